What follows belongs to an exercise in optimizing a design on an open flow for small area and few clock cycles; a production flow would make more cautious choices. Function was checked by simulation only, so behaviour that the tests miss may differ from the original. The runs stand in the order in which they began. Some may have run side by side, so a run need not build on the results above it, and the first need not be the original design. Some runs may be left out. An edit can pass the tests and still lose a function that they never use. Power figures rest on the tool's default switching activity, not on a simulated workload.

===== config.mk =====
export PLATFORM = sky130hd
export DESIGN_NAME = sha256_feeder
export DESIGN_NICKNAME = sha256_feeder
export VERILOG_FILES = /design/flow/design.v
export SDC_FILE = /design/flow/constraint.sdc
export NUM_CORES = 4
export LEC_CHECK = 0
export CAP_MARGIN = 20
export CORE_MARGIN = 2
export CORE_UTILIZATION = 40
export SLEW_MARGIN = 20

===== constraint.sdc =====
create_clock -name core_clock -period 5.0 [get_ports {clk}]
set_input_delay 1.0000 -clock core_clock [delete_from_list [all_inputs] [get_ports {clk}]]
set_output_delay 1.0000 -clock core_clock [all_outputs]
set_load 0.01 [all_outputs]

===== design.v =====
module sha256_feeder (
    input  logic         clk,
    input  logic         rst,
    input  logic         in_valid,
    output logic         in_ready,
    input  logic [31:0]  in_data,
    input  logic         in_last,
    input  logic [2:0]   in_bytes,
    output logic         core_rst_n,
    output logic         core_calcu_en,
    output logic [31:0]  core_word,
    input  logic         core_calcu_rdy,
    output logic         core_read_en,
    input  logic [31:0]  core_word_out,
    output logic [255:0] digest,
    output logic         digest_valid
);
    typedef enum logic [1:0] {CRST, IDLE, SEND, READ} state_t;
    state_t             state;
    logic [15:0][31:0]  fb;          
    logic [15:0]        fv;          
    logic [15:0]        ld;          
    logic [3:0]         cnt;         
    logic [29:0]        wc;          
    logic [1:0]         lb;          
    logic               last_seen;   
    logic               mk_done;     
    logic               fin_q;       
    logic               lenfit_q;    
    logic [223:0]       dig_sr;
    logic               dv;
    logic full, compact, start_ok, go, sending, pop, push, store;
    logic fin, tail, marker, lenfit_now, rd_last;
    assign full    = &fv;
    assign compact = &(fv[14:0] | ~fv[15:1]);
    assign start_ok = last_seen ? compact : full;
    assign go      = (state == IDLE) && start_ok && core_calcu_rdy;
    assign sending = go || (state == SEND);
    assign pop     = sending && fv[0];
    assign in_ready = !last_seen && !full;
    assign push     = in_valid && in_ready;
    assign store    = push && (in_bytes != 3'd0);
    assign fin    = (state == SEND) ? fin_q : last_seen;
    assign tail   = fin && fv[0] && !fv[1] && (lb != 2'd0);
    assign marker = fin && !fv[0] && !mk_done;
    assign lenfit_now = mk_done || ((lb == 2'd0) ? !fv[13] : !fv[14]);
    assign rd_last = (state == READ) && cnt[3];
    assign core_rst_n    = !((state == CRST) || rd_last);
    assign core_calcu_en = go;
    assign core_read_en  = (state == READ) && !cnt[3] && core_calcu_rdy;
    assign digest_valid  = dv;
    always_comb begin
        if (fv[0]) begin
            core_word = fb[0];
            if (tail) begin
                case (lb)
                    2'd1:    core_word = {fb[0][31:24], 24'h80_0000};
                    2'd2:    core_word = {fb[0][31:16], 16'h8000};
                    default: core_word = {fb[0][31:8], 8'h80};
                endcase
            end
        end else if (marker) begin
            core_word = 32'h8000_0000;
        end else if (fin_q && lenfit_q && (state == SEND) && (cnt[3:1] == 3'b111)) begin
            core_word = cnt[0] ? {wc[26:0], lb, 3'b0} : {29'b0, wc[29:27]};
        end else begin
            core_word = 32'h0;
        end
    end
    always_comb begin
        ld[0] = !fv[0] || pop;
        for (int i = 1; i < 16; i++) ld[i] = !fv[i] || ld[i-1];
    end
    always_ff @(posedge clk) begin
        if (rst) begin
            state     <= CRST;
            fv        <= '0;
            cnt       <= '0;
            wc        <= '0;
            lb        <= '0;
            last_seen <= 1'b0;
            mk_done   <= 1'b0;
            fin_q     <= 1'b0;
            lenfit_q  <= 1'b0;
            dv        <= 1'b0;
            digest    <= '0;
        end else begin
            dv <= 1'b0;
            for (int i = 0; i < 15; i++) if (ld[i]) fv[i] <= fv[i+1];
            if (ld[15]) fv[15] <= store;
            if (push) begin
                if (in_bytes[2]) wc <= wc + 30'd1;
                if (in_last) begin
                    last_seen <= 1'b1;
                    lb        <= in_bytes[1:0];
                end
            end
            if (sending && (tail || marker)) mk_done <= 1'b1;
            case (state)
                CRST: state <= IDLE;
                IDLE: begin
                    cnt <= 4'd0;
                    if (go) begin
                        state    <= SEND;
                        cnt      <= 4'd1;
                        fin_q    <= last_seen;
                        lenfit_q <= lenfit_now;
                    end
                end
                SEND: begin
                    cnt <= cnt + 4'd1;
                    if (cnt == 4'd15) begin
                        if (fin_q && lenfit_q) begin
                            state     <= READ;
                            cnt       <= 4'd0;
                            last_seen <= 1'b0;
                            mk_done   <= 1'b0;
                            wc        <= '0;
                        end else begin
                            state <= IDLE;
                        end
                    end
                end
                READ: begin
                    if (core_read_en) cnt <= cnt + 4'd1;
                    if (cnt[3]) begin
                        digest <= {dig_sr, core_word_out};
                        dv     <= 1'b1;
                        state  <= IDLE;
                    end
                end
                default: state <= CRST;
            endcase
        end
    end
    always_ff @(posedge clk) begin
        for (int i = 0; i < 15; i++) if (ld[i]) fb[i] <= fb[i+1];
        if (ld[15]) fb[15] <= in_data;
        dig_sr <= {dig_sr[191:0], core_word_out};
    end
endmodule

===== run.sh =====
#!/bin/bash
# synth_recipe.tcl (not shown) runs the flow's synth.tcl, then flattens the netlist and writes it again
# the make line also repeats each setting of config.mk as NAME=value (left out here)
make -C /OpenROAD-flow-scripts/flow DESIGN_CONFIG=/design/flow/config.mk WORK_HOME=/design/flow/orfs CLKGATE_MAP_FILE= SYNTH_SCRIPT=/design/flow/synth_recipe.tcl finish

==> results of run 1 <==
-- synthesized netlist by cell type (all sizes together) (2+ instances only) --
| cell | instances | area [µm²] |
|---|---|---|
| nand2 | 548 | 2057 |
| xor2 | 23 | 201.4 |
| a22o | 31 | 271.5 |
| or3 | 2 | 12.51 |
| mux2 | 2 | 22.52 |
| nand4b | 2 | 17.52 |
| clkbuf | 98 | 367.9 |
| nand3 | 35 | 185.2 |
| and3 | 8 | 50.05 |
| xnor2 | 5 | 43.79 |
| o21ai | 12 | 60.05 |
| a21oi | 282 | 1411 |
| mux2i | 4 | 40.04 |
| a31oi | 4 | 25.02 |
| o31ai | 2 | 15.01 |
| buf | 12 | 68.81 |
| o22ai | 2 | 12.51 |
| ha | 10 | 125.1 |
| nor3 | 4 | 20.02 |
| edfxtp | 512 | 15370 |
| a211o | 3 | 26.28 |
| nor2 | 56 | 210.2 |
| a21o | 4 | 30.03 |
| and2 | 7 | 43.79 |
| inv | 25 | 93.84 |
| nand4 | 23 | 143.9 |
| nor4 | 7 | 50.05 |
| and4 | 8 | 70.07 |
| nor2b | 2 | 20.02 |
| dfxtp | 539 | 10790 |
| o311a | 2 | 20.02 |
-- kinds of logic (layout without fill, tap and decap cells) --
logic type                 Yosys count  count (layout)  share of synthesized area
muxes                                6               6                   0.001954
and+or+nand+nor                    709             709                    0.09183
adders and majority gates           10              10                   0.003908
DFF                               1051            1051                     0.8172
xor gates and xnor gates            28              28                   0.007659
buffers and inverters              135             602                    0.01657
AOI/OAI and AO/OA                  349             349                    0.06092
-- per-layer routing --
layer | wire length (µm) | vias up | track usage
li1 | - | 8698 | -
met3 | 3864 | 127 | 0.03762
met1 | 28420 | 8267 | 0.2034
met2 | 29670 | 513 | 0.2402
met4 | 2640 | 0 | 0.07552
met5 | 0 | - | 0
-- path summary, 6_finish.rpt --
check	end	slack (ns)	start
worst max-delay path	core_calcu_en	0.60	fv[0]
worst min-delay path	dig_sr[145]	0.34	dig_sr[113]
worst max register to register	fb[493]	1.60	fv[0]
worst min register to register	dig_sr[145]	0.34	dig_sr[113]
-- sequential cells by signal, summed over array words and instances (netlist names) --
| signal | flops |
|---|---|
| fb | 512 |
| digest | 256 |
| dig_sr | 224 |
| wc | 30 |
| fv | 16 |
| cnt | 4 |
| lb | 2 |
| state | 2 |
| dv | 1 |
| fin_q | 1 |
| last_seen | 1 |
| lenfit_q | 1 |
| mk_done | 1 |
-- where the power goes --
part,internal [mW],leakage (nW),switching [mW]
Combinational,0.114,2.62,0.158
Sequential,9.34,9.85,0.138
Clock,4.83,1.77,3.17
-- area by class of cell --
class	count	area share
Timing Repair Buffer	386	0.09535
Clock buffer	134	0.07099
Clock inverter	57	0.01825
Inverter	25	0.002324
Tap cell	1050	0.03254
Multi-Input combinational cell	1102	0.1325
Sequential cell	1051	0.6480
==> impl_metrics.yaml, run 1 <==
drt:
  dr.first_iter.drc_count: 1109
  routed_via_density: 4.627
  vias: 17610
  antenna_left: 0
  drc: 0
  wl_per_cell_um: 16.97
  wirelength_um: 64590
  drtPass1Iterations: 5
synthesis:
  ys_types: 51
  ys_seq_area_frac: 0.8172
  yosysWarnings: 1
  syn_area_um2: 32020
  synthesis.nets: 2370
  ys_async_sr_fraction: 0
  synth_ff_type: "dfxtp_1"
  synth_edf_count: 512
  ys_ff_latch: 1051
  syn_area_per_cell_um2: 13.99
  synthCells: 2288
setup_path:
  required_ns: 4.00
  path_depth: 7
  cp_num_buf_inv: 1
  critPathTopFamily: "simple AND/OR/NAND/NOR gates"
  endpoint_kind: "primary output"
  critical_path_class: "reg -> out"
  cp_cell_sequence: "and2_1 > o21bai_1 > and4_1 > and3_1 > a21oi_1 > nor2_1 > clkdlybuf4s50_1"
  startpoint_type: "register"
  r2r.worst_path.cells: 7
  critical_path.max_fanout: 21
  cp_slowest_cell: "dfxtp_1"
  cp_slowest_stage_delay_ns: 0.86
  cp.arrival_ns: 3.40
grt:
  grt_pass1_vias: 16910
  grt_first_pass_wirelength_um: 98570
  grt_max_degree: 195
  antenna_found_initial: 0
  overflow: 0
  gr-usage-all-layers: 0.1546
sta:
  max_slew_margin: 0.3525
  whs_ns: 0.3406
  fin_crit_ns: 4.403
  fmax_ghz: 0.2271
  fin_setup_tns_ns: 0
  setup_violations: 0
  drv_slew: 0
  period_share: 0.8805
  rsz0062_at_grt: "false"
  tightest_slew_ns: 0.9712
  setup_slack_ns: 0.5974
  hold_viol_final: 0
  fin_skew_ns: 0.01951
cells_and_area:
  layout_commonest_cell: "nand2_1"
  multi_input_area_um2: 5351
  drive_gt1_frac: 0.07296
  final_cell_mix: "nand2_1 (547), dfxtp_1 (539), edfxtp_1 (512)"
  fillers: 6635
  post-route-util: 0.5103
  finalInstanceArea_um2: 40380
  antenna_cells: 0
  seq_area_um2: 26170
  num-nets-final: 2751
  syn_to_final_growth_pct: 26.10
  fin_cells: 3805
power_and_ir_drop:
  peakVddDrop_v: 0.0002581
  finalPower_mw: 17.76
  power_density_nw_per_um2: 439.8
  p_leak_nw: 14.24
status:
  status: "finished clean"
placed_design:
  io_buffers: 364
  post_dp_cell_area_um2: 36770
  gp_congestion: 0.8520
  dp_hpwl_um: 43590
  dp.cells: 3614
  place_ws_ns: 1.294
floorplanning:
  dieArea_um2: 82330
  fp.dieW_um: 286.9
  core-area_um2: 79130
  io_pins: 365
  num_rows: 103
  start_util: 0.4047
  die_h_um: 286.9
clocking:
  clk_latency_ns: 0.65
  cts_sinks: 1051
  cts_hold_buffers: 0
  cts_tree: "done"
  htreeDepth: 3
  root_buffer: "clkbuf_16"
  clk_pin_slew_ns: 0.06
  numCtsBuffers: 103
  clk_path_buf_depth: 3
  post-cts-setup-buffer-count: 0
  cts_resized: 0
worst_hold_path:
  hold-path-cell-count: 0
  min_path_type: "reg -> reg"
run:
  maxCapViolCount: 0
Testbench counts, summed over its fixed seeds: cycles 30,671.
==> inputs of run 2 (changes only) <==
--- a/config.mk
+++ b/config.mk
@@ -10,2 +10,3 @@
 export CORE_UTILIZATION = 40
+export CTS_BUF_LIST = sky130_fd_sc_hd__clkbuf_4
 export SLEW_MARGIN = 20
==> run 2 against run 1 <==
Net effect: clock power down 13%; still clean on timing, DRC and antenna; sequential share of layout area is 0.45 points higher; utilization down 0.35 points; largest cell class unchanged; synthesized area stayed put.
==> impl_metrics.yaml, run 2 <==
status:
  status: "finished clean"
clocking:
  htreeDepth: 5
  clk_latency_ns: 1.05
  root_buffer: "clkbuf_4"
  cts_tree: "done"
  clk_path_buf_depth: 4
  cts_sinks: 1051
  clk_pin_slew_ns: 0.07
  numCtsBuffers: 284
cells_and_area:
  post-route-util: 0.5068
  fillers: 6791
  drive_gt1_frac: 0.1519
  largest_register_ffs: 512
  finalInstanceArea_um2: 40100
  final_cell_mix: "nand2_1 (547), dfxtp_1 (538), edfxtp_1 (512)"
  top_register: "fb"
  top_regs: "fb x512, digest x256, dig_sr x224"
  syn_to_final_growth_pct: 25.25
  num-nets-final: 2932
  layout_commonest_cell: "nand2_1"
synthesis:
  synth_ff_type: "dfxtp_1"
  synthCells: 2288
  synth_edf_count: 512
  ys_ff_latch: 1051
  syn_area_um2: 32020
  yosys.area.top_type: "edfxtp_1"
  ys_seq_area_frac: 0.8172
  yosysMostFrequentCell: "nand2_1"
  yosysWarnings: 1
  netlist_top_cells_count: "nand2_1 (548), dfxtp_1 (539), edfxtp_1 (512)"
  ys_top_cells_by_area: "edfxtp_1 (48%), dfxtp_1 (34%), nand2_1 (6.4%)"
  ys_async_sr_fraction: 0
  synthesis.nets: 2370
  syn_area_per_cell_um2: 13.99
  synth_top_cell_area_share: 0.4802
  ys_types: 51
drt:
  dr.first_iter.drc_count: 966
  vias: 18590
  wl_per_cell_um: 16.20
  antenna_left: 0
  routed_via_density: 4.570
  wirelength_um: 65900
  drtPass1Iterations: 5
  drc: 0
grt:
  grt_pass1_vias: 18470
  gr-usage-all-layers: 0.1589
  overflow: 0
  grt_max_degree: 195
  antenna_found_initial: 2
  grt_first_pass_wirelength_um: 101000
setup_path:
  critical_path.max_fanout: 10
  r2r_slack_ns: 1.92
  critical_path_class: "reg -> out"
  cp.arrival_ns: 3.64
  r2r.worst_path.cells: 5
  timing.rr.end: "fb[103]"
  endpoint_kind: "primary output"
  startpoint_type: "register"
  r2r_start: "fv[10]"
  required_ns: 4.00
floorplanning:
  num_rows: 103
  die_h_um: 286.9
  io_pins: 365
  fp.dieW_um: 286.9
  dieArea_um2: 82330
  core-area_um2: 79130
  start_util: 0.4047
sta:
  drv_slew: 0
  fin_setup_tns_ns: 0
  setup_violations: 0
  period_share: 0.9286
  fin_skew_ns: 0.08521
  fin_crit_ns: 4.643
  rsz0062_at_grt: "false"
  max_slew_margin: 0.3110
  fmax_ghz: 0.2154
  hold_viol_final: 0
  tightest_slew_ns: 1.033
run:
  maxCapViolCount: 0
worst_hold_path:
  hold-path-cell-count: 0
  min_to: "dig_sr[162]"
  min_path_type: "reg -> reg"
  worstHoldStart: "dig_sr[130]"
placed_design:
  post_dp_cell_area_um2: 36770
  gp_congestion: 0.8520
  dp_hpwl_um: 43590
  io_buffers: 364
power_and_ir_drop:
  p_leak_nw: 14.47
  peakVddDrop_v: 0.0001849
  power_density_nw_per_um2: 417.2
run 2: per-layer routing:
metal / share of wire / routed length [µm] / up-vias / GRT usage
met2: 0.47 / 30800 / 609 / 0.2437
met3: 0.066 / 4338 / 120 / 0.05833
met4: 0.037 / 2436 / 0 / 0.08216
met1: 0.43 / 28320 / 8652 / 0.1971
li1: - / - / 9207 / -
met5: 0 / 0 / - / 0
run 2: kinds of logic after synthesis:
logic type | count (synthesis) | share of synthesized area
buffers and inverters | 135 | 0.01657
xor gates and xnor gates | 28 | 0.007659
and+or+nand+nor | 709 | 0.09183
muxes | 6 | 0.001954
DFF | 1051 | 0.8172
adders and majority gates | 10 | 0.003908
AOI/OAI and AO/OA | 349 | 0.06092
run 2: worst max-delay path, stage by stage, from the launching register on:
cell             delay, ns
dfxtp_1               0.34
inv_1                 0.11
ha_2                  0.32
mux2i_2               0.32
nor4b_2               0.09
buf_4                 0.17
nand2_1               0.12
and2_1                0.33
o21ai_0               0.18
nand2_1               0.09
clkdlybuf4s50_1       0.54
run 2: worst max-delay path by stage:
stage / start / to / slack, ns / cells past startpoint
2_1_floorplan: core_calcu_rdy / fb[128] / 1.93 / 4
5_1_grt: state[0] / core_word[7] / 0.03 / 10
6_report: state[0] / core_word[7] / 0.36 / 10
3_3_place_gp: fv[0] / core_calcu_en / 1.33 / 7
4_1_cts: state[0] / core_word[7] / 0.11 / 10
3_5_place_dp: fv[0] / core_calcu_en / 1.29 / 7
run 2: what timing repair did:
| item | 4_1_cts | 5_1_grt |
|---|---|---|
| hold buffers | 0 | 0 |
| setup buffers | 0 | 0 |
| resized for setup | 0 | 3 |
| setup endpoints to repair | 0 | 12 |
run 2: final cells by class:
type,count,area [µm²],share of cell area
Multi-Input combinational cell,1102,5358,0.1336
Sequential cell,1051,26170,0.6525
Antenna cell,2,5.005,0.0001248
Timing Repair Buffer,386,3850,0.09600
Inverter,25,93.84,0.002340
Clock inverter,50,306.5,0.007644
Tap cell,1050,1314,0.03276
Clock buffer,401,3010,0.07507
run 2: where the power goes:
part	internal, mW	switching (mW)
registers	9.34	0.137
clock network	3.86	3.12
logic	0.115	0.158
run 2: stage by stage:
step / hold slack, ns / setup slack, ns / std cells / total power, mW
floorplan: 0.3306 / 1.929 / 2288 / 9.747
global placement: 0.3351 / 1.330 / 3613 / 9.923
detailed placement: 0.3355 / 1.294 / 3614 / 9.941
CTS: 0.2827 / 0.1081 / 4065 / 17.05
global route: 0.3124 / 0.03341 / 4067 / 17.58
finish: 0.3253 / 0.3569 / 4067 / 16.73
==> inputs of run 3 (changes only) <==
--- a/config.mk
+++ b/config.mk
@@ -10,3 +10,4 @@
 export CORE_UTILIZATION = 40
-export CTS_BUF_LIST = sky130_fd_sc_hd__clkbuf_4
+export CTS_BUF_LIST = sky130_fd_sc_hd__clkbuf_8
+export CTS_CLUSTER_SIZE = 40
 export SLEW_MARGIN = 20
==> run 3 against run 2 <==
Net effect: still clean on timing, DRC and antenna; fmax grew 1.5%; cell area decreased by 0.34%; sequential share of layout area is 0.22 points higher; wire length decreased by 0.68%; cell count down 3.8%; highest routed layer unchanged.
==> impl_metrics.yaml, run 3 <==
status:
  status: "finished clean"
cells_and_area:
  top_regs: "fb x512, digest x256, dig_sr x224"
  num-nets-final: 2814
  largest_register_ffs: 512
  top_register: "fb"
  syn_to_final_growth_pct: 24.83
  final_cell_mix: "nand2_1 (547), dfxtp_1 (539), edfxtp_1 (512)"
  layout_commonest_cell: "nand2_1"
  drive_gt1_frac: 0.08913
synthesis:
  netlist_top_cells_count: "nand2_1 (548), dfxtp_1 (539), edfxtp_1 (512)"
  ys_types: 51
  yosysMostFrequentCell: "nand2_1"
  ys_ff_latch: 1051
  synth_ff_type: "dfxtp_1"
  yosysWarnings: 1
  syn_area_um2: 32020
  ys_seq_area_frac: 0.8172
  yosys.area.top_type: "edfxtp_1"
  synth_fa_ha_area_frac: 0.003908
  synthXorXnorAreaFrac: 0.007659
  ys_top_cells_by_area: "edfxtp_1 (48%), dfxtp_1 (34%), nand2_1 (6.4%)"
  synth_comb_area_leader: "simple AND/OR/NAND/NOR gates"
  syn_area_per_cell_um2: 13.99
  synth-simple-area-share: 0.09183
  synth_compound_area_frac: 0.06092
  synthesis.nets: 2370
  synthMuxAreaShare: 0.001954
  synthCells: 2288
  synth_edf_count: 512
  ys_async_sr_fraction: 0
  synth_top_cell_area_share: 0.4802
setup_path:
  critical_path_class: "reg -> out"
  path_depth: 10
  cp.arrival_ns: 3.57
  timing.rr.end: "fb[480]"
  cp-endpoint: "core_word[7]"
  crit_start: "state[0]"
  r2r.worst_path.cells: 7
  crit_path_frequent_cell: "nand2_1"
  cp_num_buf_inv: 3
  cp_cell_sequence: "inv_1 > ha_1 > mux2i_1 > nor4b_2 > buf_4 > nand2_1 > and2_1 > o21ai_0 > nand2_1 > clkdlybuf4s50_1"
  critical_path.max_fanout: 10
  cp_slowest_cell: "clkdlybuf4s50_1"
  cp_slowest_stage_delay_ns: 0.54
  r2r_start: "fv[0]"
  startpoint_type: "register"
  r2r_slack_ns: 1.61
  required_ns: 4.00
  critPathTopFamily: "buffers and inverters"
  endpoint_kind: "primary output"
clocking:
  post-cts-setup-buffer-count: 0
  cts_sinks: 1051
  root_buffer: "clkbuf_8"
  htreeDepth: 4
  clk_path_buf_depth: 3
  cts_tree: "done"
  cts_resized: 0
  clk_pin_slew_ns: 0.06
  cts_hold_buffers: 0
  numCtsBuffers: 166
  clk_latency_ns: 0.80
sta:
  fin_setup_tns_ns: 0
  setup_violations: 0
  period_share: 0.9148
  tightest_slew_ns: 1.113
  fin_skew_ns: 0.04582
  fmax_ghz: 0.2186
  hold_viol_final: 0
  fin_crit_ns: 4.574
  max_slew_margin: 0.2578
  drv_slew: 0
  rsz0062_at_grt: "false"
  whs_ns: 0.3344
power_and_ir_drop:
  power_density_nw_per_um2: 415.1
  peakVddDrop_v: 0.0002440
  p_leak_nw: 14.34
grt:
  antenna_found_initial: 1
  grt_max_degree: 195
  grt_pass1_vias: 17560
  gr-usage-all-layers: 0.1575
  grt_first_pass_wirelength_um: 99880
  overflow: 0
floorplanning:
  fp.dieW_um: 286.9
  io_pins: 365
  num_rows: 103
  start_util: 0.4047
  core-area_um2: 79130
  dieArea_um2: 82330
  die_h_um: 286.9
placed_design:
  dp_hpwl_um: 43590
  io_buffers: 364
  gp_congestion: 0.8520
drt:
  dr.first_iter.drc_count: 1104
  drc: 0
  wirelength_um: 65460
  vias: 17990
  routed_via_density: 4.597
  wl_per_cell_um: 16.73
  antenna_left: 0
  drtPass1Iterations: 5
worst_hold_path:
  min_path_type: "reg -> reg"
run:
  maxCapViolCount: 0
## run 3: cell count changes in the layout (fill, tap and decap cells not counted), moves of 3 or more
cell,previous run,this run
inv_2,5,0
clkbuf_8,1,183
inv_1,25,87
inv_12,0,3
inv_6,0,3
clkinv_2,8,17
inv_8,0,6
clkinv_1,32,16
clkbuf_4,401,0
## run 3: cell families (layout without fill, tap and decap cells)
kind of cell,count (synthesis),count (layout)
AO/OA/AOI/OAI,349,349
XOR/XNOR,28,28
adder cells (fa/ha/maj),10,10
buffers and inverters,135,708
flip-flops,1051,1051
multiplexers,6,6
other,0,2
AND/OR/NAND/NOR,709,709
## run 3: cell type report
| cell class | count | area, µm² |
|---|---|---|
| Inverter | 25 | 93.84 |
| Timing Repair Buffer | 386 | 3850 |
| Multi-Input combinational cell | 1102 | 5351 |
| Tap cell | 1050 | 1314 |
| Fill cell | 6750 | 39160 |
| Clock inverter | 115 | 684.4 |
| Clock buffer | 182 | 2505 |
| Sequential cell | 1051 | 26170 |
| Antenna cell | 2 | 5.005 |
## run 3: how the worst min path moves through the flow
stage / startpoint / end / cells after the start
2_1_floorplan: dig_sr[68] / dig_sr[100] / 0
3_3_place_gp: dig_sr[148] / dig_sr[180] / 0
3_5_place_dp: dig_sr[59] / dig_sr[91] / 0
4_1_cts: dig_sr[107] / dig_sr[139] / 0
5_1_grt: dig_sr[151] / dig_sr[183] / 0
6_report: dig_sr[130] / dig_sr[162] / 0
## run 3: stage by stage
step | instance area [µm²] | instances | power [mW] | worst slack (ns) | util
after floorplan | 32020 | 2288 | 9.747 | 1.929 | -
after global placement | 36760 | 3613 | 9.923 | 1.330 | 0.4646
after detailed placement | 36770 | 3614 | 9.941 | 1.294 | 0.4647
after CTS | 39960 | 3911 | 16.84 | 0.3819 | 0.5050
after global routing | 39970 | 3912 | 17.31 | 0.1626 | 0.5051
final | 39970 | 3913 | 16.59 | 0.4260 | 0.5051
## run 3: metal layers
metal / vias to the layer above / track usage / part of all wire
met3: 137 / 0.05111 / 0.067
met5: - / 0 / 0
met2: 598 / 0.2405 / 0.46
li1: 8859 / - / -
met1: 8394 / 0.2005 / 0.43
met4: 0 / 0.08190 / 0.041
## run 3: report_power, final
group	internal [mW]	switching, mW
Sequential	9.35	0.138
Clock	3.60	3.23
Combinational	0.114	0.158
==> inputs of run 4 (changes only) <==
==> flow/run.sh (new file) <==
#!/bin/bash
# Standard layout, with plain buf_1 port buffers and no CTS dummy loads.
set -euo pipefail
export BUFFER_PORTS_ARGS="-buffer_cell sky130_fd_sc_hd__buf_1"
export CTS_ARGS="-sink_clustering_enable -repair_clock_nets -dont_use_dummy_load ${CTS_EXTRA:-}"
bash standard.sh > standard.log 2>&1
==> standard.sh (new file) <==
#!/bin/bash
# synth_recipe.tcl (not shown) runs the flow's synth.tcl, then flattens the netlist and writes it again
# the make line also repeats each setting of config.mk as NAME=value (left out here)
make -C /OpenROAD-flow-scripts/flow DESIGN_CONFIG=/design/flow/config.mk WORK_HOME=/design/flow/orfs CLKGATE_MAP_FILE= SYNTH_SCRIPT=/design/flow/synth_recipe.tcl "${@:-finish}"
--- a/config.mk
+++ b/config.mk
@@ -10,4 +10,2 @@
 export CORE_UTILIZATION = 40
-export CTS_BUF_LIST = sky130_fd_sc_hd__clkbuf_8
-export CTS_CLUSTER_SIZE = 40
 export SLEW_MARGIN = 20
removed: run.sh
==> run 4 against run 3 <==
Net effect: sequential cell count unchanged; sequential power about the same; clock skew up 0.0078 ns; register-to-register slack gained 0.05 ns; cell area shrank 7.3%; non-clock buffer count rose by 1; via count fell by 2.7%; wire length down 6.7%; still clean; combinational power shrank 15%; synthesized area unchanged.
==> impl_metrics.yaml, run 4 <==
status:
  status: "finished clean"
cells_and_area:
  syn_to_final_growth_pct: 15.75
  drive_gt1_frac: 0.05212
  num-nets-final: 2751
  fillers: 7044
  largest_register_ffs: 512
  top_regs: "fb x512, digest x256, dig_sr x224"
  final_cell_mix: "nand2_1 (547), dfxtp_1 (539), edfxtp_1 (512)"
  layout_commonest_cell: "nand2_1"
  top_register: "fb"
drt:
  wirelength_um: 61070
  antenna_left: 0
  drc: 0
  drtPass1Iterations: 5
  routed_via_density: 4.705
  vias: 17500
  dr.first_iter.drc_count: 1257
  wl_per_cell_um: 16.42
clocking:
  clk_path_buf_depth: 3
  numCtsBuffers: 102
  root_buffer: "clkbuf_16"
  cts_sinks: 1051
  clk_latency_ns: 0.62
  cts_tree: "done"
  cts_resized: 0
  cts_hold_buffers: 0
  post-cts-setup-buffer-count: 0
  clk_pin_slew_ns: 0.06
  htreeDepth: 3
sta:
  fmax_ghz: 0.2381
  whs_ns: 0.3135
  fin_skew_ns: 0.05360
  drv_slew: 0
  fin_crit_ns: 4.200
  rsz0062_at_grt: "false"
  max_slew_margin: 0.2787
  hold_viol_final: 0
  period_share: 0.8400
  setup_slack_ns: 0.8001
  setup_violations: 0
  tightest_slew_ns: 1.082
  fin_setup_tns_ns: 0
grt:
  met2_usage: 0.2244
  overflow: 0
  grtUsageMet3: 0.03579
  busiest_layer: "met2"
  grt_util_met1: 0.1934
  gr-usage-all-layers: 0.1465
  antenna_found_initial: 0
  grt_pass1_vias: 16730
  grt_max_degree: 195
  grt_first_pass_wirelength_um: 94010
setup_path:
  critPathTopFamily: "simple AND/OR/NAND/NOR gates"
  cp_cell_sequence: "inv_1 > ha_1 > mux2i_1 > nor4b_2 > nand2_1 > and2_1 > a22o_1 > buf_1"
  cp_slowest_stage_delay_ns: 0.63
  cp_slowest_cell: "nor4b_2"
  cp_num_buf_inv: 2
  critical_path.max_fanout: 10
  required_ns: 4.00
  r2r_start: "fv[0]"
  cp.arrival_ns: 3.20
  endpoint_kind: "primary output"
  crit_start: "state[0]"
  critical_path_class: "reg -> out"
  startpoint_type: "register"
synthesis:
  synthesis.nets: 2370
  ys_types: 51
  syn_area_um2: 32020
  synth_top_cell_area_share: 0.4802
  yosysWarnings: 1
  synthCells: 2288
  ys_top_cells_by_area: "edfxtp_1 (48%), dfxtp_1 (34%), nand2_1 (6.4%)"
  yosysMostFrequentCell: "nand2_1"
  ys_ff_latch: 1051
  yosys.area.top_type: "edfxtp_1"
  synth_edf_count: 512
  netlist_top_cells_count: "nand2_1 (548), dfxtp_1 (539), edfxtp_1 (512)"
  synth_ff_type: "dfxtp_1"
  ys_seq_area_frac: 0.8172
  ys_async_sr_fraction: 0
  syn_area_per_cell_um2: 13.99
worst_hold_path:
  min_path_type: "reg -> reg"
  worstHoldStart: "dig_sr[37]"
run:
  maxCapViolCount: 0
power_and_ir_drop:
  peakVddDrop_v: 0.0002544
  p_leak_nw: 12.89
  power_density_nw_per_um2: 431.2
  finalPower_mw: 15.98
floorplanning:
  core-area_um2: 79130
  io_pins: 365
  num_rows: 103
  start_util: 0.4047
  dieArea_um2: 82330
  die_h_um: 286.9
  fp.dieW_um: 286.9
placed_design:
  io_buffers: 364
  place_ws_ns: 1.404
  gp_congestion: 0.9013
  dp_hpwl_um: 42330
-- run 4: report_power, final --
| part | leakage, nW | switching (mW) | internal [mW] |
|---|---|---|---|
| Sequential | 9.85 | 0.135 | 9.35 |
| Combinational | 1.78 | 0.159 | 0.0711 |
| Clock | 1.26 | 2.72 | 3.55 |
-- run 4: path summary, 6_finish.rpt --
kind / endpoint / slack [ns] / cells past startpoint
setup / recovery: core_word[10] / 0.80 / 8
hold / removal: dig_sr[69] / 0.31 / 0
setup reg to reg: fb[490] / 1.66 / 7
hold reg to reg: dig_sr[69] / 0.31 / 0
-- run 4: logic make-up after synthesis --
family,share of synthesized area
fa+ha+maj,0.003908
buf+inv,0.01657
compound gates,0.06092
xor+xnor,0.007659
simple gates,0.09183
flops,0.8172
mux,0.001954
-- run 4: area by class of cell --
cell class	count	area, µm²	area share
diodes	2	5.005	0.0001350
flip-flops and latches	1051	26170	0.7060
multi-input cells	1102	5351	0.1444
well taps	1050	1314	0.03545
inverters	25	93.84	0.002532
clock buffers	102	2552	0.06887
repair buffers	387	1580	0.04264
-- run 4: per-stage QoR --
step	std cells	utilization	instance area, µm²
6_report	3719	0.4684	37060
5_1_grt	3717	0.4683	37060
4_1_cts	3717	0.4683	37060
3_5_place_dp	3615	0.4361	34500
3_3_place_gp	3614	0.4359	34490
2_1_floorplan	2288	-	32020
-- run 4: metal layers --
| layer | share of wire | up-vias |
|---|---|---|
| met3 | 0.066 | 151 |
| met5 | 0 | - |
| met2 | 0.45 | 529 |
| met1 | 0.44 | 8208 |
| met4 | 0.044 | 0 |
| li1 | - | 8610 |
==> inputs of run 5 (changes only) <==
==> flow/run.sh (replaced) <==
#!/bin/bash
# Standard layout, with plain buf_1 port buffers and no CTS dummy loads.
set -euo pipefail
export BUFFER_PORTS_ARGS="-buffer_cell sky130_fd_sc_hd__buf_1"
export CTS_ARGS="-sink_clustering_enable -repair_clock_nets -dont_use_dummy_load -buf_list sky130_fd_sc_hd__clkbuf_8 -sink_clustering_size 16 -sink_clustering_max_diameter 60"
bash standard.sh > standard.log 2>&1
--- a/config.mk
+++ b/config.mk
@@ -9,3 +9,3 @@
 export CORE_MARGIN = 2
-export CORE_UTILIZATION = 40
+export CORE_UTILIZATION = 70
 export SLEW_MARGIN = 20
==> run 5 against run 4 <==
Net effect: critical path depth did not move; cell count fell by 13%; clock power fell by 42%; sequential power barely moved; largest cell class unchanged; global-route usage rose by 9.1 points; worst setup slack improved by 0.052 ns; power fell by 17%; combinational power barely moved; first-iteration DRC count rose by 34%; hold slack improved by 0.018 ns; sequential share of layout area rose by 4.3 points; synthesized area did not move; highest routed layer unchanged.
==> impl_metrics.yaml, run 5 <==
status:
  status: "finished clean"
floorplanning:
  fp.dieW_um: 217.9
  die_h_um: 217.9
  start_util: 0.7071
  io_pins: 365
  dieArea_um2: 47470
  num_rows: 78
  core-area_um2: 45280
synthesis:
  syn_area_per_cell_um2: 13.99
  ys_ff_latch: 1051
  yosysMostFrequentCell: "nand2_1"
  yosys.area.top_type: "edfxtp_1"
  synth_top_cell_area_share: 0.4802
  ys_async_sr_fraction: 0
  syn_area_um2: 32020
  synth_ff_type: "dfxtp_1"
  synth_edf_count: 512
  ys_seq_area_frac: 0.8172
  synthCells: 2288
  netlist_top_cells_count: "nand2_1 (548), dfxtp_1 (539), edfxtp_1 (512)"
  ys_types: 51
  ys_top_cells_by_area: "edfxtp_1 (48%), dfxtp_1 (34%), nand2_1 (6.4%)"
  synthesis.nets: 2370
  yosysWarnings: 1
power_and_ir_drop:
  seqPwrFrac: 0.709
  switching_share: 0.1928
  intPower_mw: 10.77
  peakVddDrop_v: 0.0003169
  p_leak_nw: 12.15
  power_density_nw_per_um2: 381.6
  share_comb_of_total_power: 0.017
  finalPower_mw: 13.34
  clockPowerShare: 0.274
  switchingPower_mw: 2.571
setup_path:
  crit_start: "state[0]"
  required_ns: 4.00
  startpoint_type: "register"
  cp-endpoint: "core_word[19]"
  cp.arrival_ns: 3.15
  r2r.worst_path.cells: 7
  timing.rr.end: "fb[431]"
  r2r_slack_ns: 1.66
  critical_path.max_fanout: 10
  critical_path_class: "reg -> out"
  endpoint_kind: "primary output"
  r2r_start: "fv[0]"
sta:
  fin_crit_ns: 4.148
  period_share: 0.8296
  setup_slack_ns: 0.8520
  whs_ns: 0.3317
  hold_viol_final: 0
  setup_violations: 0
  fmax_ghz: 0.2411
  fin_skew_ns: 0.04791
  drv_slew: 0
  rsz0062_at_grt: "false"
  tightest_slew_ns: 1.020
  max_slew_margin: 0.3198
  fin_setup_tns_ns: 0
placed_design:
  gp_congestion: 0.9044
  dp.cells: 3160
  post_dp_cell_area_um2: 33900
  io_buffers: 364
  dp_hpwl_um: 38360
  place_ws_ns: 1.414
drt:
  routed_via_density: 5.413
  wirelength_um: 56220
  wl_per_cell_um: 17.37
  dr.first_iter.drc_count: 1681
  drc: 0
  drtPass1Iterations: 6
  antenna_left: 0
  vias: 17520
grt:
  grt_max_degree: 207
  overflow: 0
  grt_pass1_vias: 16230
  grt_first_pass_wirelength_um: 87030
  antenna_found_initial: 0
  gr-usage-all-layers: 0.2379
run:
  maxCapViolCount: 0
clocking:
  numCtsBuffers: 76
  cts_resized: 0
  root_buffer: "clkbuf_8"
  clk_latency_ns: 0.66
  post-cts-setup-buffer-count: 0
  htreeDepth: 3
  clk_path_buf_depth: 3
  clk_pin_slew_ns: 0.09
  cts_sinks: 1051
  cts_tree: "done"
  cts_hold_buffers: 0
cells_and_area:
  finalInstanceArea_um2: 34950
  largest_register_ffs: 512
  fillers: 2796
  post-route-util: 0.7719
  antenna_cells: 0
  fin_cells: 3236
  syn_to_final_growth_pct: 9.160
  top_register: "fb"
  drive_gt1_frac: 0.04173
  top_regs: "fb x512, digest x256, dig_sr x224"
  layout_commonest_cell: "nand2_1"
  final_cell_mix: "nand2_1 (544), dfxtp_1 (539), edfxtp_1 (512)"
  num-nets-final: 2720
worst_hold_path:
  min_path_type: "reg -> reg"
  worstHoldStart: "dig_sr[6]"
run 5: logic make-up after synthesis:
group,synth area share
mux,0.001954
buf+inv,0.01657
simple gates,0.09183
fa+ha+maj,0.003908
flops,0.8172
compound gates,0.06092
xor+xnor,0.007659
run 5: routing by layer:
metal	track usage	part of all wire	vias up
met5	0	0	-
met2	0.3592	0.45	651
li1	-	-	8548
met3	0.05356	0.073	123
met1	0.3387	0.44	8193
met4	0.1018	0.036	0
run 5: cell type report:
| class | count | area (µm²) | share of cell area |
|---|---|---|---|
| sequential | 1051 | 26170 | 0.7486 |
| multi-input combinational | 1102 | 5354 | 0.1532 |
| timing repair buffer | 382 | 1543 | 0.04414 |
| clock buffer | 76 | 1046 | 0.02993 |
| tap | 600 | 750.7 | 0.02148 |
| inverter | 25 | 93.84 | 0.002685 |
run 5: power groups by stage:
| stage | logic (mW) | registers, mW | clock network, mW |
|---|---|---|---|
| global placement | 0.218 | 9.64 | 0 |
| global route | 0.254 | 9.50 | 4.08 |
| detailed placement | 0.225 | 9.66 | 0 |
| floorplan | 0.152 | 9.60 | 0 |
| finish | 0.229 | 9.46 | 3.65 |
| CTS | 0.226 | 9.46 | 3.77 |
run 5: worst min-delay path by stage:
| stage | to | slack [ns] | cells past startpoint |
|---|---|---|---|
| floorplan | dig_sr[100] | 0.33 | 0 |
| finish | dig_sr[38] | 0.33 | 0 |
| CTS | dig_sr[38] | 0.33 | 0 |
| detailed placement | dig_sr[194] | 0.34 | 0 |
| global placement | dig_sr[208] | 0.33 | 0 |
| global route | dig_sr[38] | 0.32 | 0 |
run 5: worst max-delay path, stage by stage (launching register included):
cell,delay (ns)
dfxtp_1,0.35
inv_1,0.11
ha_1,0.40
mux2i_1,0.22
nor4b_2,0.58
nand2_1,0.20
o21a_1,0.32
a22o_1,0.23
buf_1,0.13
==> inputs of run 6 (changes only) <==
==> flow/run.sh (replaced) <==
#!/bin/bash
# Standard layout, with plain buf_1 port buffers and no CTS dummy loads.
set -euo pipefail
export BUFFER_PORTS_ARGS="-buffer_cell sky130_fd_sc_hd__buf_1"
export CTS_ARGS="-sink_clustering_enable -repair_clock_nets -dont_use_dummy_load -buf_list sky130_fd_sc_hd__clkbuf_16 -sink_clustering_size 30 -sink_clustering_max_diameter 60"
bash standard.sh > standard.log 2>&1
==> run 6 against run 5 <==
Net effect: sequential share of layout area shrank 0.33 points; power grew 3.1%; combinational power is essentially flat; worst setup slack gained 0.060 ns; critical path depth is the same; utilization grew 0.34 points; first-iteration DRC count grew 5.4%; synthesized cell count is the same; still clean on timing, DRC and antenna.
==> impl_metrics.yaml, run 6 <==
sta:
  fin_skew_ns: 0.04686
  rsz0062_at_grt: "false"
  fin_crit_ns: 4.088
  setup_violations: 0
  hold_viol_final: 0
  fmax_ghz: 0.2446
  drv_slew: 0
  fin_setup_tns_ns: 0
  period_share: 0.8176
  max_slew_margin: 0.3127
  setup_slack_ns: 0.9121
  tightest_slew_ns: 1.031
drt:
  drtPass1Iterations: 10
  routed_via_density: 5.497
  wirelength_um: 58900
  wl_per_cell_um: 18.36
  vias: 17630
  dr.first_iter.drc_count: 1772
  antenna_left: 0
  drc: 0
clocking:
  post-cts-setup-buffer-count: 0
  clk_path_buf_depth: 3
  cts_resized: 0
  cts_tree: "done"
  clk_pin_slew_ns: 0.10
  clk_latency_ns: 0.62
  cts_sinks: 1051
  htreeDepth: 2
  numCtsBuffers: 48
  cts_hold_buffers: 0
  root_buffer: "clkbuf_16"
grt:
  antenna_found_initial: 0
  overflow: 0
  gr-usage-all-layers: 0.2491
  grt_first_pass_wirelength_um: 90940
  grt_pass1_vias: 16490
  grt_max_degree: 207
synthesis:
  yosysWarnings: 1
  synth_ff_type: "dfxtp_1"
  ys_top_cells_by_area: "edfxtp_1 (48%), dfxtp_1 (34%), nand2_1 (6.4%)"
  syn_area_per_cell_um2: 13.99
  ys_ff_latch: 1051
  synth_edf_count: 512
  synthCells: 2288
  yosysMostFrequentCell: "nand2_1"
  synthesis.nets: 2370
  ys_async_sr_fraction: 0
  yosys.area.top_type: "edfxtp_1"
  synth_top_cell_area_share: 0.4802
  ys_types: 51
  ys_seq_area_frac: 0.8172
  netlist_top_cells_count: "nand2_1 (548), dfxtp_1 (539), edfxtp_1 (512)"
  syn_area_um2: 32020
placed_design:
  post_dp_cell_area_um2: 33900
  gp_congestion: 0.9044
  io_buffers: 364
  dp_hpwl_um: 38360
  place_ws_ns: 1.414
setup_path:
  critical_path.max_fanout: 10
  cp.arrival_ns: 3.09
  critPathTopFamily: "simple AND/OR/NAND/NOR gates"
  crit_start: "state[0]"
  required_ns: 4.00
  startpoint_type: "register"
  cp_num_buf_inv: 2
  endpoint_kind: "primary output"
  critical_path_class: "reg -> out"
  cp_slowest_stage_delay_ns: 0.56
  r2r_start: "fv[0]"
  cp_cell_sequence: "inv_1 > ha_1 > mux2i_1 > nor4b_2 > nand2_1 > o21a_1 > a22o_1 > buf_1"
  cp_slowest_cell: "nor4b_2"
floorplanning:
  io_pins: 365
  fp.dieW_um: 217.9
  core-area_um2: 45280
  die_h_um: 217.9
  num_rows: 78
  start_util: 0.7071
  dieArea_um2: 47470
run:
  maxCapViolCount: 0
power_and_ir_drop:
  peakVddDrop_v: 0.0004336
  p_leak_nw: 12.20
  power_density_nw_per_um2: 391.8
  finalPower_mw: 13.76
cells_and_area:
  top_regs: "fb x512, digest x256, dig_sr x224"
  syn_to_final_growth_pct: 9.644
  num-nets-final: 2692
  post-route-util: 0.7753
  final_cell_mix: "nand2_1 (544), dfxtp_1 (539), edfxtp_1 (512)"
  layout_commonest_cell: "nand2_1"
  fillers: 2778
  top_register: "fb"
  finalInstanceArea_um2: 35110
  antenna_cells: 0
  largest_register_ffs: 512
  drive_gt1_frac: 0.03144
worst_hold_path:
  worstHoldStart: "dig_sr[181]"
  min_path_type: "reg -> reg"
status:
  status: "finished clean"
==> run 6: cell families (layout without fill, tap and decap cells) <==
| family | count (synthesis) | count (layout) | synth area share |
|---|---|---|---|
| AO/OA/AOI/OAI | 349 | 349 | 0.06092 |
| multiplexers | 6 | 6 | 0.001954 |
| flip-flops | 1051 | 1051 | 0.8172 |
| adder cells (fa/ha/maj) | 10 | 10 | 0.003908 |
| buffers and inverters | 135 | 455 | 0.01657 |
| XOR/XNOR | 28 | 28 | 0.007659 |
| AND/OR/NAND/NOR | 709 | 709 | 0.09183 |
==> run 6: power by group <==
part	leakage (nW)	total, mW	switching (mW)	internal [mW]
combinational	1.76	0.231	0.160	0.0706
sequential	9.85	9.47	0.139	9.33
clock	0.592	4.06	2.34	1.72
==> run 6: final timing paths <==
path	endpoint	slack, ns	cells past startpoint
max	core_word[20]	0.91	8
min	dig_sr[213]	0.31	0
max reg2reg	fb[432]	1.60	7
min reg2reg	dig_sr[213]	0.31	0
==> run 6: layout make-up <==
| cell class | count | area [µm²] | share of cell area |
|---|---|---|---|
| timing repair buffer | 382 | 1543 | 0.04394 |
| inverter | 25 | 93.84 | 0.002673 |
| sequential | 1051 | 26170 | 0.7453 |
| tap | 600 | 750.7 | 0.02138 |
| clock buffer | 48 | 1201 | 0.03421 |
| multi-input combinational | 1102 | 5354 | 0.1525 |
==> run 6: metrics by stage <==
| step | std cells | hold slack (ns) |
|---|---|---|
| final | 3208 | 0.3080 |
| after global placement | 3160 | 0.3350 |
| after global routing | 3208 | 0.3020 |
| after CTS | 3208 | 0.3080 |
| after detailed placement | 3160 | 0.3353 |
| after floorplan | 2288 | 0.3306 |
==> run 6: metal layers <==
layer	vias up	part of all wire	wire, µm	GRT usage
met3	134	0.070	4130	0.04840
met4	0	0.037	2191	0.08866
li1	8499	-	-	-
met1	8335	0.42	24770	0.3480
met2	666	0.47	27810	0.3972
met5	-	0	0	0
==> inputs of run 7 (changes only) <==
--- a/design.v
+++ b/design.v
@@ -29,6 +29,5 @@
     logic               lenfit_q;    
-    logic [223:0]       dig_sr;
     logic               dv;
     logic full, compact, start_ok, go, sending, pop, push, store;
-    logic fin, tail, marker, lenfit_now, rd_last;
+    logic fin, tail, marker, lenfit_now, rd_last, brk;
     assign full    = &fv;
@@ -39,3 +38,4 @@
     assign pop     = sending && fv[0];
-    assign in_ready = !last_seen && !full;
+    assign brk      = (state == READ);
+    assign in_ready = !last_seen && (brk ? !(&fv[15:7]) : !full);
     assign push     = in_valid && in_ready;
@@ -70,4 +70,6 @@
     always_comb begin
-        ld[0] = !fv[0] || pop;
-        for (int i = 1; i < 16; i++) ld[i] = !fv[i] || ld[i-1];
+        ld[0] = !fv[0] || pop || brk;
+        for (int i = 1; i < 7; i++) ld[i] = !fv[i] || ld[i-1];
+        ld[7] = !fv[7] || (ld[6] && !brk);
+        for (int i = 8; i < 16; i++) ld[i] = !fv[i] || ld[i-1];
     end
@@ -88,3 +90,5 @@
             dv <= 1'b0;
-            for (int i = 0; i < 15; i++) if (ld[i]) fv[i] <= fv[i+1];
+            for (int i = 0; i < 6; i++) if (ld[i]) fv[i] <= fv[i+1];
+            if (ld[6]) fv[6] <= fv[7] && !brk;
+            for (int i = 7; i < 15; i++) if (ld[i]) fv[i] <= fv[i+1];
             if (ld[15]) fv[15] <= store;
@@ -126,3 +130,4 @@
                     if (cnt[3]) begin
-                        digest <= {dig_sr, core_word_out};
+                        digest <= {fb[0], fb[1], fb[2], fb[3], fb[4], fb[5], fb[6],
+                                   core_word_out};
                         dv     <= 1'b1;
@@ -136,5 +141,4 @@
     always_ff @(posedge clk) begin
-        for (int i = 0; i < 15; i++) if (ld[i]) fb[i] <= fb[i+1];
+        for (int i = 0; i < 15; i++) if (ld[i]) fb[i] <= (i == 6 && brk) ? core_word_out : fb[i+1];
         if (ld[15]) fb[15] <= in_data;
-        dig_sr <= {dig_sr[191:0], core_word_out};
     end
==> flow/run.sh (replaced) <==
#!/bin/bash
# Standard layout, with plain buf_1 port buffers and no CTS dummy loads.
set -euo pipefail
export BUFFER_PORTS_ARGS="-buffer_cell sky130_fd_sc_hd__buf_1"
export CTS_ARGS="-sink_clustering_enable -repair_clock_nets -dont_use_dummy_load -buf_list sky130_fd_sc_hd__clkbuf_8 -sink_clustering_size 16 -sink_clustering_max_diameter 60"
bash standard.sh > standard.log 2>&1
==> run 7 against run 6 <==
Net effect: largest cell class unchanged; first-iteration DRC count grew 9.5%; via count decreased by 0.49%; synthesized area fell by 12%; still clean on timing, DRC and antenna.
==> impl_metrics.yaml, run 7 <==
sta:
  max_slew_margin: 0.2531
  fin_skew_ns: 0.06350
  fmax_ghz: 0.2287
  setup_slack_ns: 0.6273
  tightest_slew_ns: 1.120
  whs_ns: 0.3950
  setup_violations: 0
  fin_setup_tns_ns: 0
  period_share: 0.8745
  fin_crit_ns: 4.373
  rsz0062_at_grt: "false"
  drv_slew: 0
  hold_viol_final: 0
cells_and_area:
  syn_to_final_growth_pct: 9.404
  largest_register_ffs: 512
  final_cell_mix: "nand2_1 (533), edfxtp_1 (512), buf_1 (363)"
  top_regs: "fb x512, digest x256, wc x30"
  antenna_cells: 0
  top_register: "fb"
  layout_commonest_cell: "nand2_1"
  num-nets-final: 2531
  drive_gt1_frac: 0.05274
clocking:
  cts_hold_buffers: 0
  cts_resized: 0
  clk_latency_ns: 0.70
  root_buffer: "clkbuf_8"
  numCtsBuffers: 58
  cts_sinks: 827
  clk_pin_slew_ns: 0.10
  htreeDepth: 2
  cts_tree: "done"
  clk_path_buf_depth: 3
  post-cts-setup-buffer-count: 0
drt:
  routed_via_density: 5.906
  wl_per_cell_um: 21.90
  vias: 17550
  drtPass1Iterations: 6
  wirelength_um: 65060
  antenna_left: 0
  drc: 0
  dr.first_iter.drc_count: 1940
floorplanning:
  num_rows: 73
  dieArea_um2: 41780
  core-area_um2: 39730
  fp.dieW_um: 204.4
  die_h_um: 204.4
  io_pins: 365
  start_util: 0.7076
setup_path:
  r2r_start: "state[0]"
  timing.rr.end: "fb[418]"
  startpoint_type: "register"
  required_ns: 4.00
  cp_slowest_stage_delay_ns: 0.57
  critical_path_class: "reg -> out"
  cp_cell_sequence: "nand4_1 > or3_1 > buf_4 > or3_1 > a21o_1 > inv_2 > buf_1"
  r2r_slack_ns: 1.54
  critPathTopFamily: "simple AND/OR/NAND/NOR gates"
  crit_path_frequent_cell: "or3_1"
  cp_slowest_cell: "dfxtp_1"
  cp.arrival_ns: 3.37
  cp_num_buf_inv: 3
  path_depth: 7
  crit_start: "fv[12]"
  endpoint_kind: "primary output"
  critical_path.max_fanout: 26
  r2r.worst_path.cells: 6
synthesis:
  ys_seq_area_frac: 0.7712
  ys_async_sr_fraction: 0
  synthesis.nets: 2207
  synthCells: 2124
  ys_top_cells_by_area: "edfxtp_1 (55%), dfxtp_1 (22%), nand2_1 (7.1%)"
  yosysWarnings: 1
  syn_area_um2: 28110
  synth_ff_type: "edfxtp_1"
  netlist_top_cells_count: "nand2_1 (534), edfxtp_1 (512), dfxtp_1 (315)"
  yosysMostFrequentCell: "nand2_1"
  synth_top_cell_area_share: 0.5469
  ys_ff_latch: 827
  ys_types: 59
  synth_edf_count: 512
  syn_area_per_cell_um2: 13.24
  yosys.area.top_type: "edfxtp_1"
grt:
  grt_first_pass_wirelength_um: 96050
  antenna_found_initial: 0
  gr-usage-all-layers: 0.3064
  grt_max_degree: 219
  overflow: 0
  grt_pass1_vias: 16710
run:
  maxCapViolCount: 0
worst_hold_path:
  min_to: "fb[444]"
  hold-path-cell-count: 0
  min_path_type: "reg -> reg"
  worstHoldStart: "fb[476]"
power_and_ir_drop:
  peakVddDrop_v: 0.0003318
  power_density_nw_per_um2: 356.1
  p_leak_nw: 10.31
status:
  status: "finished clean"
placed_design:
  io_buffers: 364
  dp_hpwl_um: 45190
  place_ws_ns: 1.334
  gp_congestion: 0.9457
==> run 7: cell count changes after synthesis, sizes merged, moves of 10 or more <==
cell     previous run  this run
nand3              35        13
mux2                2        32
nand2             548       534
o2111ai             0        15
dfxtp             539       315
o211ai              0        12
xor2               23        13
nand4              23        10
clkbuf             98       109
nor2               56        42
or3                 2        12
==> run 7: worst max-delay path by stage <==
stage and endpoint:
4_1_cts core_word[4], 3_5_place_dp core_word[4], 3_3_place_gp core_word[15], 2_1_floorplan fb[224], 6_report core_calcu_en, 5_1_grt core_word[8]
==> run 7: final cells by class <==
cell class | instances | area (µm²)
Timing Repair Buffer | 386 | 1613
Clock buffer | 58 | 798.3
Inverter | 33 | 123.9
Tap cell | 525 | 656.9
Sequential cell | 827 | 21680
Fill cell | 2441 | 8975
Multi-Input combinational cell | 1142 | 5884
==> run 7: per-stage QoR <==
| stage | power, mW | utilization | cell area (µm²) | instances |
|---|---|---|---|---|
| 6_report | 10.95 | 0.7741 | 30760 | 2971 |
| 5_1_grt | 11.28 | 0.7741 | 30760 | 2971 |
| 3_3_place_gp | 8.142 | 0.7526 | 29900 | 2911 |
| 3_5_place_dp | 8.167 | 0.7526 | 29900 | 2911 |
| 2_1_floorplan | 7.961 | - | 28110 | 2124 |
| 4_1_cts | 11.00 | 0.7727 | 30700 | 2969 |
==> run 7: kinds of logic after synthesis <==
group / count (synthesis) / synth area share
xor+xnor: 20 / 0.006231
buf+inv: 155 / 0.02154
flops: 827 / 0.7712
mux: 38 / 0.01495
compound gates: 395 / 0.08105
fa+ha+maj: 11 / 0.004896
simple gates: 678 / 0.1001
==> run 7: report_power, final <==
part / total [mW] / internal, mW / switching, mW
registers: 7.72 / 7.54 / 0.181
logic: 0.302 / 0.103 / 0.199
clock network: 2.93 / 1.04 / 1.89
==> run 7: layer usage <==
layer  share of wire  global-route usage  vias to the layer above
met3           0.078             0.04974                      128
li1                -                   -                     8083
met2            0.50              0.5103                      829
met4           0.039              0.1271                        0
met1            0.39              0.4064                     8508
met5               0                   0                        -
Testbench counts for the RTL of run 7, summed over its fixed seeds: cycles 32,924.
==> inputs of run 8 (changes only) <==
--- a/design.v
+++ b/design.v
@@ -17,7 +17,8 @@
 );
+    localparam int N = 15;           
     typedef enum logic [1:0] {CRST, IDLE, SEND, READ} state_t;
     state_t             state;
-    logic [15:0][31:0]  fb;          
-    logic [15:0]        fv;          
-    logic [15:0]        ld;          
+    logic [N-1:0][31:0] fb;          
+    logic [N-1:0]       fv;          
+    logic [N-1:0]       ld;          
     logic [3:0]         cnt;         
@@ -27,10 +28,9 @@
     logic               mk_done;     
-    logic               fin_q;       
-    logic               lenfit_q;    
+    logic               len_q;       
     logic               dv;
     logic full, compact, start_ok, go, sending, pop, push, store;
-    logic fin, tail, marker, lenfit_now, rd_last, brk;
+    logic tail, marker, len_now, rd_last, brk;
     assign full    = &fv;
-    assign compact = &(fv[14:0] | ~fv[15:1]);
-    assign start_ok = last_seen ? compact : full;
+    assign compact = &(fv[N-2:0] | ~fv[N-1:1]);
+    assign start_ok = last_seen ? compact : (full && in_valid);
     assign go      = (state == IDLE) && start_ok && core_calcu_rdy;
@@ -39,9 +39,10 @@
     assign brk      = (state == READ);
-    assign in_ready = !last_seen && (brk ? !(&fv[15:7]) : !full);
+    assign in_ready = !last_seen && (brk ? !(&fv[N-1:7]) :
+                      (!full || ((state == SEND) && fv[0]) ||
+                       ((state == IDLE) && core_calcu_rdy)));
     assign push     = in_valid && in_ready;
     assign store    = push && (in_bytes != 3'd0);
-    assign fin    = (state == SEND) ? fin_q : last_seen;
-    assign tail   = fin && fv[0] && !fv[1] && (lb != 2'd0);
-    assign marker = fin && !fv[0] && !mk_done;
-    assign lenfit_now = mk_done || ((lb == 2'd0) ? !fv[13] : !fv[14]);
+    assign tail    = last_seen && fv[0] && !(|fv[N-1:1]) && (lb != 2'd0);
+    assign marker  = last_seen && !fv[0] && !mk_done;
+    assign len_now = last_seen && !fv[0] && mk_done;
     assign rd_last = (state == READ) && cnt[3];
@@ -63,4 +64,6 @@
             core_word = 32'h8000_0000;
-        end else if (fin_q && lenfit_q && (state == SEND) && (cnt[3:1] == 3'b111)) begin
-            core_word = cnt[0] ? {wc[26:0], lb, 3'b0} : {29'b0, wc[29:27]};
+        end else if ((cnt == 4'd14) && len_now) begin
+            core_word = {29'b0, wc[29:27]};
+        end else if ((cnt == 4'd15) && len_q) begin
+            core_word = {wc[26:0], lb, 3'b0};
         end else begin
@@ -73,3 +76,3 @@
         ld[7] = !fv[7] || (ld[6] && !brk);
-        for (int i = 8; i < 16; i++) ld[i] = !fv[i] || ld[i-1];
+        for (int i = 8; i < N; i++) ld[i] = !fv[i] || ld[i-1];
     end
@@ -84,6 +87,4 @@
             mk_done   <= 1'b0;
-            fin_q     <= 1'b0;
-            lenfit_q  <= 1'b0;
+            len_q     <= 1'b0;
             dv        <= 1'b0;
-            digest    <= '0;
         end else begin
@@ -92,4 +93,4 @@
             if (ld[6]) fv[6] <= fv[7] && !brk;
-            for (int i = 7; i < 15; i++) if (ld[i]) fv[i] <= fv[i+1];
-            if (ld[15]) fv[15] <= store;
+            for (int i = 7; i < N-1; i++) if (ld[i]) fv[i] <= fv[i+1];
+            if (ld[N-1]) fv[N-1] <= store;
             if (push) begin
@@ -107,6 +108,4 @@
                     if (go) begin
-                        state    <= SEND;
-                        cnt      <= 4'd1;
-                        fin_q    <= last_seen;
-                        lenfit_q <= lenfit_now;
+                        state <= SEND;
+                        cnt   <= 4'd1;
                     end
@@ -114,5 +113,6 @@
                 SEND: begin
-                    cnt <= cnt + 4'd1;
+                    cnt   <= cnt + 4'd1;
+                    len_q <= (cnt == 4'd14) && len_now;
                     if (cnt == 4'd15) begin
-                        if (fin_q && lenfit_q) begin
+                        if (len_q) begin
                             state     <= READ;
@@ -130,4 +130,2 @@
                     if (cnt[3]) begin
-                        digest <= {fb[0], fb[1], fb[2], fb[3], fb[4], fb[5], fb[6],
-                                   core_word_out};
                         dv     <= 1'b1;
@@ -140,5 +138,11 @@
     end
+    logic dg_ld, dg_hold;
+    assign dg_ld   = !rst && rd_last;
+    assign dg_hold = !rst && !rd_last;
+    always_ff @(posedge clk)
+        digest <= (digest & {256{dg_hold}}) |
+                  ({fb[0], fb[1], fb[2], fb[3], fb[4], fb[5], fb[6], core_word_out} & {256{dg_ld}});
     always_ff @(posedge clk) begin
-        for (int i = 0; i < 15; i++) if (ld[i]) fb[i] <= (i == 6 && brk) ? core_word_out : fb[i+1];
-        if (ld[15]) fb[15] <= in_data;
+        for (int i = 0; i < N-1; i++) if (ld[i]) fb[i] <= (i == 6 && brk) ? core_word_out : fb[i+1];
+        if (ld[N-1]) fb[N-1] <= in_data;
     end
==> run 8 against run 7 <==
Net effect: still clean on timing, DRC and antenna; utilization is 0.92 points higher; non-clock buffer count is 1 lower; cell count is 21% lower; count of clock-buffer cells in the layout is 2 lower; largest power group unchanged.
==> impl_metrics.yaml, run 8 <==
status:
  status: "finished clean"
synthesis:
  synth_comb_area_leader: "compound AO/OA/AOI/OAI gates"
  ys_types: 55
  synthesis.nets: 1592
  synth_ff_type: "edfxtp_1"
  synth_fa_ha_area_frac: 0.005831
  synth_edf_count: 480
  synthCells: 1508
  ys_ff_latch: 793
  ys_top_cells_by_area: "edfxtp_1 (56%), dfxtp_1 (24%), a22o_1 (9.7%)"
  synthXorXnorAreaFrac: 0.008844
  ys_seq_area_frac: 0.8032
  yosys.area.top_type: "edfxtp_1"
  netlist_top_cells_count: "edfxtp_1 (480), dfxtp_1 (313), a22o_1 (286)"
  yosysMostFrequentCell: "edfxtp_1"
  syn_area_per_cell_um2: 17.07
  ys_async_sr_fraction: 0
  synth_compound_area_frac: 0.1143
  syn_area_um2: 25750
  synthMuxAreaShare: 0.01618
  synth-simple-area-share: 0.03620
  yosysWarnings: 1
  synth_top_cell_area_share: 0.5598
setup_path:
  cp.arrival_ns: 3.09
  cp_slowest_stage_delay_ns: 0.92
  cp_num_buf_inv: 2
  critPathTopFamily: "simple AND/OR/NAND/NOR gates"
  critical_path.max_fanout: 23
  cp_slowest_cell: "dfxtp_1"
  required_ns: 4.00
  critical_path_class: "reg -> out"
  endpoint_kind: "primary output"
  r2r_slack_ns: 1.30
  cp_cell_sequence: "and4_1 > nand3_2 > nor4_2 > a21oi_2 > inv_1 > buf_1"
  startpoint_type: "register"
clocking:
  numCtsBuffers: 56
  cts_resized: 0
  clk_pin_slew_ns: 0.10
  cts_tree: "done"
  clk_path_buf_depth: 3
  htreeDepth: 2
  clk_latency_ns: 0.65
  cts_hold_buffers: 0
  cts_sinks: 793
  root_buffer: "clkbuf_8"
  post-cts-setup-buffer-count: 0
placed_design:
  gp_congestion: 0.9506
  dp_hpwl_um: 38540
  io_buffers: 364
  post_dp_cell_area_um2: 27670
drt:
  wirelength_um: 54920
  wl_per_cell_um: 23.50
  antenna_left: 0
  dr.first_iter.drc_count: 1348
  drc: 0
  routed_via_density: 6.136
  drtPass1Iterations: 5
  vias: 14340
grt:
  grt_pass1_vias: 13660
  grt_first_pass_wirelength_um: 81630
  grt_max_degree: 104
  overflow: 0
  gr-usage-all-layers: 0.2839
  antenna_found_initial: 0
sta:
  hold_viol_final: 0
  drv_slew: 0
  fin_crit_ns: 4.088
  fmax_ghz: 0.2446
  max_slew_margin: 0.2551
  rsz0062_at_grt: "false"
  period_share: 0.8176
  setup_violations: 0
  fin_skew_ns: 0.04332
  tightest_slew_ns: 1.117
  fin_setup_tns_ns: 0
power_and_ir_drop:
  power_density_nw_per_um2: 364.4
  peakVddDrop_v: 0.0002973
  p_leak_nw: 10.20
floorplanning:
  dieArea_um2: 38330
  start_util: 0.7067
  num_rows: 70
  fp.dieW_um: 195.8
  io_pins: 365
  core-area_um2: 36430
  die_h_um: 195.8
cells_and_area:
  fillers: 2057
  layout_commonest_cell: "edfxtp_1"
  largest_register_ffs: 480
  top_regs: "fb x480, digest x256, wc x30"
  drive_gt1_frac: 0.07223
  final_cell_mix: "edfxtp_1 (480), buf_1 (364), dfxtp_1 (313)"
  finalInstanceArea_um2: 28540
  top_register: "fb"
  syn_to_final_growth_pct: 10.84
  num-nets-final: 1955
  antenna_cells: 0
worst_hold_path:
  min_path_type: "reg -> reg"
run:
  maxCapViolCount: 0
[run 8: cell types whose count changed in the layout (fill, tap and decap cells not counted), sizes merged, moves of 11 or more]
| cell | change |
|---|---|
| a22o | +256 |
| nor2 | +12 |
| o2111ai | -13 |
| nand3 | +15 |
| o211ai | -12 |
| a21oi | -261 |
| nand2 | -503 |
| inv | -11 |
| edfxtp | -32 |
[run 8: cell families after synthesis]
kind of cell / count (synthesis)
multiplexers: 37
buffers and inverters: 103
adder cells (fa/ha/maj): 12
AO/OA/AOI/OAI: 356
flip-flops: 793
XOR/XNOR: 26
AND/OR/NAND/NOR: 181
[run 8: worst paths after layout]
| kind | from | end | depth (start not counted) |
|---|---|---|---|
| hold / removal | fb[419] | fb[387] | 0 |
| hold reg to reg | fb[419] | fb[387] | 0 |
| setup reg to reg | fv[0] | fb[68] | 7 |
| setup / recovery | fv[0] | core_calcu_en | 6 |
[run 8: metrics by stage]
stage | setup WS (ns) | util | hold WS (ns) | total power, mW | instances
floorplan | 0.6328 | - | 0.4003 | 7.588 | 1508
global placement | 1.370 | 0.7593 | 0.4001 | 7.740 | 2277
detailed placement | 1.255 | 0.7593 | 0.4045 | 7.763 | 2277
CTS | 0.9199 | 0.7805 | 0.3972 | 10.46 | 2333
global route | 0.7588 | 0.7833 | 0.4043 | 10.72 | 2337
finish | 0.9120 | 0.7833 | 0.4033 | 10.40 | 2337
[run 8: final cells by class]
class / instances / area [µm²] / share of cell area
sequential: 793 / 20680 / 0.7246
multi-input combinational: 612 / 4782 / 0.1676
timing repair buffer: 385 / 1634 / 0.05726
clock buffer: 56 / 770.7 / 0.02701
tap: 468 / 585.6 / 0.02052
inverter: 23 / 86.33 / 0.003025
[run 8: layer usage]
layer / wire length (µm) / up-vias / global-route usage
li1: - / 6492 / -
met1: 21850 / 7073 / 0.3853
met2: 26030 / 664 / 0.4522
met3: 4516 / 111 / 0.05742
met4: 2526 / 0 / 0.1316
met5: 0 / - / 0
[run 8: worst reg2reg max path, cell delays in order, from the launching register on]
cell,delay (ns)
dfxtp_1,0.62
and2_1,0.40
o21ai_1,0.24
a21oi_1,0.12
a21oi_2,0.43
inv_1,0.18
nor3_2,0.44
nand3_2,0.76
[run 8: where the power goes]
part           internal, mW  switching (mW)
Combinational        0.0978           0.176
Clock                  1.00            1.78
Sequential             7.19           0.153
Total                  8.29            2.11
Testbench counts for the RTL of run 8, summed over its fixed seeds: cycles 32,916.
==> inputs of run 9 (changes only) <==
==> flow/run.sh (replaced) <==
#!/bin/bash
# Standard layout, with plain buf_1 port buffers and no CTS dummy loads.
set -euo pipefail
export BUFFER_PORTS_ARGS="-buffer_cell sky130_fd_sc_hd__buf_1"
export CTS_ARGS="-sink_clustering_enable -repair_clock_nets -dont_use_dummy_load -buf_list sky130_fd_sc_hd__clkbuf_8 -sink_clustering_size 22 -sink_clustering_max_diameter 50"
bash standard.sh > standard.log 2>&1
==> run 9 against run 8 <==
Net effect: clock power decreased by 5%; critical endpoint is now core_word[23]; register-to-register slack improved by 0.07 ns; power decreased by 1.5%; wire length decreased by 0.60%; die area unchanged; non-clock buffer count unchanged; utilization decreased by 0.24 points; synthesized area unchanged; count of clock-buffer cells in the layout decreased by 7; worst setup slack got worse by 0.034 ns; first-iteration DRC count increased by 3.0%.
==> impl_metrics.yaml, run 9 <==
clocking:
  cts_sinks: 793
  clk_pin_slew_ns: 0.11
  cts_hold_buffers: 0
  cts_tree: "done"
  root_buffer: "clkbuf_8"
  post-cts-setup-buffer-count: 0
  htreeDepth: 2
  numCtsBuffers: 49
  clk_latency_ns: 0.66
  clk_path_buf_depth: 3
  cts_resized: 0
power_and_ir_drop:
  power_density_nw_per_um2: 360.2
  peakVddDrop_v: 0.0002983
  p_leak_nw: 10.16
  finalPower_mw: 10.25
setup_path:
  critical_path.max_fanout: 28
  cp.arrival_ns: 3.12
  endpoint_kind: "primary output"
  startpoint_type: "register"
  critical_path_class: "reg -> out"
  required_ns: 4.00
synthesis:
  ys_top_cells_by_area: "edfxtp_1 (56%), dfxtp_1 (24%), a22o_1 (9.7%)"
  yosysWarnings: 1
  synthesis.nets: 1592
  synth_ff_type: "edfxtp_1"
  syn_area_um2: 25750
  synthCells: 1508
  yosys.area.top_type: "edfxtp_1"
  netlist_top_cells_count: "edfxtp_1 (480), dfxtp_1 (313), a22o_1 (286)"
  synth_top_cell_area_share: 0.5598
  ys_types: 55
  syn_area_per_cell_um2: 17.07
  ys_ff_latch: 793
  synth_edf_count: 480
  ys_seq_area_frac: 0.8032
  ys_async_sr_fraction: 0
  yosysMostFrequentCell: "edfxtp_1"
placed_design:
  dp_hpwl_um: 38540
  place_ws_ns: 1.255
  io_buffers: 364
  gp_congestion: 0.9506
cells_and_area:
  top_regs: "fb x480, digest x256, wc x30"
  drive_gt1_frac: 0.06874
  fillers: 2077
  antenna_cells: 0
  syn_to_final_growth_pct: 10.50
  multi_input_area_um2: 4782
  largest_register_ffs: 480
  num-nets-final: 1948
  top_register: "fb"
  final_cell_mix: "edfxtp_1 (480), buf_1 (364), dfxtp_1 (313)"
  layout_commonest_cell: "edfxtp_1"
  seq_area_um2: 20680
drt:
  dr.first_iter.drc_count: 1389
  antenna_left: 0
  routed_via_density: 6.124
  drc: 0
  wirelength_um: 54590
  vias: 14270
  wl_per_cell_um: 23.43
  drtPass1Iterations: 5
sta:
  fin_crit_ns: 4.122
  fmax_ghz: 0.2426
  tightest_slew_ns: 1.126
  period_share: 0.8245
  rsz0062_at_grt: "false"
  setup_slack_ns: 0.8776
  hold_viol_final: 0
  setup_violations: 0
  max_slew_margin: 0.2493
  fin_setup_tns_ns: 0
  drv_slew: 0
  fin_skew_ns: 0.05935
status:
  status: "finished clean"
floorplanning:
  num_rows: 70
  fp.dieW_um: 195.8
  die_h_um: 195.8
  dieArea_um2: 38330
  io_pins: 365
  start_util: 0.7067
  core-area_um2: 36430
grt:
  overflow: 0
  gr-usage-all-layers: 0.2804
  grt_max_degree: 104
  grt_first_pass_wirelength_um: 80610
  grt_pass1_vias: 13470
  antenna_found_initial: 1
worst_hold_path:
  min_path_type: "reg -> reg"
run:
  maxCapViolCount: 0
## run 9: cells by family after synthesis
kind of cell,share of synthesized area
buf+inv,0.01540
flops,0.8032
mux,0.01618
simple gates,0.03620
compound gates,0.1143
xor+xnor,0.008844
fa+ha+maj,0.005831
## run 9: per-stage QoR
step             util  hold WS, ns  instances  cell area (µm²)
3_3_place_gp   0.7593       0.4001       2277            27670
6_report       0.7808       0.3745       2330            28450
2_1_floorplan       -       0.4003       1508            25750
5_1_grt        0.7808       0.3772       2330            28450
3_5_place_dp   0.7593       0.4045       2277            27670
4_1_cts        0.7778       0.3734       2326            28340
## run 9: routing by layer
layer	global-route usage	vias to the layer above	routed length [µm]
li1	-	6468	-
met1	0.3802	7053	21730
met2	0.4481	640	25950
met3	0.06464	105	4542
met4	0.1148	2	2364
met5	0	-	13
## run 9: report_power, final
group | internal, mW | leakage [nW] | switching, mW
registers | 7.19 | 7.60 | 0.153
clock network | 0.884 | 0.352 | 1.74
logic | 0.0978 | 2.20 | 0.175
## run 9: final timing paths
path	cells after the start	start	endpoint	slack, ns
max	8	cnt[3]	core_word[23]	0.88
min	0	fb[447]	fb[415]	0.37
max reg2reg	7	fv[0]	fb[91]	1.37
min reg2reg	0	fb[447]	fb[415]	0.37
## run 9: cell type report
type                            count  share of cell area
Clock buffer                       49             0.02370
Inverter                           23            0.003035
Multi-Input combinational cell    612              0.1681
Sequential cell                   793              0.7269
Tap cell                          468             0.02058
Timing Repair Buffer              385             0.05770
## run 9: critical path, cell delays in order, from the launching register on
cell	delay, ns
dfxtp_1	0.55
nand4_1	0.16
nor3b_1	0.92
nor4_4	0.06
buf_4	0.27
nand2_1	0.09
o21ai_0	0.12
a21o_1	0.18
buf_1	0.12
==> inputs of run 10 (changes only) <==
==> flow/run.sh (replaced) <==
#!/bin/bash
# Standard layout, with plain buf_1 port buffers and no CTS dummy loads.
set -euo pipefail
export BUFFER_PORTS_ARGS="-buffer_cell sky130_fd_sc_hd__buf_1"
export CTS_ARGS="-sink_clustering_enable -repair_clock_nets -dont_use_dummy_load -buf_list sky130_fd_sc_hd__clkbuf_4 -sink_clustering_size 10 -sink_clustering_max_diameter 40"
bash standard.sh > standard.log 2>&1
==> run 10 against run 9 <==
Net effect: global-route usage is 0.41 points higher; critical path type unchanged; highest routed layer unchanged; wire length is 1.3% higher; sequential power hardly changed; clock skew is 0.040 ns higher; critical endpoint is now core_calcu_en; largest power group unchanged; still clean on timing, DRC and antenna.
==> impl_metrics.yaml, run 10 <==
clocking:
  numCtsBuffers: 96
  cts_hold_buffers: 0
  clk_latency_ns: 0.81
  root_buffer: "clkbuf_4"
  htreeDepth: 3
  cts_sinks: 793
  cts_tree: "done"
  clk_pin_slew_ns: 0.08
  clk_path_buf_depth: 3
  cts_resized: 0
  post-cts-setup-buffer-count: 0
sta:
  rsz0062_at_grt: "false"
  period_share: 0.8329
  tightest_slew_ns: 1.130
  whs_ns: 0.3764
  fin_skew_ns: 0.09898
  hold_viol_final: 0
  fin_setup_tns_ns: 0
  fmax_ghz: 0.2401
  fin_crit_ns: 4.164
  max_slew_margin: 0.2451
  setup_violations: 0
  drv_slew: 0
floorplanning:
  dieArea_um2: 38330
  io_pins: 365
  start_util: 0.7067
  die_h_um: 195.8
  num_rows: 70
  fp.dieW_um: 195.8
  core-area_um2: 36430
synthesis:
  synth_ff_type: "edfxtp_1"
  ys_ff_latch: 793
  synthXorXnorAreaFrac: 0.008844
  synthMuxAreaShare: 0.01618
  synthesis.nets: 1592
  synth-simple-area-share: 0.03620
  netlist_top_cells_count: "edfxtp_1 (480), dfxtp_1 (313), a22o_1 (286)"
  yosysWarnings: 1
  ys_seq_area_frac: 0.8032
  syn_area_um2: 25750
  synth_fa_ha_area_frac: 0.005831
  yosysMostFrequentCell: "edfxtp_1"
  synth_compound_area_frac: 0.1143
  ys_types: 55
  syn_area_per_cell_um2: 17.07
  synth_top_cell_area_share: 0.5598
  ys_top_cells_by_area: "edfxtp_1 (56%), dfxtp_1 (24%), a22o_1 (9.7%)"
  synth_edf_count: 480
  synthCells: 1508
  synth_comb_area_leader: "compound AO/OA/AOI/OAI gates"
  ys_async_sr_fraction: 0
  yosys.area.top_type: "edfxtp_1"
setup_path:
  cp.arrival_ns: 3.16
  required_ns: 4.00
  cp_cell_sequence: "and4_1 > nand3_2 > nor4_2 > a21oi_2 > inv_1 > buf_1"
  critical_path.max_fanout: 23
  cp_num_buf_inv: 2
  startpoint_type: "register"
  cp_slowest_cell: "dfxtp_1"
  critPathTopFamily: "simple AND/OR/NAND/NOR gates"
  endpoint_kind: "primary output"
  cp_slowest_stage_delay_ns: 0.92
  critical_path_class: "reg -> out"
power_and_ir_drop:
  power_density_nw_per_um2: 362.2
  switching_share: 0.2080
  p_leak_nw: 10.24
  switchingPower_mw: 2.147
  share_comb_of_total_power: 0.027
  intPower_mw: 8.174
  peakVddDrop_v: 0.0003264
  clockPowerShare: 0.261
  seqPwrFrac: 0.712
run:
  maxCapViolCount: 0
cells_and_area:
  layout_commonest_cell: "edfxtp_1"
  syn_to_final_growth_pct: 10.67
  top_regs: "fb x480, digest x256, wc x30"
  post-route-util: 0.7820
  top_register: "fb"
  drive_gt1_frac: 0.09167
  final_cell_mix: "edfxtp_1 (480), buf_1 (364), dfxtp_1 (313)"
  largest_register_ffs: 480
  num-nets-final: 1995
drt:
  wirelength_um: 55310
  wl_per_cell_um: 23.25
  vias: 14520
  antenna_left: 0
  drtPass1Iterations: 6
  drc: 0
  routed_via_density: 6.103
  dr.first_iter.drc_count: 1202
placed_design:
  gp_congestion: 0.9506
  io_buffers: 364
  dp_hpwl_um: 38540
grt:
  gr-usage-all-layers: 0.2846
  grt_first_pass_wirelength_um: 81880
  grt_max_degree: 104
  antenna_found_initial: 2
  grt_pass1_vias: 13960
  overflow: 0
status:
  status: "finished clean"
worst_hold_path:
  min_path_type: "in -> reg"
-- run 10: cell counts after synthesis --
No cell type changed its count.
-- run 10: power groups by stage --
stage | logic [mW] | registers (mW) | clock network [mW]
2_1_floorplan | 0.178 | 7.41 | 0
6_report | 0.276 | 7.35 | 2.70
5_1_grt | 0.297 | 7.37 | 3.01
3_3_place_gp | 0.262 | 7.48 | 0
4_1_cts | 0.269 | 7.35 | 2.76
3_5_place_dp | 0.267 | 7.50 | 0
-- run 10: worst register-to-register path: stages (launching register included) --
cell     delay (ns)
dfxtp_1        0.61
and2_1         0.40
o21ai_1        0.24
a21oi_1        0.12
a21oi_2        0.43
inv_1          0.18
nor3_2         0.44
nand3_2        0.76
-- run 10: cell type report --
class,count,area (µm²)
Antenna cell,2,5.005
Fill cell,2106,7941
Tap cell,468,585.6
Clock buffer,96,720.7
Multi-Input combinational cell,612,4782
Sequential cell,793,20680
Timing Repair Buffer,385,1634
Inverter,23,86.33
-- run 10: through the flow --
| stage | cell area [µm²] | instances | setup WS [ns] | total power, mW |
|---|---|---|---|---|
| final | 28490 | 2379 | 0.8355 | 10.32 |
| after global routing | 28490 | 2378 | 0.5990 | 10.69 |
| after CTS | 28390 | 2373 | 0.7836 | 10.37 |
| after detailed placement | 27670 | 2277 | 1.255 | 7.763 |
| after global placement | 27670 | 2277 | 1.370 | 7.740 |
| after floorplan | 25750 | 1508 | 0.6328 | 7.588 |
-- run 10: routing by layer --
metal | wire (µm) | track usage
met2 | 26320 | 0.4503
met5 | 13 | 0
met4 | 2314 | 0.1336
met3 | 4665 | 0.06378
met1 | 22000 | 0.3837
-- run 10: worst paths after layout --
kind                                  start            end  slack (ns)  depth (start not counted)
worst max-delay path                  fv[0]  core_calcu_en        0.84                          6
worst min register to register      fb[381]        fb[349]        0.38                          0
worst max register to register        fv[0]         fb[93]        1.32                          7
worst min-delay path            in_data[17]        fb[465]        0.38                          1
-- run 10: kinds of logic after synthesis --
family,count (synthesis)
AND/OR/NAND/NOR,181
AO/OA/AOI/OAI,356
XOR/XNOR,26
flip-flops,793
adder cells (fa/ha/maj),12
buffers and inverters,103
multiplexers,37
==> inputs of run 11 (changes only) <==
--- a/design.v
+++ b/design.v
@@ -48,3 +48,3 @@
     assign rd_last = (state == READ) && cnt[3];
-    assign core_rst_n    = !((state == CRST) || rd_last);
+    assign core_rst_n    = (state != CRST);
     assign core_calcu_en = go;
@@ -131,3 +131,3 @@
                         dv     <= 1'b1;
-                        state  <= IDLE;
+                        state  <= CRST;
                     end
==> flow/run.sh (replaced) <==
#!/bin/bash
# Standard layout, with plain buf_1 port buffers and no CTS dummy loads.
set -euo pipefail
export BUFFER_PORTS_ARGS="-buffer_cell sky130_fd_sc_hd__buf_1"
export CTS_ARGS="-sink_clustering_enable -repair_clock_nets -dont_use_dummy_load -buf_list sky130_fd_sc_hd__clkbuf_8 -sink_clustering_size 16 -sink_clustering_max_diameter 60"
bash standard.sh > standard.log 2>&1
==> run 11 against run 10 <==
Net effect: power shrank 1.4%; synthesized area grew 0.63%; critical path depth grew 1; largest cell class unchanged; worst setup slack lost 0.081 ns; clock power grew 2%; clock skew shrank 0.074 ns; synthesized cell count grew 5.9%; still clean; non-clock buffer count shrank 5.
==> impl_metrics.yaml, run 11 <==
status:
  status: "finished clean"
drt:
  vias: 14680
  wl_per_cell_um: 21.92
  antenna_left: 0
  wirelength_um: 52770
  routed_via_density: 6.100
  dr.first_iter.drc_count: 1124
  drc: 0
  drtPass1Iterations: 5
sta:
  max_slew_margin: 0.2246
  fin_skew_ns: 0.02460
  drv_slew: 0
  fmax_ghz: 0.2355
  rsz0062_at_grt: "false"
  fin_setup_tns_ns: 0
  hold_viol_final: 0
  fin_crit_ns: 4.246
  period_share: 0.8491
  setup_violations: 0
  tightest_slew_ns: 1.163
synthesis:
  yosys.area.top_type: "edfxtp_1"
  synth_edf_count: 480
  synth_compound_area_frac: 0.1268
  ys_types: 63
  ys_async_sr_fraction: 0
  synth_comb_area_leader: "compound AO/OA/AOI/OAI gates"
  syn_area_per_cell_um2: 16.22
  synth_top_cell_area_share: 0.5563
  synth_ff_type: "edfxtp_1"
  synthCells: 1597
  yosysWarnings: 1
  ys_top_cells_by_area: "edfxtp_1 (56%), dfxtp_1 (24%), a22o_1 (9.4%)"
  synthMuxAreaShare: 0.001545
  netlist_top_cells_count: "edfxtp_1 (480), dfxtp_1 (313), a22o_1 (277)"
  synthXorXnorAreaFrac: 0.002366
  ys_seq_area_frac: 0.7981
  synthesis.nets: 1675
  yosysMostFrequentCell: "edfxtp_1"
  syn_area_um2: 25910
  synth-simple-area-share: 0.05032
  synth_fa_ha_area_frac: 0.002897
  ys_ff_latch: 793
clocking:
  cts_resized: 0
  cts_hold_buffers: 0
  cts_tree: "done"
  clk_pin_slew_ns: 0.10
  clk_path_buf_depth: 3
  numCtsBuffers: 55
  post-cts-setup-buffer-count: 0
  htreeDepth: 2
  root_buffer: "clkbuf_8"
  clk_latency_ns: 0.65
  cts_sinks: 793
cells_and_area:
  num-nets-final: 2019
  final_cell_mix: "edfxtp_1 (480), buf_1 (364), dfxtp_1 (313)"
  layout_commonest_cell: "edfxtp_1"
  multi_input_area_um2: 4888
  post-route-util: 0.7803
  syn_to_final_growth_pct: 9.986
  largest_register_ffs: 480
  top_regs: "fb x480, digest x256, wc x30"
  drive_gt1_frac: 0.04899
  seq_area_um2: 20680
  antenna_cells: 0
  top_register: "fb"
  fillers: 2109
floorplanning:
  start_util: 0.7094
  num_rows: 70
  die_h_um: 196.4
  fp.dieW_um: 196.4
  io_pins: 365
  core-area_um2: 36520
  dieArea_um2: 38570
power_and_ir_drop:
  intPower_mw: 8.176
  seqPwrFrac: 0.715
  switchingPower_mw: 1.996
  power_density_nw_per_um2: 356.9
  clockPowerShare: 0.272
  peakVddDrop_v: 0.0003046
  share_comb_of_total_power: 0.014
  p_leak_nw: 10.19
  switching_share: 0.1962
grt:
  grt_max_degree: 209
  overflow: 0
  grt_pass1_vias: 13970
  gr-usage-all-layers: 0.2709
  grt_first_pass_wirelength_um: 79470
  antenna_found_initial: 0
placed_design:
  gp_congestion: 0.9091
  io_buffers: 364
  dp_hpwl_um: 36620
setup_path:
  endpoint_kind: "primary output"
  startpoint_type: "register"
  cp_slowest_stage_delay_ns: 0.71
  r2r_slack_ns: 1.80
  critical_path_class: "reg -> out"
  required_ns: 4.00
  cp.arrival_ns: 3.25
  cp_cell_sequence: "inv_1 > ha_1 > or3_1 > nor4_1 > nor2b_1 > a22o_1 > buf_1"
  cp_slowest_cell: "nor4_1"
  critical_path.max_fanout: 7
run:
  maxCapViolCount: 0
worst_hold_path:
  min_path_type: "reg -> reg"
==> run 11: cell count changes in the layout (fill, tap and decap cells not counted), sizes merged, moves of 9 or more <==
cell | before | now
or3 | 3 | 18
mux2 | 34 | 0
a21oi | 25 | 39
o211ai | 0 | 10
xnor2 | 14 | 1
clkbuf | 96 | 55
nor2 | 54 | 43
o31ai | 3 | 13
nand2 | 31 | 122
o21ai | 17 | 31
nor3 | 16 | 7
nand3 | 28 | 17
==> run 11: path summary, 6_finish.rpt <==
kind / from / end / cells past startpoint
worst max-delay path: lb[0] / core_word[0] / 7
worst min-delay path: fb[291] / fb[259] / 0
worst max register to register: fv[8] / fb[368] / 5
worst min register to register: fb[291] / fb[259] / 0
==> run 11: power by group through the flow <==
stage	clock (mW)	combinational (mW)	sequential (mW)
2_1_floorplan	0	0.0858	7.35
3_3_place_gp	0	0.135	7.41
5_1_grt	3.03	0.154	7.29
4_1_cts	2.84	0.139	7.27
3_5_place_dp	0	0.138	7.42
6_report	2.76	0.141	7.27
==> run 11: area by class of cell <==
class	count	share of cell area
flip-flops and latches	793	0.7257
clock buffers	55	0.02656
inverters	20	0.002634
well taps	468	0.02055
multi-input cells	691	0.1715
repair buffers	380	0.05304
==> run 11: kinds of logic (layout without fill, tap and decap cells) <==
group	count (synthesis)	after routing
mux	4	4
xor+xnor	7	7
fa+ha+maj	6	6
flops	793	793
compound gates	405	405
simple gates	269	269
buf+inv	113	455
==> run 11: critical path: cells and delay by family (launching register included) <==
kind / cells / cell delay [ns]
buffers and inverters: 2 / 0.24
AND/OR/NAND/NOR: 3 / 1.41
adder cells (fa/ha/maj): 1 / 0.24
flip-flops: 1 / 0.42
AO/OA/AOI/OAI: 1 / 0.30
==> run 11: layer usage <==
metal	vias up	wire, µm	global-route usage
li1	6768	-	-
met1	7226	21220	0.3595
met2	585	25220	0.4401
met3	103	3960	0.05287
met4	0	2362	0.1268
met5	-	0	0
==> run 11: per-stage QoR <==
step	area [µm²]	total power, mW	hold slack, ns	instances	worst slack (ns)
after global routing	28500	10.48	0.4258	2407	0.6221
after floorplan	25910	7.437	0.4003	1597	0.2693
after detailed placement	27740	7.558	0.4045	2352	1.323
after CTS	28500	10.25	0.4167	2407	0.7270
final	28500	10.17	0.4163	2407	0.7544
after global placement	27740	7.541	0.4006	2352	1.296
Testbench counts for the RTL of run 11, summed over its fixed seeds: cycles 32,918.
==> inputs of run 12 (changes only) <==
--- a/config.mk
+++ b/config.mk
@@ -9,3 +9,3 @@
 export CORE_MARGIN = 2
-export CORE_UTILIZATION = 70
+export CORE_UTILIZATION = 80
 export SLEW_MARGIN = 20
==> run 12 against run 11 <==
Net effect: synthesized cell count stayed put; non-clock buffer count did not move; count of clock-buffer cells in the layout up 1; die area is 12% lower; sequential power about the same; power is 1.4% higher; utilization increased by 12 points; cell count fell by 2.7%; largest power group unchanged; highest routed layer unchanged.
==> impl_metrics.yaml, run 12 <==
setup_path:
  required_ns: 4.00
  r2r_start: "fv[8]"
  critical_path.max_fanout: 7
  cp_cell_sequence: "inv_1 > ha_1 > or3_1 > nor4_1 > nor2b_1 > a22o_1 > buf_1"
  crit_start: "lb[0]"
  startpoint_type: "register"
  endpoint_kind: "primary output"
  cp_slowest_cell: "nor4_1"
  cp_slowest_stage_delay_ns: 0.79
  cp.arrival_ns: 3.32
  critical_path_class: "reg -> out"
drt:
  antenna_left: 0
  routed_via_density: 6.893
  wirelength_um: 66390
  drc: 0
  dr.first_iter.drc_count: 2091
  wl_per_cell_um: 28.35
  drtPass1Iterations: 6
  vias: 16140
sta:
  hold_viol_final: 0
  rsz0062_at_grt: "false"
  fin_skew_ns: 0.1043
  whs_ns: 0.4113
  max_slew_margin: 0.2712
  setup_violations: 0
  fmax_ghz: 0.2313
  drv_slew: 0
  tightest_slew_ns: 1.089
  period_share: 0.8647
  fin_crit_ns: 4.323
  fin_setup_tns_ns: 0
synthesis:
  synth_ff_type: "edfxtp_1"
  yosys.area.top_type: "edfxtp_1"
  synthesis.nets: 1675
  netlist_top_cells_count: "edfxtp_1 (480), dfxtp_1 (313), a22o_1 (277)"
  synthCells: 1597
  yosysMostFrequentCell: "edfxtp_1"
  ys_top_cells_by_area: "edfxtp_1 (56%), dfxtp_1 (24%), a22o_1 (9.4%)"
  ys_async_sr_fraction: 0
  synth_edf_count: 480
  synth_top_cell_area_share: 0.5563
  ys_ff_latch: 793
  ys_types: 63
  ys_seq_area_frac: 0.7981
  syn_area_per_cell_um2: 16.22
  yosysWarnings: 1
  syn_area_um2: 25910
power_and_ir_drop:
  p_leak_nw: 10.22
  power_density_nw_per_um2: 362.2
  finalPower_mw: 10.31
  peakVddDrop_v: 0.0003664
clocking:
  clk_path_buf_depth: 3
  clk_latency_ns: 0.66
  cts_sinks: 793
  htreeDepth: 2
  clk_pin_slew_ns: 0.10
  cts_tree: "done"
  root_buffer: "clkbuf_8"
  numCtsBuffers: 56
  cts_hold_buffers: 0
  post-cts-setup-buffer-count: 0
  cts_resized: 0
placed_design:
  gp_congestion: 0.9239
  io_buffers: 364
  dp_hpwl_um: 41320
cells_and_area:
  syn_to_final_growth_pct: 9.895
  post-route-util: 0.8977
  top_register: "fb"
  antenna_cells: 0
  largest_register_ffs: 480
  layout_commonest_cell: "edfxtp_1"
  drive_gt1_frac: 0.05103
  final_cell_mix: "edfxtp_1 (480), buf_1 (364), dfxtp_1 (312)"
  num-nets-final: 2020
  top_regs: "fb x480, digest x256, wc x30"
  fillers: 1122
floorplanning:
  num_rows: 65
  core-area_um2: 31720
  start_util: 0.8169
  fp.dieW_um: 184.0
  io_pins: 365
  die_h_um: 184.0
  dieArea_um2: 33840
grt:
  gr-usage-all-layers: 0.3918
  antenna_found_initial: 0
  overflow: 0
  grt_max_degree: 257
  grt_first_pass_wirelength_um: 97050
  grt_pass1_vias: 15740
worst_hold_path:
  min_path_type: "reg -> reg"
  worstHoldStart: "fb[349]"
status:
  status: "finished clean"
run:
  maxCapViolCount: 0
[run 12: cell counts after synthesis]
Identical to the previous run, type by type.
[run 12: through the flow]
stage / instances / worst slack (ns) / cell area (µm²)
global placement: 2283 / 1.089 / 27620
finish: 2342 / 0.6766 / 28470
global route: 2342 / 0.5021 / 28470
floorplan: 1597 / 0.2693 / 25910
detailed placement: 2283 / 0.9532 / 27630
CTS: 2339 / 0.3527 / 28400
[run 12: final timing paths]
path	slack (ns)	cells past startpoint	to
worst max-delay path	0.68	7	core_word[1]
worst min register to register	0.41	0	fb[317]
worst min-delay path	0.41	0	fb[317]
worst max register to register	1.53	5	fb[268]
[run 12: logic make-up after synthesis]
kind of cell,after synthesis,synth area share
and+or+nand+nor,269,0.05032
muxes,4,0.001545
adders and majority gates,6,0.002897
DFF,793,0.7981
buffers and inverters,113,0.01796
xor gates and xnor gates,7,0.002366
AOI/OAI and AO/OA,405,0.1268
[run 12: final cells by class]
type / count / area, µm² / share of cell area
Multi-Input combinational cell: 691 / 4897 / 0.1720
Sequential cell: 793 / 20680 / 0.7263
Timing Repair Buffer: 380 / 1546 / 0.05431
Inverter: 20 / 75.07 / 0.002637
Clock buffer: 56 / 770.7 / 0.02707
Tap cell: 402 / 503.0 / 0.01766
[run 12: routing by layer]
| metal | GRT usage | routed length [µm] |
|---|---|---|
| met1 | 0.4644 | 21540 |
| met2 | 0.6513 | 32560 |
| met3 | 0.09786 | 7428 |
| met4 | 0.2426 | 4858 |
| met5 | 0 | 0 |
[run 12: worst max-delay path, delay by kind of cell, from the launching register on]
family	cells	cell delay, ns
compound gates	1	0.28
simple gates	3	1.51
flops	1	0.46
buf+inv	2	0.25
fa+ha+maj	1	0.25
[run 12: power breakdown]
part	internal, mW	switching (mW)
Sequential	7.15	0.150
Clock	1.00	1.86
Combinational	0.0449	0.108
Total	8.20	2.12
==> inputs of run 13 (changes only) <==
--- a/config.mk
+++ b/config.mk
@@ -9,3 +9,5 @@
 export CORE_MARGIN = 2
-export CORE_UTILIZATION = 80
+export CORE_UTILIZATION = 70
+export GPL_ROUTABILITY_DRIVEN = 0
+export GPL_TIMING_DRIVEN = 0
 export SLEW_MARGIN = 20
==> run 13 against run 12 <==
Net effect: wire length decreased by 14%; highest routed layer unchanged; via count shrank 5.3%; largest cell class unchanged; largest power group unchanged; global-route usage shrank 9.4 points; critical endpoint is now core_word[15]; non-clock buffer count rose by 103; die area rose by 14%; cell area is 2.3% higher; first-iteration DRC count is 50% lower; synthesized area unchanged; power decreased by 0.91%; cell count up 7.2%; register-to-register slack lost 0.12 ns.
==> impl_metrics.yaml, run 13 <==
status:
  status: "finished clean"
sta:
  fin_setup_tns_ns: 0
  period_share: 0.8944
  fin_skew_ns: 0.03491
  setup_slack_ns: 0.5281
  setup_violations: 0
  max_slew_margin: 0.2500
  fin_crit_ns: 4.472
  hold_viol_final: 0
  drv_slew: 0
  fmax_ghz: 0.2236
  rsz0062_at_grt: "false"
  tightest_slew_ns: 1.116
synthesis:
  synthesis.nets: 1675
  synth_compound_area_frac: 0.1268
  netlist_top_cells_count: "edfxtp_1 (480), dfxtp_1 (313), a22o_1 (277)"
  syn_area_per_cell_um2: 16.22
  synth_edf_count: 480
  synthXorXnorAreaFrac: 0.002366
  yosysWarnings: 1
  syn_area_um2: 25910
  synthCells: 1597
  ys_top_cells_by_area: "edfxtp_1 (56%), dfxtp_1 (24%), a22o_1 (9.4%)"
  synth_top_cell_area_share: 0.5563
  yosysMostFrequentCell: "edfxtp_1"
  synth_comb_area_leader: "compound AO/OA/AOI/OAI gates"
  ys_types: 63
  synthMuxAreaShare: 0.001545
  ys_seq_area_frac: 0.7981
  ys_async_sr_fraction: 0
  synth-simple-area-share: 0.05032
  yosys.area.top_type: "edfxtp_1"
  synth_fa_ha_area_frac: 0.002897
  ys_ff_latch: 793
  synth_ff_type: "edfxtp_1"
power_and_ir_drop:
  intPower_mw: 8.198
  switching_share: 0.1978
  p_leak_nw: 10.47
  finalPower_mw: 10.22
  peakVddDrop_v: 0.0003338
  switchingPower_mw: 2.022
  power_density_nw_per_um2: 350.9
  seqPwrFrac: 0.711
  share_comb_of_total_power: 0.016
  clockPowerShare: 0.273
setup_path:
  critical_path.max_fanout: 10
  startpoint_type: "register"
  critPathTopFamily: "simple AND/OR/NAND/NOR gates"
  critical_path_class: "reg -> out"
  crit_path_frequent_cell: "clkbuf_1"
  cp_slowest_cell: "nor4_2"
  cp_slowest_stage_delay_ns: 0.98
  cp.arrival_ns: 3.47
  cp_num_buf_inv: 3
  endpoint_kind: "primary output"
  cp_cell_sequence: "clkbuf_1 > nand4_1 > nor4_2 > clkbuf_1 > nand2_1 > o211ai_1 > buf_1"
  required_ns: 4.00
cells_and_area:
  fillers: 2069
  post-route-util: 0.7975
  final_cell_mix: "edfxtp_1 (480), buf_1 (369), dfxtp_1 (313)"
  layout_commonest_cell: "edfxtp_1"
  top_register: "fb"
  drive_gt1_frac: 0.05580
  top_regs: "fb x480, digest x256, wc x30"
  syn_to_final_growth_pct: 12.41
  antenna_cells: 0
  num-nets-final: 2123
  largest_register_ffs: 480
drt:
  wirelength_um: 56940
  drtPass1Iterations: 5
  drc: 0
  routed_via_density: 6.087
  wl_per_cell_um: 22.67
  dr.first_iter.drc_count: 1054
  antenna_left: 0
  vias: 15280
clocking:
  clk_path_buf_depth: 3
  numCtsBuffers: 56
  cts_tree: "done"
  post-cts-setup-buffer-count: 0
  htreeDepth: 2
  root_buffer: "clkbuf_8"
  clk_latency_ns: 0.65
  cts_hold_buffers: 0
  clk_pin_slew_ns: 0.10
  cts_resized: 0
  cts_sinks: 793
grt:
  grt_first_pass_wirelength_um: 85820
  grtUsageMet3: 0.07598
  busiest_layer: "met2"
  antenna_found_initial: 0
  grt_max_degree: 33
  gr-usage-all-layers: 0.2977
  grt_util_met1: 0.3544
  grt_pass1_vias: 14870
  met2_usage: 0.5072
  overflow: 0
floorplanning:
  die_h_um: 196.4
  num_rows: 70
  io_pins: 365
  core-area_um2: 36520
  start_util: 0.7094
  dieArea_um2: 38570
  fp.dieW_um: 196.4
placed_design:
  dp_hpwl_um: 42540
  io_buffers: 364
  place_ws_ns: 0.9874
run:
  maxCapViolCount: 0
worst_hold_path:
  min_path_type: "reg -> reg"
## run 13: path summary, 6_finish.rpt
check,start,endpoint,slack (ns),cells past startpoint
worst max-delay path,cnt[3],core_word[15],0.53,7
worst max register to register,fv[0],fb[400],1.41,8
worst min-delay path,fb[323],fb[291],0.40,0
worst min register to register,fb[323],fb[291],0.40,0
## run 13: power by group through the flow
stage          combinational (mW)  clock (mW)  sequential (mW)
6_report                    0.160        2.79             7.27
5_1_grt                     0.173        3.05             7.29
4_1_cts                     0.158        2.85             7.26
3_5_place_dp                0.157           0             7.41
3_3_place_gp                0.153           0             7.40
2_1_floorplan              0.0858           0             7.35
## run 13: worst reg2reg max path, cell delays in order, from the launching register on
cell,delay (ns)
dfxtp_1,0.42
clkbuf_1,0.53
nand3_1,0.19
nor4_1,0.65
o21a_1,0.62
o211ai_1,0.30
buf_4,0.28
buf_4,0.18
buf_4,0.18
## run 13: area by class of cell
cell class                 instances  area (µm²)  share of cell area
inverter                          20       75.07            0.002578
sequential                       793       20680              0.7100
multi-input combinational        691        4861              0.1669
clock buffer                      56       770.7             0.02646
buffer                            93       390.4             0.01340
tap                              468       585.6             0.02010
timing repair buffer             390        1763             0.06053
## run 13: kinds of logic (layout without fill, tap and decap cells)
group	Yosys count	count (layout)
multiplexers	4	4
adder cells (fa/ha/maj)	6	6
buffers and inverters	113	559
XOR/XNOR	7	7
AO/OA/AOI/OAI	405	405
AND/OR/NAND/NOR	269	269
flip-flops	793	793
## run 13: per-stage QoR
step                hold WS (ns)  std cells  area, µm²
global route              0.4006       2511      29130
global placement          0.4005       2429      27860
detailed placement        0.4045       2454      28350
floorplan                 0.4003       1597      25910
finish                    0.4002       2511      29130
CTS                       0.3991       2510      29120
## run 13: routing by layer
metal | up-vias | part of all wire
li1 | 6993 | -
met1 | 7469 | 0.36
met2 | 688 | 0.50
met3 | 134 | 0.087
met4 | 0 | 0.050
met5 | - | 0
==> inputs of run 14 (changes only) <==
--- a/config.mk
+++ b/config.mk
@@ -7,7 +7,5 @@
 export LEC_CHECK = 0
-export CAP_MARGIN = 20
+export CAP_MARGIN = 0
 export CORE_MARGIN = 2
 export CORE_UTILIZATION = 70
-export GPL_ROUTABILITY_DRIVEN = 0
-export GPL_TIMING_DRIVEN = 0
-export SLEW_MARGIN = 20
+export SLEW_MARGIN = 0
==> run 14 against run 13 <==
Net effect: still clean; non-clock buffer count decreased by 103; combinational power shrank 12%; utilization fell by 1.7 points; clock skew fell by 0.010 ns; global-route usage decreased by 2.7 points; cell count fell by 4.1%; first-iteration DRC count rose by 6.6%; critical path depth unchanged; largest power group unchanged.
==> impl_metrics.yaml, run 14 <==
clocking:
  htreeDepth: 2
  cts_tree: "done"
  root_buffer: "clkbuf_8"
  clk_pin_slew_ns: 0.10
  post-cts-setup-buffer-count: 0
  clk_latency_ns: 0.65
  cts_resized: 0
  clk_path_buf_depth: 3
  cts_hold_buffers: 0
  cts_sinks: 793
  numCtsBuffers: 55
sta:
  hold_viol_final: 0
  drv_slew: 0
  tightest_slew_ns: 1.163
  period_share: 0.8491
  setup_violations: 0
  fin_crit_ns: 4.246
  fmax_ghz: 0.2355
  fin_setup_tns_ns: 0
  rsz0062_at_grt: "false"
  setup_slack_ns: 0.7544
  fin_skew_ns: 0.02460
  max_slew_margin: 0.2246
grt:
  gr-usage-all-layers: 0.2709
  grt_max_degree: 209
  overflow: 0
  grt_first_pass_wirelength_um: 79470
  grt_pass1_vias: 13970
  antenna_found_initial: 0
setup_path:
  endpoint_kind: "primary output"
  cp_num_buf_inv: 2
  required_ns: 4.00
  startpoint_type: "register"
  cp_cell_sequence: "inv_1 > ha_1 > or3_1 > nor4_1 > nor2b_1 > a22o_1 > buf_1"
  critical_path.max_fanout: 7
  critPathTopFamily: "simple AND/OR/NAND/NOR gates"
  cp_slowest_stage_delay_ns: 0.71
  cp_slowest_cell: "nor4_1"
  cp.arrival_ns: 3.25
  critical_path_class: "reg -> out"
synthesis:
  synthesis.nets: 1675
  yosys.area.top_type: "edfxtp_1"
  synth_ff_type: "edfxtp_1"
  synthCells: 1597
  syn_area_um2: 25910
  yosysMostFrequentCell: "edfxtp_1"
  syn_area_per_cell_um2: 16.22
  synth_edf_count: 480
  ys_ff_latch: 793
  ys_seq_area_frac: 0.7981
  netlist_top_cells_count: "edfxtp_1 (480), dfxtp_1 (313), a22o_1 (277)"
  ys_top_cells_by_area: "edfxtp_1 (56%), dfxtp_1 (24%), a22o_1 (9.4%)"
  yosysWarnings: 1
  ys_async_sr_fraction: 0
  ys_types: 63
  synth_top_cell_area_share: 0.5563
power_and_ir_drop:
  finalPower_mw: 10.17
  p_leak_nw: 10.19
  peakVddDrop_v: 0.0003046
  power_density_nw_per_um2: 356.9
drt:
  drtPass1Iterations: 5
  antenna_left: 0
  drc: 0
  wirelength_met1_um: 21220
  routed.top_layer: "met4"
  wl_met2_um: 25220
  dr.first_iter.drc_count: 1124
  wirelength_um: 52770
  wl_per_cell_um: 21.92
  vias: 14680
  route.met3.wl_um: 3960
  routed_via_density: 6.100
cells_and_area:
  largest_register_ffs: 480
  antenna_cells: 0
  final_cell_mix: "edfxtp_1 (480), buf_1 (364), dfxtp_1 (313)"
  layout_commonest_cell: "edfxtp_1"
  num-nets-final: 2019
  drive_gt1_frac: 0.04899
  syn_to_final_growth_pct: 9.986
  top_register: "fb"
  top_regs: "fb x480, digest x256, wc x30"
floorplanning:
  dieArea_um2: 38570
  core-area_um2: 36520
  fp.dieW_um: 196.4
  die_h_um: 196.4
  io_pins: 365
  num_rows: 70
  start_util: 0.7094
worst_hold_path:
  min_path_type: "reg -> reg"
placed_design:
  gp_congestion: 0.9091
  dp_hpwl_um: 36620
  place_ws_ns: 1.323
  io_buffers: 364
run:
  maxCapViolCount: 0
status:
  status: "finished clean"
[run 14: cell counts after synthesis]
Identical to the previous run, type by type.
[run 14: worst reg2reg max path: stages (launching register included)]
cell and delay, ns:
dfxtp_1 0.55, nand4_1 0.25, nor4b_1 0.51, nor4_1 0.21, o21a_1 0.39, o21ai_4 0.90
[run 14: per-layer routing]
| layer | GRT usage | up-vias |
|---|---|---|
| met3 | 0.05287 | 103 |
| li1 | - | 6768 |
| met1 | 0.3595 | 7226 |
| met4 | 0.1268 | 0 |
| met5 | 0 | - |
| met2 | 0.4401 | 585 |
[run 14: final cells by class]
type	instances	area, µm²
flip-flops and latches	793	20680
clock buffers	55	757.0
inverters	20	75.07
fillers	2109	8025
repair buffers	380	1511
multi-input cells	691	4888
well taps	468	585.6
[run 14: cell families (layout without fill, tap and decap cells)]
family / after synthesis / in the layout / synth area share
xor gates and xnor gates: 7 / 7 / 0.002366
buffers and inverters: 113 / 455 / 0.01796
adders and majority gates: 6 / 6 / 0.002897
and+or+nand+nor: 269 / 269 / 0.05032
muxes: 4 / 4 / 0.001545
AOI/OAI and AO/OA: 405 / 405 / 0.1268
DFF: 793 / 793 / 0.7981
[run 14: final timing paths]
check                              from           end  slack (ns)  cells after the start
worst max-delay path              lb[0]  core_word[0]        0.75                      7
worst min-delay path            fb[291]       fb[259]        0.42                      0
worst max register to register    fv[8]       fb[368]        1.80                      5
worst min register to register  fb[291]       fb[259]        0.42                      0
[run 14: report_power, final]
group	internal, mW	switching [mW]
logic	0.0434	0.0972
registers	7.15	0.121
clock network	0.985	1.78
[run 14: metrics by stage]
step / cells / util / area (µm²) / hold slack (ns)
final: 2407 / 0.7803 / 28500 / 0.4163
after global routing: 2407 / 0.7803 / 28500 / 0.4258
after CTS: 2407 / 0.7803 / 28500 / 0.4167
after detailed placement: 2352 / 0.7595 / 27740 / 0.4045
after global placement: 2352 / 0.7595 / 27740 / 0.4006
after floorplan: 1597 / - / 25910 / 0.4003

[re-timing with driven ports]
In the flow no input, the clock included, has a driving cell. The finished layouts below were timed again as built, in two steps.
Step 1: set_driving_cell puts a clkbuf_16 on clk and a buf_2 on each other input, an assumption about the parent block.
Step 2, shift: input delay + t, output delay - t, t = (earliest + latest rising clock arrival at the registers) / 2. This alone moves slack from input paths to output paths.
Slacks: ideal ports / drivers / drivers and shift; pairs: ideal ports / drivers.
| run | t, ns | setup slack, ns | hold WS [ns] |
|---|---|---|---|
| run 1 | 0.698 | 0.597 / 0.537 / 1.235 | 0.341 / 0.341 / 0.341 |
| run 2 | 1.060 | 0.357 / 0.298 / 1.329 | 0.325 / 0.325 / 0.325 |
| run 3 | 0.834 | 0.426 / 0.368 / 1.202 | 0.334 / 0.334 / 0.334 |
| run 4 | 0.669 | 0.800 / 0.739 / 1.408 | 0.313 / 0.313 / 0.313 |
| run 5 | 0.685 | 0.852 / 0.801 / 1.486 | 0.332 / 0.332 / 0.332 |
| run 6 | 0.645 | 0.912 / 0.859 / 1.504 | 0.308 / 0.308 / 0.308 |
| run 7 | 0.717 | 0.627 / 0.574 / 1.291 | 0.395 / 0.395 / 0.395 |
| run 8 | 0.681 | 0.912 / 0.862 / 1.230 | 0.403 / 0.403 / 0.403 |
| run 9 | 0.681 | 0.878 / 0.826 / 1.256 | 0.374 / 0.374 / 0.374 |
| run 10 | 0.808 | 0.836 / 0.787 / 1.206 | 0.376 / 0.353 / 0.382 |
| run 11 | 0.690 | 0.754 / 0.705 / 1.222 | 0.416 / 0.416 / 0.416 |
| run 12 | 0.658 | 0.677 / 0.623 / 1.083 | 0.411 / 0.411 / 0.411 |
| run 13 | 0.688 | 0.528 / 0.476 / 0.910 | 0.400 / 0.400 / 0.400 |
| run 14 | 0.690 | 0.754 / 0.705 / 1.222 | 0.416 / 0.416 / 0.416 |
After both steps setup and hold are still met in every run listed.
